This design comes from an exercise in tuning for small area, a short achievable clock period and few clock cycles on the open sky130 flow, not from production work.
In this exercise RTL edits were held to simulation tests only and were not proved equivalent to the original.
Order is by start time. A run may have started before the one above it ended, and the first run may already hold edits.
Not every run is shown, and edits may drop behaviour that the tests do not exercise.
Power figures rest on the tool's default switching activity, not on a simulated workload.

**design/flow/config.mk**
```make
export PLATFORM = sky130hd
export DESIGN_NAME = spmv_top
export DESIGN_NICKNAME = spmv_top
export VERILOG_FILES = /design/flow/design.v
export SDC_FILE = /design/flow/constraint.sdc
export NUM_CORES = 4
export LEC_CHECK = 0
export CAP_MARGIN = 20
export CORE_MARGIN = 2
export CORE_UTILIZATION = 40
export SLEW_MARGIN = 20
```
**design/flow/constraint.sdc**
```tcl
create_clock -name core_clock -period 12.0 [get_ports {clk}]
set_input_delay 2.4000 -clock core_clock [delete_from_list [all_inputs] [get_ports {clk}]]
set_output_delay 2.4000 -clock core_clock [all_outputs]
set_load 0.01 [all_outputs]
```
**design/flow/design.v**
```verilog
`timescale 1ns/1ps
module spmv_ctrl (
    input  logic                      clk,
    input  logic                      rst_n,
    input  logic                      cmd_val,
    input  logic [5:0]                cmd_opcode,
    input  logic [64-1:0]    cmd_config_data,
    output logic                      busy,
    input  logic                      prefetch_done,
    input  logic [6:0]      rows_done,
    input  logic                      readout_done,
    input  logic                      readout_active,
    output logic                      phase_prefetch,
    output logic                      phase_compute,
    output logic                      phase_init,
    output logic                      readout_start,
    output logic [40-1:0]  val_ptr,
    output logic [40-1:0]  col_ptr,
    output logic [40-1:0]  rowlen_ptr,
    output logic [40-1:0]  vec_ptr,
    output logic [6:0]      vec_len,
    output logic [12-1:0]    spm_nnz,
    output logic [6:0]      spm_nr
);
    localparam int NR_LSB = 16;   
    logic [1:0]               op;
    logic [2:0]               state;
    logic [1:0]               load_cnt;   
    logic                     cmd_hsk, start_init, ld_spm, ld_vec;
    logic [12-1:0]   cmd_nnz;
    logic [40-1:0] cmd_nnz_w;
    assign op         = cmd_opcode[1:0];
    assign cmd_hsk    = cmd_val && !busy;
    assign cmd_nnz    = cmd_config_data[12-1:0];
    assign cmd_nnz_w  = {{(40-12){1'b0}}, cmd_nnz};
    assign start_init = cmd_hsk && op == 2'd0
                        && (state == 3'd0 || state == 3'd4);
    assign ld_spm     = cmd_hsk && state == 3'd1 && op == 2'd1;
    assign ld_vec     = cmd_hsk && state == 3'd1 && op == 2'd2;
    assign phase_init     = state == 3'd1;   
    assign phase_prefetch = state == 3'd2;
    assign phase_compute  = state == 3'd3;
    assign readout_start  = cmd_hsk && state == 3'd4 && op == 2'd3;
    assign busy           = phase_prefetch || phase_compute || readout_active;
    always_ff @(posedge clk) begin
        if (!rst_n) begin
            state    <= 3'd0;
            load_cnt <= '0;
        end else begin
            case (state)
                3'd0: begin
                    if (start_init) begin
                        state    <= 3'd1;
                        load_cnt <= '0;
                    end
                end
                3'd1: begin
                    if (ld_spm || ld_vec) begin
                        load_cnt <= load_cnt + 2'd1;
                        if (load_cnt == 2'd1) state <= 3'd2;   
                    end
                end
                3'd2: if (prefetch_done) state <= 3'd3;
                3'd3: if (rows_done == spm_nr) state <= 3'd4;
                3'd4: begin
                    if (start_init) begin   
                        state    <= 3'd1;
                        load_cnt <= '0;
                    end else if (readout_done) begin
                        state <= 3'd0;
                    end
                end
                default: state <= 3'd0;
            endcase
        end
    end
    always_ff @(posedge clk) begin
        if (start_init) val_ptr <= cmd_config_data[40-1:0];
        if (ld_spm) begin
            spm_nnz    <= cmd_nnz;
            spm_nr     <= cmd_config_data[NR_LSB +: 6+1];
            col_ptr    <= val_ptr + cmd_nnz_w;           
            rowlen_ptr <= val_ptr + (cmd_nnz_w << 1);    
        end
        if (ld_vec) begin
            vec_ptr <= cmd_config_data[40-1:0];
            vec_len <= cmd_config_data[40 +: 6+1];
        end
    end
endmodule
`timescale 1ns/1ps
module spmv_prefetch (
    input  logic                     clk,
    input  logic                     rst_n,
    input  logic                     phase_init,
    input  logic                     phase_prefetch,
    input  logic [40-1:0] vec_ptr,
    input  logic [6:0]     vec_len,
    input  logic [40-1:0] rowlen_ptr,
    input  logic [6:0]     spm_nr,
    output logic                     req_val,
    input  logic                     req_rdy,
    output logic [40-1:0] req_addr,
    output logic [1:0]               req_kind,
    input  logic                     vec_resp_val,
    input  logic                     rowlen_resp_val,
    input  logic [64-1:0]   resp_data,
    output logic                     prefetch_done,
    input  logic [6-1:0]   vec_rd_idx,
    output logic [32-1:0]  vec_rd_data,
    input  logic [6-1:0]   row_rd_idx,
    output logic [6:0]     row_rd_len
);
    localparam int               OUT_W   = $clog2(4 + 1);
    localparam logic [OUT_W-1:0] MAX_OUT = 4;
    localparam logic [OUT_W-1:0] ONE     = 1;
    localparam int               PAD_W   = 40 - 6 - 1;
    logic [6:0]    vec_issued, row_issued;   
    logic [6:0]    vec_got, row_got;         
    logic [OUT_W-1:0]        out_cnt;
    logic                    vec_left, row_left, req_hsk, resp_any;
    logic [32-1:0] vec_mem [0:64-1];
    logic [6:0]    row_mem [0:64-1];
    assign vec_left = vec_issued < vec_len;
    assign row_left = row_issued < spm_nr;
    assign req_val  = phase_prefetch && (vec_left || row_left) && out_cnt < MAX_OUT;
    assign req_kind = vec_left ? 2'd0 : 2'd1;
    assign req_addr = vec_left ? vec_ptr + {{PAD_W{1'b0}}, vec_issued}
                               : rowlen_ptr + {{PAD_W{1'b0}}, row_issued};
    assign req_hsk  = req_val && req_rdy;
    assign resp_any = vec_resp_val || rowlen_resp_val;
    assign prefetch_done = phase_prefetch && vec_got == vec_len && row_got == spm_nr;
    assign vec_rd_data = vec_mem[vec_rd_idx];
    assign row_rd_len  = row_mem[row_rd_idx];
    always_ff @(posedge clk) begin
        if (!rst_n || phase_init) begin
            vec_issued <= '0;
            row_issued <= '0;
            vec_got    <= '0;
            row_got    <= '0;
            out_cnt    <= '0;
        end else begin
            if (req_hsk && vec_left) vec_issued <= vec_issued + 1'b1;
            if (req_hsk && !vec_left) row_issued <= row_issued + 1'b1;
            if (vec_resp_val) vec_got <= vec_got + 1'b1;
            if (rowlen_resp_val) row_got <= row_got + 1'b1;
            out_cnt <= out_cnt + (req_hsk ? ONE : '0) - (resp_any ? ONE : '0);
        end
    end
    always_ff @(posedge clk) begin
        if (vec_resp_val) vec_mem[vec_got[6-1:0]] <= resp_data[32-1:0];
        if (rowlen_resp_val) row_mem[row_got[6-1:0]] <= resp_data[6:0];
    end
endmodule
`timescale 1ns/1ps
module spmv_elem_fetch (
    input  logic                     clk,
    input  logic                     rst_n,
    input  logic                     phase_init,
    input  logic                     phase_compute,
    input  logic [40-1:0] val_ptr,
    input  logic [40-1:0] col_ptr,
    input  logic [12-1:0]   spm_nnz,
    output logic                     req_val,
    input  logic                     req_rdy,
    output logic [40-1:0] req_addr,
    output logic [1:0]               req_kind,
    input  logic                     resp_seen
);
    localparam int               OUT_W   = $clog2(4 + 1);
    localparam logic [OUT_W-1:0] MAX_OUT = 4;
    localparam logic [OUT_W-1:0] ONE     = 1;
    localparam int               PAD_W   = 40 - 12;
    logic [12-1:0] k;         
    logic                   sel_col;   
    logic [OUT_W-1:0]       out_cnt;
    logic                   req_hsk, resp_dec;
    assign req_val  = phase_compute && k < spm_nnz && out_cnt < MAX_OUT;
    assign req_kind = sel_col ? 2'd3 : 2'd2;
    assign req_addr = (sel_col ? col_ptr : val_ptr) + {{PAD_W{1'b0}}, k};
    assign req_hsk  = req_val && req_rdy;
    assign resp_dec = phase_compute && resp_seen;   
    always_ff @(posedge clk) begin
        if (!rst_n || phase_init) begin
            k       <= '0;
            sel_col <= 1'b0;
            out_cnt <= '0;
        end else begin
            if (req_hsk) begin
                sel_col <= !sel_col;
                if (sel_col) k <= k + 1'b1;   
            end
            out_cnt <= out_cnt + (req_hsk ? ONE : '0) - (resp_dec ? ONE : '0);
        end
    end
endmodule
`timescale 1ns/1ps
module spmv_mem_port (
    input  logic                       phase_prefetch,
    input  logic                       phase_compute,
    input  logic                       pf_req_val,
    output logic                       pf_req_rdy,
    input  logic [40-1:0]   pf_req_addr,
    input  logic [1:0]                 pf_req_kind,
    input  logic                       ef_req_val,
    output logic                       ef_req_rdy,
    input  logic [40-1:0]   ef_req_addr,
    input  logic [1:0]                 ef_req_kind,
    input  logic                       mem_req_rdy,
    output logic                       mem_req_val,
    output logic [6-1:0] mem_req_transid,
    output logic [40-1:0]   mem_req_addr,
    input  logic                       mem_resp_val,
    input  logic [6-1:0] mem_resp_transid,
    input  logic [64-1:0]     mem_resp_data,
    output logic                       vec_resp_val,
    output logic                       rowlen_resp_val,
    output logic                       val_resp_val,
    output logic                       col_resp_val,
    output logic [64-1:0]     resp_data
);
    logic [1:0] req_kind, resp_kind;
    always_comb begin
        mem_req_val  = 1'b0;
        pf_req_rdy   = 1'b0;
        ef_req_rdy   = 1'b0;
        mem_req_addr = pf_req_addr;
        req_kind     = pf_req_kind;
        if (phase_prefetch) begin
            mem_req_val = pf_req_val;
            pf_req_rdy  = mem_req_rdy;
        end else if (phase_compute) begin
            mem_req_val  = ef_req_val;
            ef_req_rdy   = mem_req_rdy;
            mem_req_addr = ef_req_addr;
            req_kind     = ef_req_kind;
        end
    end
    assign mem_req_transid = {req_kind, mem_req_addr[6-3:0]};   
    assign resp_kind       = mem_resp_transid[6-1 -: 2];
    assign vec_resp_val    = mem_resp_val && resp_kind == 2'd0;
    assign rowlen_resp_val = mem_resp_val && resp_kind == 2'd1;
    assign val_resp_val    = mem_resp_val && resp_kind == 2'd2;
    assign col_resp_val    = mem_resp_val && resp_kind == 2'd3;
    assign resp_data       = mem_resp_data;
endmodule
`timescale 1ns/1ps
module spmv_mac (
    input  logic                    clk,
    input  logic                    rst_n,
    input  logic                    phase_init,
    input  logic                    phase_compute,
    input  logic                    val_resp_val,
    input  logic                    col_resp_val,
    input  logic [64-1:0]  resp_data,
    output logic [6-1:0]  vec_rd_idx,
    input  logic [32-1:0] vec_rd_data,
    output logic [6-1:0]  row_rd_idx,
    input  logic [6:0]    row_rd_len,
    input  logic [6:0]    spm_nr,
    output logic                    row_wr_val,
    output logic [6-1:0]  row_wr_idx,
    output logic [32-1:0] row_wr_data,
    output logic [6:0]    rows_done
);
    logic [32-1:0] val_q;                             
    logic [32-1:0] prod_mem [0:64-1];      
    logic [6:0]    wr_ptr, rd_ptr;
    logic [6:0]    row, cnt;                          
    logic [32-1:0] acc;
    logic                    row_open, pop;
    assign vec_rd_idx = resp_data[6-1:0];   
    assign row_rd_idx = row[6-1:0];
    assign row_open    = phase_compute && row < spm_nr;
    assign row_wr_val  = row_open && cnt == row_rd_len;
    assign row_wr_idx  = row[6-1:0];
    assign row_wr_data = acc;
    assign pop         = row_open && cnt != row_rd_len && wr_ptr != rd_ptr;
    assign rows_done   = row;
    always_ff @(posedge clk) begin
        if (val_resp_val) val_q <= resp_data[32-1:0];
        if (col_resp_val) prod_mem[wr_ptr[6-1:0]] <= val_q * vec_rd_data;   
    end
    always_ff @(posedge clk) begin
        if (!rst_n || phase_init) begin
            wr_ptr <= '0;
            rd_ptr <= '0;
            row    <= '0;
            cnt    <= '0;
            acc    <= '0;
        end else begin
            if (col_resp_val) wr_ptr <= wr_ptr + 1'b1;
            if (row_wr_val) begin
                row <= row + 1'b1;
                cnt <= '0;
                acc <= '0;
            end else if (pop) begin
                acc    <= acc + prod_mem[rd_ptr[6-1:0]];
                cnt    <= cnt + 1'b1;
                rd_ptr <= rd_ptr + 1'b1;
            end
        end
    end
endmodule
`timescale 1ns/1ps
module spmv_result_buf (
    input  logic                    clk,
    input  logic                    rst_n,
    input  logic                    phase_init,
    input  logic                    row_wr_val,
    input  logic [6-1:0]  row_wr_idx,
    input  logic [32-1:0] row_wr_data,
    input  logic                    readout_start,
    input  logic [6:0]    spm_nr,
    output logic                    resp_val,
    input  logic                    resp_rdy,
    output logic [64-1:0]  resp_data,
    output logic                    readout_active,
    output logic                    readout_done
);
    logic [32-1:0] out_mem [0:64-1];   
    logic [6:0]    rd_idx;
    logic                    resp_hsk, last;
    assign resp_val     = readout_active;
    assign resp_data    = {{(64-32){1'b0}}, out_mem[rd_idx[6-1:0]]};   
    assign resp_hsk     = resp_val && resp_rdy;
    assign last         = rd_idx == spm_nr - 1'b1;
    assign readout_done = resp_hsk && last;
    always_ff @(posedge clk) begin
        if (row_wr_val) out_mem[row_wr_idx] <= row_wr_data;
    end
    always_ff @(posedge clk) begin
        if (!rst_n || phase_init) begin
            readout_active <= 1'b0;
            rd_idx         <= '0;
        end else if (readout_start) begin
            readout_active <= 1'b1;
            rd_idx         <= '0;
        end else if (resp_hsk) begin
            rd_idx <= rd_idx + 1'b1;   
            if (last) readout_active <= 1'b0;
        end
    end
endmodule
`timescale 1ns/1ps
module spmv_top (
    input  logic                       clk,
    input  logic                       rst_n,
    input  logic                       cmd_val,
    input  logic [5:0]                 cmd_opcode,
    input  logic [64-1:0]     cmd_config_data,
    output logic                       busy,
    output logic                       resp_val,
    input  logic                       resp_rdy,
    output logic [64-1:0]     resp_data,
    input  logic                       mem_req_rdy,
    output logic                       mem_req_val,
    output logic [6-1:0] mem_req_transid,
    output logic [40-1:0]   mem_req_addr,
    input  logic                       mem_resp_val,
    input  logic [6-1:0] mem_resp_transid,
    input  logic [64-1:0]     mem_resp_data
);
    logic                     phase_init, phase_prefetch, phase_compute;
    logic                     readout_start, readout_active, readout_done, prefetch_done;
    logic [6:0]     rows_done, vec_len, spm_nr;
    logic [12-1:0]   spm_nnz;
    logic [40-1:0] val_ptr, col_ptr, rowlen_ptr, vec_ptr;
    logic                     pf_req_val, pf_req_rdy, ef_req_val, ef_req_rdy;
    logic [40-1:0] pf_req_addr, ef_req_addr;
    logic [1:0]               pf_req_kind, ef_req_kind;
    logic                     vec_resp_val, rowlen_resp_val, val_resp_val, col_resp_val;
    logic [64-1:0]   mem_data;
    logic [6-1:0]   vec_rd_idx, row_rd_idx, row_wr_idx;
    logic [32-1:0]  vec_rd_data, row_wr_data;
    logic [6:0]     row_rd_len;
    logic                     row_wr_val;
    spmv_ctrl i_ctrl (
        .clk             (clk),
        .rst_n           (rst_n),
        .cmd_val         (cmd_val),
        .cmd_opcode      (cmd_opcode),
        .cmd_config_data (cmd_config_data),
        .busy            (busy),
        .prefetch_done   (prefetch_done),
        .rows_done       (rows_done),
        .readout_done    (readout_done),
        .readout_active  (readout_active),
        .phase_prefetch  (phase_prefetch),
        .phase_compute   (phase_compute),
        .phase_init      (phase_init),
        .readout_start   (readout_start),
        .val_ptr         (val_ptr),
        .col_ptr         (col_ptr),
        .rowlen_ptr      (rowlen_ptr),
        .vec_ptr         (vec_ptr),
        .vec_len         (vec_len),
        .spm_nnz         (spm_nnz),
        .spm_nr          (spm_nr)
    );
    spmv_prefetch i_prefetch (
        .clk             (clk),
        .rst_n           (rst_n),
        .phase_init      (phase_init),
        .phase_prefetch  (phase_prefetch),
        .vec_ptr         (vec_ptr),
        .vec_len         (vec_len),
        .rowlen_ptr      (rowlen_ptr),
        .spm_nr          (spm_nr),
        .req_val         (pf_req_val),
        .req_rdy         (pf_req_rdy),
        .req_addr        (pf_req_addr),
        .req_kind        (pf_req_kind),
        .vec_resp_val    (vec_resp_val),
        .rowlen_resp_val (rowlen_resp_val),
        .resp_data       (mem_data),
        .prefetch_done   (prefetch_done),
        .vec_rd_idx      (vec_rd_idx),
        .vec_rd_data     (vec_rd_data),
        .row_rd_idx      (row_rd_idx),
        .row_rd_len      (row_rd_len)
    );
    spmv_elem_fetch i_elem_fetch (
        .clk           (clk),
        .rst_n         (rst_n),
        .phase_init    (phase_init),
        .phase_compute (phase_compute),
        .val_ptr       (val_ptr),
        .col_ptr       (col_ptr),
        .spm_nnz       (spm_nnz),
        .req_val       (ef_req_val),
        .req_rdy       (ef_req_rdy),
        .req_addr      (ef_req_addr),
        .req_kind      (ef_req_kind),
        .resp_seen     (mem_resp_val)   
    );
    spmv_mem_port i_mem_port (
        .phase_prefetch   (phase_prefetch),
        .phase_compute    (phase_compute),
        .pf_req_val       (pf_req_val),
        .pf_req_rdy       (pf_req_rdy),
        .pf_req_addr      (pf_req_addr),
        .pf_req_kind      (pf_req_kind),
        .ef_req_val       (ef_req_val),
        .ef_req_rdy       (ef_req_rdy),
        .ef_req_addr      (ef_req_addr),
        .ef_req_kind      (ef_req_kind),
        .mem_req_rdy      (mem_req_rdy),
        .mem_req_val      (mem_req_val),
        .mem_req_transid  (mem_req_transid),
        .mem_req_addr     (mem_req_addr),
        .mem_resp_val     (mem_resp_val),
        .mem_resp_transid (mem_resp_transid),
        .mem_resp_data    (mem_resp_data),
        .vec_resp_val     (vec_resp_val),
        .rowlen_resp_val  (rowlen_resp_val),
        .val_resp_val     (val_resp_val),
        .col_resp_val     (col_resp_val),
        .resp_data        (mem_data)
    );
    spmv_mac i_mac (
        .clk           (clk),
        .rst_n         (rst_n),
        .phase_init    (phase_init),
        .phase_compute (phase_compute),
        .val_resp_val  (val_resp_val),
        .col_resp_val  (col_resp_val),
        .resp_data     (mem_data),
        .vec_rd_idx    (vec_rd_idx),
        .vec_rd_data   (vec_rd_data),
        .row_rd_idx    (row_rd_idx),
        .row_rd_len    (row_rd_len),
        .spm_nr        (spm_nr),
        .row_wr_val    (row_wr_val),
        .row_wr_idx    (row_wr_idx),
        .row_wr_data   (row_wr_data),
        .rows_done     (rows_done)
    );
    spmv_result_buf i_result_buf (
        .clk            (clk),
        .rst_n          (rst_n),
        .phase_init     (phase_init),
        .row_wr_val     (row_wr_val),
        .row_wr_idx     (row_wr_idx),
        .row_wr_data    (row_wr_data),
        .readout_start  (readout_start),
        .spm_nr         (spm_nr),
        .resp_val       (resp_val),
        .resp_rdy       (resp_rdy),
        .resp_data      (resp_data),
        .readout_active (readout_active),
        .readout_done   (readout_done)
    );
endmodule
```
**design/flow/run.sh**
```bash
#!/bin/bash
# synth_recipe.tcl (not shown) runs the flow's synth.tcl, then flattens the netlist and writes it again
# the make line also repeats each setting of config.mk as NAME=value (left out here)
make -C /OpenROAD-flow-scripts/flow DESIGN_CONFIG=/design/flow/config.mk WORK_HOME=/design/flow/orfs CLKGATE_MAP_FILE= SYNTH_SCRIPT=/design/flow/synth_recipe.tcl finish
```
==> results of run 1 <==
==> kinds of logic after synthesis <==
logic type | count (synthesis)
xor+xnor | 363
fa+ha+maj | 666
simple gates | 1693
flops | 6948
compound gates | 638
buf+inv | 1316
mux | 2247
other cells | 1
==> worst reg2reg max path, delay by kind of cell, from the launching register on <==
kind / cells / cell delay [ps]
buf+inv: 7 / 830
simple gates: 5 / 1460
flops: 1 / 370
mux: 2 / 780
compound gates: 8 / 2170
fa+ha+maj: 9 / 3740
==> cell type report <==
type / count / share of cell area
Antenna cell: 21 / 0.000159
Sequential cell: 6948 / 0.629
Clock inverter: 356 / 0.0110
Tap cell: 9546 / 0.0362
Inverter: 598 / 0.00683
Timing Repair Buffer: 958 / 0.0266
Multi-Input combinational cell: 5639 / 0.233
Clock buffer: 925 / 0.0569
==> path summary, 6_finish.rpt <==
check	start	to	cells past startpoint
min	i_mac.cnt[2]	i_mac.cnt[2]	2
max reg2reg	i_prefetch.vec_mem[20][5]	i_mac.prod_mem[18][30]	31
max	mem_resp_data[0]	i_mac.prod_mem[18][30]	35
min reg2reg	i_mac.cnt[2]	i_mac.cnt[2]	2
==> synth_stat cells, drive strengths merged (163+ instances only) <==
| master | n |
|---|---|
| a21oi | 184 |
| fa | 416 |
| mux4 | 2050 |
| xnor2 | 204 |
| inv | 597 |
| and2 | 219 |
| nand2 | 491 |
| clkbuf | 396 |
| nor2 | 536 |
| buf | 322 |
| mux2i | 163 |
| edfxtp | 6810 |
| ha | 250 |
==> flip-flops by register name, summed over array words and instances (netlist names), 12 cells and up, named ones only <==
register and count:
i_ctrl.col_ptr 40, i_ctrl.rowlen_ptr 40, i_ctrl.spm_nnz 12, i_ctrl.val_ptr 40, i_ctrl.vec_ptr 40, i_elem_fetch.k 12, i_mac.acc 32, i_mac.prod_mem 2048
i_mac.val_q 32, i_prefetch.row_mem 448, i_prefetch.vec_mem 2048, i_result_buf.out_mem 2048
==> layout by cell type, fill, tap and decap left out, types with 200 or more instances in the layout <==
cell / count
clkbuf_16: 714
and2_1: 218
nor2_1: 341
nand2_1: 489
buf_4: 701
fa_1: 415
edfxtp_1: 6810
ha_1: 247
clkbuf_1: 200
inv_1: 593
mux4_2: 2050
==> routing by layer <==
layer	share of wire	wire length, µm	vias to the layer above	GRT usage
met2	0.49	372000	5447	0.341
met1	0.41	317000	77500	0.293
met5	0.00014	110	-	0
li1	-	-	58000	-
met4	0.030	23100	16	0.0568
met3	0.071	54300	1022	0.0291
==> metrics by stage <==
stage / setup WS, ps / hold WS (ps) / instances / cell area [µm²]
after detailed placement: -519 / 498 / 23700 / 307000
after CTS: 667 / 509 / 25000 / 330000
final: 656 / 506 / 25000 / 330000
after global routing: 356 / 516 / 25000 / 330000
after global placement: -523 / 471 / 23700 / 307000
after floorplan: -93.3 / 450 / 13900 / 288000
==> reports/qor.csv, run 1 <==
stage,metric,value,unit
clock_tree,cts_tree,done,
die,core_area,0.717,mm²
yosys,yosysTopAreaCell,edfxtp_1,
final_layout,final_util,0.460,
critical_path,cp_num_buf_inv,11,
timing,rsz0062_at_grt,no,
timing,min_period_over_period,0.945,
timing,fin_crit,11340,ps
global_route,gr-total-overflow,0,
global_route,grt_max_degree,108,
yosys,syn-mean-instance-area,20.7,µm²
timing,fin_skew,120,ps
global_route,grt_first_pass_wirelength,1080000,µm
drt,firstDrtPassIters,5,
timing,setup-tns-final,0,ps
yosys,ys_types,77,
yosys,synth_top_area_share,0.711,
timing,finalHoldViolations,0,
die,start_util,0.401,
clock_tree,cts_max_level,6,
critical_path,worstSetupPathType,in -> reg,
drt,avgRoutedWirePerCell,30.7,µm
critical_path,cpLargestDelayFamily,adder cells,
min_path,worstHoldPathType,reg -> reg,
critical_path,crit_arrival,12250,ps
yosys,ys_ff_latch,6948,
die,dieArea,0.726,mm²
drt,drt_iter0_drc,16600,
clock_tree,numCtsBuffers,710,
timing,slew_headroom,0.216,
critical_path,r2r_slack,2370,ps
global_route,antenna_found_initial,61,
yosys,synth.area.top_cells,"edfxtp_1 71%, mux4_2 16%, fa_1 2.9%",
yosys,synth-adder-area-share,0.0398,
clock_tree,cts_setup_buffers,0,
drt,vias_per_cell,5.68,
yosys,synth_edf_count,6810,
die,io_pins,259,
run_status,status,timing/DRC/antenna clean,
timing,setup_viol,0,
final_layout,fillers,59700,
clock_tree,clkLatencyLatePin,1170,ps
global_route,grt_usage,0.207,
critical_path,critPathLaunchType,input pin,
yosys,synth-xor-area-share,0.0112,
critical_path,path_common_cell,fa_1,
critical_path,crit_fanout,50,
critical_path,slowest_stage,nor4_1,
clock_tree,clkSinkCount,6948,
yosys,synth_area,0.288,mm²
yosys,yosysWarnings,6,
yosys,synth_compound_area_frac,0.0138,
placement,gp_congestion,0.819,
yosys,synthSimpleGateAreaFrac,0.0276,
clock_tree,cts_hold_buf,0,
final_layout,area_growth,14.6,%
die,die_h,852,µm
clock_tree,cts.clk_slew.worst_paths,60,ps
critical_path,worstPathRequired,12910,ps
drt,drt_wl_total,766000,µm
yosys,async_flop_share,0,
drt,route.detailed.drc,0,
drt,drtAntennaViolNets,0,
yosys,synth_comb_area_leader,multiplexers,
placement,place_hpwl,442000,µm
die,num_rows,311,
clock_tree,cts-root-buf,clkbuf_16,
drt,vias,142000,
timing,max_freq,0.0881,GHz
flow_run,drv_cap,0,
yosys,synth.yosys.seq_area_share,0.721,
final_layout,seqCellArea,0.207,mm²
final_layout,drive_above_1_share,0.272,
clock_tree,cts_buffer_depth,4,
global_route,first_global_vias,144000,
yosys,synthFlopType,edfxtp_1,
yosys,synth_mux_area_frac,0.168,
yosys,synth_cells,13900,
timing,tightest_slew,1170,ps
die,die_width,852,µm
timing,drv_slew,0,
final_layout,multi_input_comb_area,0.0770,mm²
final_layout,fin_nets,15700,
clock_tree,ctsResizeCount,0,
critical_path,critical_path.max_stage_delay,760,ps
placement,port_buffers,169,
critical_path,endpoint_kind,register,
Testbench counts, summed over its fixed seeds: cycles 94,633.
Power of run 1 is not shown: default switching activity piles up to over one toggle a cycle in this logic, so the estimate is an artifact.
==> run 2, diff against run 1 <==
==> design/flow/design.v (replaced) <==
`timescale 1ns/1ps
module spmv_top (
    input  logic                       clk,
    input  logic                       rst_n,
    input  logic                       cmd_val,
    input  logic [5:0]                 cmd_opcode,
    input  logic [64-1:0]     cmd_config_data,
    output logic                       busy,
    output logic                       resp_val,
    input  logic                       resp_rdy,
    output logic [64-1:0]     resp_data,
    input  logic                       mem_req_rdy,
    output logic                       mem_req_val,
    output logic [6-1:0] mem_req_transid,
    output logic [40-1:0]   mem_req_addr,
    input  logic                       mem_resp_val,
    input  logic [6-1:0] mem_resp_transid,
    input  logic [64-1:0]     mem_resp_data
);
    localparam logic [2:0] ST_IDLE = 3'd0;
    localparam logic [2:0] ST_COLL = 3'd1;   
    localparam logic [2:0] ST_RUN  = 3'd2;   
    localparam logic [2:0] ST_HOLD = 3'd3;   
    localparam logic [2:0] ST_READ = 3'd4;   
    localparam int D = 4;
    localparam int PW = 3;
    logic [2:0]  state, state_nx;
    logic        got_one;      
    logic        init_q;       
    logic        ld_spm_q;     
    logic [1:0]  op;
    logic        cmd_hsk, start_init, ld_spm, ld_vec, get_res, second_ld;
    logic        done_c, fin_q, rd_last;
    logic        st_run, st_hold, st_read;
    logic [40-1:0] val_ptr, vec_ptr;
    logic [12-1:0]   nnz;
    logic [6:0]     nr, vlen;
    assign op         = cmd_opcode[1:0];
    assign cmd_hsk    = cmd_val && !busy;
    assign st_run     = state == ST_RUN;
    assign st_hold    = state == ST_HOLD;
    assign st_read    = state == ST_READ;
    assign start_init = cmd_hsk && op == 2'd0 && (state == ST_IDLE || st_hold);
    assign ld_spm     = cmd_hsk && state == ST_COLL && op == 2'd1;
    assign ld_vec     = cmd_hsk && state == ST_COLL && op == 2'd2;
    assign second_ld  = (ld_spm || ld_vec) && got_one;
    assign get_res    = cmd_hsk && st_hold && op == 2'd3;
    always_comb begin
        state_nx = state;
        case (state)
            ST_IDLE: if (start_init) state_nx = ST_COLL;
            ST_COLL: if (second_ld) state_nx = ST_RUN;
            ST_RUN:  if (fin_q) state_nx = ST_HOLD;
            ST_HOLD: begin
                if (start_init) state_nx = ST_COLL;
                else if (get_res) state_nx = ST_READ;
            end
            ST_READ: if (rd_last) state_nx = ST_IDLE;
            default: state_nx = ST_IDLE;
        endcase
    end
    always_ff @(posedge clk) begin
        if (!rst_n) begin
            state   <= ST_IDLE;
            busy    <= 1'b0;
            got_one <= 1'b0;
            init_q  <= 1'b0;
            ld_spm_q <= 1'b0;
            run_go  <= 1'b0;
        end else begin
            state   <= state_nx;
            busy    <= state_nx == ST_RUN || state_nx == ST_READ;
            init_q  <= start_init;
            ld_spm_q <= ld_spm;
            run_go  <= state == ST_RUN && state_nx == ST_RUN;
            if (start_init) got_one <= 1'b0;
            else if (ld_spm || ld_vec) got_one <= 1'b1;
        end
    end
    always_ff @(posedge clk) begin
        if (start_init) val_ptr <= cmd_config_data[40-1:0];
        if (ld_spm) begin
            nnz <= cmd_config_data[12-1:0];
            nr  <= cmd_config_data[16 +: 6+1];
        end
        if (ld_vec) begin
            vec_ptr <= cmd_config_data[40-1:0];
            vlen    <= cmd_config_data[40 +: 6+1];
        end
    end
    localparam int CQ = 4;
    logic [6:0]   r_iss;             
    logic [2:0]             rl_cred;           
    logic [2:0]             cq_cred;           
    logic [12:0]   avail;             
    logic [12-1:0] kv;                
    logic [2:0]             xi3;               
    logic [2:0]             cq_wp;             
    logic                   vnext;             
    logic [12:0]   off_col;           
    logic [12+1:0] off_rl;            
    logic [6-1:0] colq [0:CQ-1];
    logic                   want_rl, want_x, want_v, want_c, gen_any, gen_fire;
    logic                   rl_more;           
    logic                   avail_nz;          
    logic [12:0]   avail_nx;
    logic                   gen_rl, gen_c, gen_x;
    logic                   s1_v, s1_vec;      
    logic [1:0]             s1_kind;
    logic [12+1:0] s1_off;
    localparam int HI_W = 40 - 12 - 2;
    logic [HI_W-1:0]        val_hi1, vec_hi1;
    logic [12+2:0] s1_lo;
    logic [12+1:0] s1_blo;            
    assign s1_lo = {1'b0, s1_blo} + {1'b0, s1_off};
    always_ff @(posedge clk) begin
        val_hi1 <= val_ptr[40-1:12+2] + 1'b1;
        vec_hi1 <= vec_ptr[40-1:12+2] + 1'b1;
    end
    logic [1:0]             pkind [0:2];       
    logic [40-1:0] paddr [0:2];
    logic                   gvec;              
    logic [12+1:0] goff;
    logic                   run_go;            
    logic [1:0]             pq_wp, pq_rp;
    logic [1:0]             pq_cnt;
    logic                   oh;                
    logic                   req_hsk, out_free, pend_move;
    logic [2:0]             out_cnt, out_cnt_nx;
    logic                   rl_back_e, rl_back_p;    
    logic [2:0]             rl_cred_in;
    assign rl_cred_in = rl_cred + {2'b00, rl_back_e} + {2'b00, rl_back_p};
    assign want_v    = vnext;
    assign want_rl   = rl_more && rl_cred != 3'd0;
    assign want_c    = avail_nz && cq_cred != 3'd0;
    assign want_x    = cq_wp != xi3;
    assign gen_any   = run_go && (want_v || want_rl || want_c || want_x);
    assign gvec      = !want_v && !want_rl && !want_c;
    always_comb begin
        if (want_v)       goff = {2'b00, kv};
        else if (want_rl) goff = off_rl;
        else if (want_c)  goff = {1'b0, off_col};
        else              goff = {{(12+2-6){1'b0}}, colq[xi3[1:0]]};
    end
    assign req_hsk   = mem_req_val && mem_req_rdy;
    assign out_free  = !oh || req_hsk;
    assign pend_move = pq_cnt != 2'd0 && out_free;
    assign gen_fire  = gen_any && (s1_v ? pq_cnt[1] == 1'b0 : pq_cnt != 2'd3);
    assign gen_rl    = gen_fire && !want_v && want_rl;
    assign gen_c     = gen_fire && !want_v && !want_rl && want_c;
    assign gen_x     = gen_fire && !want_v && !want_rl && !want_c;
    always_ff @(posedge clk) begin
        if (gen_fire) begin
            s1_kind <= want_v ? 2'd2 : want_rl ? 2'd1 :
                       want_c ? 2'd3 : 2'd0;
            s1_vec  <= gvec;
            s1_off  <= goff;
            s1_blo  <= gvec ? vec_ptr[12+1:0] : val_ptr[12+1:0];
        end
        if (s1_v) begin
            pkind[pq_wp] <= s1_kind;
            paddr[pq_wp] <= {s1_lo[12+2] ? (s1_vec ? vec_hi1 : val_hi1)
                                                  : (s1_vec ? vec_ptr[40-1:12+2]
                                                            : val_ptr[40-1:12+2]),
                             s1_lo[12+1:0]};
        end
    end
    assign out_cnt_nx = out_cnt + {2'b00, req_hsk} - {2'b00, mem_resp_val};
    always_ff @(posedge clk) begin
        if (!rst_n) begin
            s1_v        <= 1'b0;
            pq_cnt      <= '0;
            pq_wp       <= '0;
            pq_rp       <= '0;
            oh          <= 1'b0;
            mem_req_val <= 1'b0;
            out_cnt     <= '0;
        end else begin
            s1_v        <= gen_fire;
            pq_cnt      <= pq_cnt + {1'b0, s1_v} - {1'b0, pend_move};
            if (s1_v) pq_wp <= pq_wp == 2'd2 ? 2'd0 : pq_wp + 1'b1;
            if (pend_move) pq_rp <= pq_rp == 2'd2 ? 2'd0 : pq_rp + 1'b1;
            oh          <= pend_move || (oh && !req_hsk);
            mem_req_val <= (pend_move || (oh && !req_hsk)) && out_cnt_nx != 3'd4;
            out_cnt     <= out_cnt_nx;
        end
    end
    always_ff @(posedge clk) begin
        if (pend_move) begin
            mem_req_addr    <= paddr[pq_rp];
            mem_req_transid <= {4'b0000, pkind[pq_rp]};
        end
    end
    always_ff @(posedge clk) begin
        if (init_q) begin
            r_iss   <= '0;
            rl_more <= 1'b1;
            kv      <= '0;
            xi3     <= '0;
            vnext   <= 1'b0;
            rl_cred <= 3'(D);
            cq_cred <= 3'(CQ);
        end else begin
            if (gen_fire && want_v) begin
                kv    <= kv + 1'b1;
                vnext <= 1'b0;
            end
            if (gen_rl) begin
                r_iss   <= r_iss + 1'b1;
                rl_more <= r_iss + 1'b1 != nr;
                off_rl <= off_rl + 1'b1;
            end
            if (gen_c) off_col <= off_col + 1'b1;
            if (gen_x) begin
                xi3   <= xi3 + 1'b1;
                vnext <= 1'b1;
            end
            rl_cred <= gen_rl ? rl_cred_in - 1'b1 : rl_cred_in;
            if (gen_c)      cq_cred <= cq_cred - 1'b1;
            else if (gen_x) cq_cred <= cq_cred + 1'b1;
        end
        if (ld_spm_q) begin
            off_col <= {1'b0, nnz};
            off_rl  <= {1'b0, nnz, 1'b0};
        end
    end
    logic                   rv_q;
    logic [1:0]             rk_q;
    logic [6:0]   rd_q;
    logic                   is_rl, is_c;
    logic                   resp_x, resp_v;
    logic [31:0]            xb;          
    assign resp_x = mem_resp_val && mem_resp_transid[1:0] == 2'd0;
    assign resp_v = mem_resp_val && mem_resp_transid[1:0] == 2'd2;
    always_ff @(posedge clk) begin
        rv_q <= rst_n && mem_resp_val;
        rk_q <= mem_resp_transid[1:0];
        rd_q <= mem_resp_data[6:0];
        if (resp_x) xb <= mem_resp_data[31:0];
    end
    assign is_rl = rv_q && rk_q == 2'd1;
    assign is_c  = rv_q && rk_q == 2'd3;
    always_ff @(posedge clk) begin
        if (is_c) colq[cq_wp[1:0]] <= rd_q[6-1:0];
        if (init_q) cq_wp <= '0;
        else if (is_c) cq_wp <= cq_wp + 1'b1;
    end
    logic [6:0]   r_rcv;
    logic [6:0]   fifo_len [0:D-1];
    logic [PW-1:0]          wp, rp;
    logic [6:0]   rl_len;
    logic                   rl_empty, pop;
    logic [12:0]   avail_in;
    assign rl_len    = rd_q[6:0];
    assign rl_empty  = rl_len == '0;
    assign rl_back_e = is_rl && rl_empty;
    assign avail_in  = avail + {{(12-6){1'b0}}, is_rl ? rl_len : 7'd0};
    assign avail_nx  = gen_c ? avail_in - 1'b1 : avail_in;
    assign rl_back_p = pop;
    always_ff @(posedge clk) begin
        if (is_rl && !rl_empty) begin
            fifo_len[wp[PW-2:0]] <= rl_len;
        end
    end
    always_ff @(posedge clk) begin
        if (init_q) begin
            r_rcv <= '0;
            avail    <= '0;
            avail_nz <= 1'b0;
            wp    <= '0;
        end else begin
            if (is_rl) begin
                r_rcv <= r_rcv + 1'b1;
                if (!rl_empty) wp <= wp + 1'b1;
            end
            avail    <= avail_nx;
            avail_nz <= avail_nx != '0;
        end
    end
    logic                    p1, p2, p3;
    logic [31:0]             ma;          
    logic [16:0]             win_lo, win_hi;    
    logic [7:0]              d_one, d_two, d_neg;    
    logic [7:0]              lo_one, lo_two, lo_neg, hi_one, hi_two, hi_neg;
    logic                    zacc;        
    logic [31:0]             t_s, t_c, acc_s, acc_c, a_s, a_c;
    logic [31:0]             pp [0:7];
    logic [31:0]             negv;
    logic                    first;       
    logic [6:0]    cnt_row;
    logic [6:0]    head_len;
    logic                    last;
    logic                    wr_v;
    logic [31:0]             row_sum;
    assign win_lo = {xb[15:0], 1'b0};
    assign win_hi = p1 ? xb[31:15] : 17'd0;
    always_comb begin
        for (int i = 0; i < 8; i++) begin
            lo_neg[i] = win_lo[2*i+2];
            lo_one[i] = win_lo[2*i+1] ^ win_lo[2*i];
            lo_two[i] = (win_lo[2*i+2] & ~win_lo[2*i+1] & ~win_lo[2*i]) | (~win_lo[2*i+2] & win_lo[2*i+1] & win_lo[2*i]);
            hi_neg[i] = win_hi[2*i+2];
            hi_one[i] = win_hi[2*i+1] ^ win_hi[2*i];
            hi_two[i] = (win_hi[2*i+2] & ~win_hi[2*i+1] & ~win_hi[2*i]) | (~win_hi[2*i+2] & win_hi[2*i+1] & win_hi[2*i]);
        end
    end
    always_ff @(posedge clk) begin
        p1    <= rst_n && resp_v;
        p2    <= rst_n && p1;
        p3    <= rst_n && p2;
        zacc  <= p1 && (p3 ? last : first);
        d_one <= resp_v ? lo_one : hi_one;
        d_two <= resp_v ? lo_two : hi_two;
        d_neg <= resp_v ? lo_neg : hi_neg;
        if (resp_v) ma <= mem_resp_data[31:0];
        else        ma <= {ma[15:0], 16'd0};
    end
    always_comb begin
        negv = '0;
        for (int i = 0; i < 8; i++) begin
            logic [32:0] m;
            m    = ({33{d_one[i]}} & {1'b0, ma}) | ({33{d_two[i]}} & {ma, 1'b0});
            pp[i] = ({m[31:0]} ^ {32{d_neg[i]}}) << (2 * i);
            negv[2 * i] = d_neg[i];
        end
    end
    logic [31:0] l1a_s, l1a_c, l1b_s, l1b_c, l1c_s, l1c_c, l2a_s, l2a_c, l2b_s, l2b_c, l3a_s, l3a_c, l4a_s, l4a_c, m1_s, m1_c, m2_s, m2_c;
    assign l1a_s = pp[0] ^ pp[1] ^ pp[2];
    assign l1a_c = ((pp[0] & pp[1]) | (pp[0] & pp[2]) | (pp[1] & pp[2])) << 1;
    assign l1b_s = pp[3] ^ pp[4] ^ pp[5];
    assign l1b_c = ((pp[3] & pp[4]) | (pp[3] & pp[5]) | (pp[4] & pp[5])) << 1;
    assign l1c_s = pp[6] ^ pp[7] ^ negv;
    assign l1c_c = ((pp[6] & pp[7]) | (pp[6] & negv) | (pp[7] & negv)) << 1;
    assign l2a_s = l1a_s ^ l1a_c ^ l1b_s;
    assign l2a_c = ((l1a_s & l1a_c) | (l1a_s & l1b_s) | (l1a_c & l1b_s)) << 1;
    assign l2b_s = l1b_c ^ l1c_s ^ l1c_c;
    assign l2b_c = ((l1b_c & l1c_s) | (l1b_c & l1c_c) | (l1c_s & l1c_c)) << 1;
    assign l3a_s = l2a_s ^ l2a_c ^ l2b_s;
    assign l3a_c = ((l2a_s & l2a_c) | (l2a_s & l2b_s) | (l2a_c & l2b_s)) << 1;
    assign l4a_s = l3a_s ^ l3a_c ^ l2b_c;
    assign l4a_c = ((l3a_s & l3a_c) | (l3a_s & l2b_c) | (l3a_c & l2b_c)) << 1;
    assign a_s = zacc ? 32'd0 : acc_s;
    assign a_c = zacc ? 32'd0 : acc_c;
    assign m1_s = t_s ^ t_c ^ a_s;
    assign m1_c = ((t_s & t_c) | (t_s & a_s) | (t_c & a_s)) << 1;
    assign m2_s = m1_s ^ m1_c ^ a_c;
    assign m2_c = ((m1_s & m1_c) | (m1_s & a_c) | (m1_c & a_c)) << 1;
    assign head_len = fifo_len[rp[PW-2:0]];
    assign last     = cnt_row == head_len - 1'b1;
    assign pop      = p3 && last;
    assign row_sum  = acc_s + acc_c;
    always_ff @(posedge clk) begin
        t_s   <= l4a_s;
        t_c   <= l4a_c;
        acc_s <= m2_s;
        acc_c <= m2_c;
    end
    always_ff @(posedge clk) begin
        if (init_q) begin
            rp      <= '0;
            cnt_row <= '0;
            first   <= 1'b1;
            wr_v    <= 1'b0;
        end else begin
            wr_v <= pop;
            if (p3) begin
                if (last) begin
                    rp      <= rp + 1'b1;
                    cnt_row <= '0;
                    first   <= 1'b1;
                end else begin
                    cnt_row <= cnt_row + 1'b1;
                    first   <= 1'b0;
                end
            end
        end
    end
    assign done_c = all_in_q && !pad_r && !gen_any && !s1_v && pq_cnt == 2'd0 && !oh && out_cnt == 3'd0;
    logic [32-1:0] ych [0:64-1];
    logic [64-1:0] nz_row;     
    logic [6:0]    sc;          
    logic [2:0]              tsel;
    logic [32-1:0] tap, tap_m1, nxt;
    logic                    all_in, all_in_q, ld_first, ld_next, sh, sh_q;
    logic                    pad_r, first_sh;    
    logic [2:0]              pc, npad;
    logic [6:0]    p;           
    logic [32-1:0] rdata;
    logic                    out_hsk;
    assign all_in   = r_rcv == nr && wp == rp && !wr_v;
    assign npad     = 3'd0 - sc[2:0];
    assign ld_first = fin_q;
    assign ld_next  = out_hsk && !rd_last;
    assign tsel     = sc[6:3] - 1'b1;
    assign tap      = ych[{tsel, 3'b111}];
    assign tap_m1   = ych[{tsel, 3'b110}];
    assign nxt      = sh_q ? tap_m1 : tap;
    assign sh       = wr_v || pad_r || first_sh || sh_q;
    always_ff @(posedge clk) begin
        if (sh) begin
            ych[0] <= row_sum;
            for (int i = 1; i < 64; i++) ych[i] <= ych[i-1];
        end
    end
    always_ff @(posedge clk) begin
        if (init_q) begin
            nz_row <= '0;
            sc     <= '0;
            sh_q   <= 1'b0;
            all_in_q <= 1'b0;
            fin_q  <= 1'b0;
            first_sh <= 1'b0;
            pad_r  <= 1'b0;
            pc     <= '0;
        end else begin
            if (all_in && !all_in_q) begin
                all_in_q <= 1'b1;
                pc       <= npad;
                pad_r    <= npad != 3'd0;
            end else if (pad_r) begin
                pc    <= pc - 1'b1;
                pad_r <= pc != 3'd1;
            end
            fin_q    <= st_run && done_c && !fin_q;
            first_sh <= st_run && done_c && !fin_q && nz_row[0];
            sh_q <= ld_next && nz_row[p[6-1:0]];
            if (is_rl) nz_row[r_rcv[6-1:0]] <= !rl_empty;
            if (wr_v || pad_r) sc <= sc + 1'b1;
        end
    end
    assign out_hsk = resp_val && resp_rdy;
    assign rd_last = out_hsk && p == nr;
    assign resp_data = {{(64-32){1'b0}}, rdata};
    always_ff @(posedge clk) begin
        if (!rst_n) begin
            resp_val <= 1'b0;
        end else if (get_res) begin
            resp_val <= 1'b1;
        end else if (rd_last) begin
            resp_val <= 1'b0;
        end
    end
    always_ff @(posedge clk) begin
        if (ld_first) begin
            p     <= 7'd1;
            rdata <= nz_row[0] ? tap : 32'd0;
        end else if (ld_next) begin
            p     <= p + 1'b1;
            rdata <= nz_row[p[6-1:0]] ? nxt : 32'd0;
        end
    end
endmodule
==> run 2 against run 1 <==
  * Fmax rose to 2.5 times the previous value
  * Via count decreased by 63%
  * Design area is 62% lower
  * Routed wire length down 73%
  * Clock skew shrank 33 ps
  * Largest cell class unchanged
  * Flip-flop and latch count fell by 4036
  * Register-to-register slack gained 5500 ps
  * Synthesized area is 62% lower
  * Final cell count shrank 59%
  * Critical path depth is 34 lower
  * Worst hold slack got worse by 150 ps
  * Die area down 62%
  * Still clean
==> reports/qor.csv, run 2 <==
stage,metric,value,unit
final_layout,drive_above_1_share,0.0980,
critical_path,cp_cell_sequence,clkdlybuf4s50_1,
yosys,syn-mean-instance-area,17.2,µm²
yosys,async_flop_share,0,
critical_path,slowest_stage,clkdlybuf4s50_1,
critical_path,worstPathRequired,9600,ps
global_route,grt_max_degree,203,
power,ir_worst_vdd,0.124,mV
power,p_sw,5.68,mW
power,pwr-share-seq,0.504,
drt,vias,52700,
clock_tree,clkSinkCount,2912,
power,intPower,18.3,mW
global_route,grt_first_pass_wirelength,312000,µm
timing,fin_skew,87.0,ps
die,die_h,524,µm
final_layout,final_cell_mix,"2486 x edfxtp_1, 439 x a22oi_1, 411 x dfxtp_1",
timing,max_freq,0.224,GHz
critical_path,endpoint_kind,output pin,
die,io_pins,259,
clock_tree,cts.clk_slew.worst_paths,60,ps
drt,avgRoutedWirePerCell,19.9,µm
yosys,synth.area.top_cells,"edfxtp_1 69%, dfxtp_1 7.9%, fa_1 3.6%",
power,power_switching_share,0.237,
yosys,yosysTopAreaCell,edfxtp_1,
placement,place_area,0.114,mm²
drt,route.detailed.drc,0,
timing,min_period_over_period,0.372,
yosys,yosysWarnings,3,
yosys,synth_area,0.108,mm²
final_layout,largest_reg_flops,2048,
drt,firstDrtPassIters,6,
yosys,ys_types,70,
critical_path,cp_num_buf_inv,1,
yosys,synth_common_cells,"2486 x edfxtp_1, 439 x a22oi_1, 426 x dfxtp_1, 307 x nand2_1, 292 x xnor2_1",
global_route,grt_usage,0.146,
die,dieArea,0.275,mm²
run_status,status,timing/DRC/antenna clean,
final_layout,area_growth,14.3,%
yosys,synthFlopType,edfxtp_1,
clock_tree,cts_max_level,5,
power,clock_power_share,0.385,
timing,rsz0062_at_grt,no,
power,p_leak,39.2,nW
yosys,synth_edf_count,2486,
final_layout,top_register,ych,
timing,worst_hold_slack,360,ps
critical_path,worstSetupPathType,reg -> out,
drt,drt_wl_total,206000,µm
clock_tree,numCtsBuffers,305,
timing,slew_headroom,0.234,
placement,dp_cells,9779,
min_path,worstHoldPathType,reg -> reg,
critical_path,cpLargestDelayFamily,buffers and inverters,
clock_tree,cts_tree,done,
die,die_width,524,µm
clock_tree,cts_hold_buf,0,
timing,finalHoldViolations,0,
power,combPwrFrac,0.111,
drt,vias_per_cell,5.10,
final_layout,fillers,22600,
clock_tree,ctsResizeCount,0,
clock_tree,cts-root-buf,clkbuf_16,
global_route,antenna_found_initial,11,
yosys,ys_ff_latch,2912,
flow_run,drv_cap,0,
final_layout,layout_commonest_cell,edfxtp_1,
placement,gp_congestion,0.807,
global_route,gr-total-overflow,0,
timing,tightest_slew,1150,ps
drt,drt_iter0_drc,5242,
timing,fin_crit,4460,ps
placement,port_buffers,158,
critical_path,crit_fanout,4,
final_layout,instances_no_fill,10300,
yosys,synth.yosys.seq_area_share,0.769,
final_layout,fin_nets,7011,
drt,drtAntennaViolNets,0,
critical_path,critPathLaunchType,register,
clock_tree,cts_buffer_depth,4,
die,start_util,0.403,
die,core_area,0.269,mm²
die,num_rows,190,
timing,setup_viol,0,
critical_path,crit_arrival,2060,ps
yosys,yosys.cell_count.top_type,edfxtp_1,
placement,place_hpwl,119000,µm
timing,drv_slew,0,
clock_tree,cts_setup_buffers,0,
power,power_density,194,mW/mm²
final_layout,final_area,0.124,mm²
global_route,first_global_vias,52400,
yosys,synth_cells,6286,
yosys,synth_top_area_share,0.690,
final_layout,final_util,0.461,
clock_tree,clkLatencyLatePin,870,ps
critical_path,critical_path.max_stage_delay,710,ps
-- run 2: cell count changes after synthesis, moves of 88 or more --
cell	change
ha_1	-119
a22oi_1	+426
buf_1	-100
nor2_1	-258
and2_1	-173
xnor2_1	+88
inv_1	-403
fa_1	-220
nand2_1	-184
mux4_2	-1991
clkbuf_1	-155
edfxtp_1	-4324
mux2i_1	-106
dfxtp_1	+288
-- run 2: kinds of logic (layout without fill, tap and decap cells) --
family                   after synthesis  after routing  synth area share
flip-flops                          2912           2912             0.769
AND/OR/NAND/NOR                     1038           1038            0.0461
AO/OA/AOI/OAI                        896            896            0.0578
buffers and inverters                518            963            0.0196
XOR/XNOR                             462            462            0.0374
adder cells (fa/ha/maj)              327            327            0.0514
multiplexers                         132            132            0.0192
other                                  1             45         0.0000346
-- run 2: per-stage QoR --
stage	TNS, ps	total power [mW]	setup slack (ps)
2_1_floorplan	-6872190	14.3	-3360
5_1_grt	0	25.0	7430
3_5_place_dp	0	15.0	6930
3_3_place_gp	0	14.9	6970
4_1_cts	0	24.3	7430
6_report	0	24.0	7540
-- run 2: power by group through the flow --
| stage | combinational [mW] | clock [mW] | sequential [mW] |
|---|---|---|---|
| 4_1_cts | 2.69 | 9.51 | 12.1 |
| 3_5_place_dp | 2.67 | 0 | 12.3 |
| 5_1_grt | 3.00 | 9.90 | 12.1 |
| 6_report | 2.65 | 9.24 | 12.1 |
| 2_1_floorplan | 1.86 | 0 | 12.4 |
| 3_3_place_gp | 2.60 | 0 | 12.3 |
-- run 2: worst paths after layout --
path	cells past startpoint	start	slack, ps	to
max reg2reg	15	register	7820	rl_cred[1]
max	1	resp_val	7540	resp_val
min reg2reg	0	ych[25][1]	360	ych[26][1]
min	0	ych[25][1]	360	ych[26][1]
-- run 2: cell type report --
cell class                 instances  area [µm²]  share of cell area
multi-input combinational       2891       23200               0.187
inverter                         190         713             0.00576
sequential                      2912       83200               0.673
timing repair buffer             238        2300              0.0186
clock buffer                     385        8230              0.0665
clock inverter                   150        1620              0.0131
antenna                            9        22.5            0.000182
tap                             3552        4440              0.0359
-- run 2: layer usage --
| metal | GRT usage | vias up | part of all wire |
|---|---|---|---|
| met5 | 0 | - | 0.000053 |
| met4 | 0.0508 | 2 | 0.029 |
| met3 | 0.0277 | 387 | 0.063 |
| met2 | 0.217 | 1557 | 0.44 |
| met1 | 0.216 | 26700 | 0.47 |
| li1 | - | 24100 | - |
Testbench counts for the RTL of run 2, summed over its fixed seeds: cycles 130,124.
==> run 3, diff against run 2 <==
--- a/design/flow/design.v
+++ b/design/flow/design.v
@@ -119,5 +119,7 @@
     end
     logic [1:0]             pkind [0:2];       
-    logic [40-1:0] paddr [0:2];
+    logic [12+1:0] plo [0:2];         
+    logic                   pvec [0:2];        
+    logic                   pcy [0:2];
     logic                   gvec;              
     logic [12+1:0] goff;
@@ -160,8 +162,7 @@
         if (s1_v) begin
             pkind[pq_wp] <= s1_kind;
-            paddr[pq_wp] <= {s1_lo[12+2] ? (s1_vec ? vec_hi1 : val_hi1)
-                                                  : (s1_vec ? vec_ptr[40-1:12+2]
-                                                            : val_ptr[40-1:12+2]),
-                             s1_lo[12+1:0]};
+            plo[pq_wp]   <= s1_lo[12+1:0];
+            pvec[pq_wp]  <= s1_vec;
+            pcy[pq_wp]   <= s1_lo[12+2];
         end
     end
@@ -188,5 +189,8 @@
     always_ff @(posedge clk) begin
         if (pend_move) begin
-            mem_req_addr    <= paddr[pq_rp];
+            mem_req_addr    <= {pcy[pq_rp] ? (pvec[pq_rp] ? vec_hi1 : val_hi1)
+                                           : (pvec[pq_rp] ? vec_ptr[40-1:12+2]
+                                                          : val_ptr[40-1:12+2]),
+                                plo[pq_rp]};
             mem_req_transid <= {4'b0000, pkind[pq_rp]};
         end
--- a/design/flow/config.mk
+++ b/design/flow/config.mk
@@ -8,4 +8,6 @@
 export CAP_MARGIN = 20
 export CORE_MARGIN = 2
-export CORE_UTILIZATION = 40
+export CORE_UTILIZATION = 65
+export CTS_CLUSTER_DIAMETER = 100
+export CTS_CLUSTER_SIZE = 20
 export SLEW_MARGIN = 20
==> run 3 against run 2 <==
  * Non-clock buffer count shrank 10
  * Register-to-register slack got worse by 260 ps
  * Design area shrank 7.6%
  * Final cell count shrank 17%
  * Critical path depth is 9 higher
  * Power shrank 18%
  * Synthesized cell count shrank 1.4%
  * Worst hold slack better by 48 ps
==> reports/qor.csv, run 3 <==
stage,metric,value,unit
clock_tree,clkSinkCount,2842,
timing,min_period_over_period,0.370,
yosys,yosysWarnings,3,
timing,fin_skew,36.8,ps
die,die_width,408,µm
power,ir_worst_vdd,0.172,mV
critical_path,r2r_slack,7560,ps
drt,drt_iter0_drc,5229,
die,die_h,408,µm
die,dieArea,0.166,mm²
global_route,grt_max_degree,208,
timing,drv_slew,0,
final_layout,instances_no_fill,8547,
die,num_rows,148,
drt,route.detailed.drc,0,
placement,dp_slack,7160,ps
yosys,synth_cells,6197,
drt,vias_per_cell,5.94,
timing,tightest_slew,1210,ps
timing,setup_viol,0,
timing,finalHoldViolations,0,
clock_tree,ctsResizeCount,0,
clock_tree,cts_hold_buf,0,
clock_tree,cts-root-buf,clkbuf_16,
drt,drtAntennaViolNets,0,
min_path,worstHoldPathType,reg -> reg,
timing,layout_setup_ws,7560,ps
yosys,synth.yosys.seq_area_share,0.765,
yosys,yosys.cell_count.top_type,edfxtp_1,
die,core_area,0.162,mm²
drt,drt_wl_total,188000,µm
yosys,synthFlopType,edfxtp_1,
clock_tree,cts.clk_slew.worst_paths,90,ps
placement,gp_congestion,0.810,
clock_tree,numCtsBuffers,160,
global_route,gr-total-overflow,0,
drt,firstDrtPassIters,8,
global_route,grt_usage,0.226,
critical_path,worstPathRequired,12720,ps
timing,fin_crit,4440,ps
yosys,async_flop_share,0,
timing,rsz0062_at_grt,no,
timing,setup-tns-final,0,ps
global_route,grt_first_pass_wirelength,289000,µm
timing,slew_headroom,0.195,
run_status,status,timing/DRC/antenna clean,
drt,vias,50700,
yosys,synth_top_area_share,0.684,
yosys,synth.area.top_cells,"edfxtp_1 68%, dfxtp_1 8.1%, fa_1 3.7%",
final_layout,final_cell_mix,"2414 x edfxtp_1, 411 x dfxtp_1, 409 x a22oi_1",
power,power,19.6,mW
die,start_util,0.652,
yosys,syn-mean-instance-area,17.1,µm²
critical_path,crit_arrival,5170,ps
final_layout,final_util,0.704,
yosys,synth_common_cells,"2414 x edfxtp_1, 428 x dfxtp_1, 409 x a22oi_1, 306 x xnor2_1, 278 x nand2_1",
die,io_pins,259,
drt,avgRoutedWirePerCell,22.0,µm
global_route,first_global_vias,49600,
placement,port_buffers,158,
critical_path,crit_path_end,rl_cred[1],
clock_tree,cts_buffer_depth,3,
placement,place_hpwl,112000,µm
power,power_density,172,mW/mm²
final_layout,area_growth,7.87,%
critical_path,crit_fanout,11,
yosys,ys_ff_latch,2842,
clock_tree,cts_setup_buffers,0,
yosys,ys_types,77,
clock_tree,cts_max_level,4,
final_layout,n_antenna_cell,0,
final_layout,largest_reg_flops,2048,
yosys,yosysTopAreaCell,edfxtp_1,
global_route,antenna_found_initial,0,
critical_path,critPathLaunchType,register,
final_layout,layout_commonest_cell,edfxtp_1,
power,p_leak,35.9,nW
critical_path,regToRegEndpoint,rl_cred[1],
timing,max_freq,0.225,GHz
yosys,synth_area,0.106,mm²
final_layout,fin_nets,6777,
critical_path,worstSetupPathType,reg -> reg,
clock_tree,cts_tree,done,
clock_tree,clkLatencyLatePin,830,ps
critical_path,endpoint_kind,register,
yosys,synth_edf_count,2414,
flow_run,drv_cap,0,
final_layout,top_register,ych,
critical_path,r2r_cells,10,
placement,dp_cells,8317,
final_layout,drive_above_1_share,0.0610,
## run 3: how the worst min path moves through the flow
stage	startpoint	end	slack, ps	cells past startpoint
2_1_floorplan	ych[9][0]	ych[10][0]	400	0
3_3_place_gp	ych[27][8]	ych[28][8]	400	0
3_5_place_dp	ych[9][0]	ych[10][0]	400	0
4_1_cts	ych[61][28]	ych[62][28]	410	0
5_1_grt	ych[53][0]	ych[54][0]	410	0
6_report	ych[45][31]	ych[46][31]	410	0
## run 3: where the power goes
group | switching (mW) | internal (mW) | total (mW)
clock network | 2.90 | 2.53 | 5.43
registers | 0.314 | 11.2 | 11.5
logic | 1.55 | 1.09 | 2.65
total | 4.77 | 14.9 | 19.6
## run 3: stage by stage
step	instance area (µm²)	hold slack, ps
after floorplan	106000	400
after global placement	110000	400
after CTS	114000	407
after global routing	114000	412
final	114000	407
after detailed placement	110000	405
## run 3: routing by layer
metal | global-route usage | vias up | routed length [µm]
li1 | - | 23300 | -
met1 | 0.345 | 25800 | 86500
met2 | 0.350 | 1446 | 87400
met3 | 0.0298 | 258 | 9830
met4 | 0.0605 | 0 | 3980
met5 | 0 | - | 0
## run 3: cell type report
class | count | area, µm²
clock buffers | 218 | 4330
clock inverters | 12 | 164
fillers | 10400 | 48100
inverters | 191 | 717
multi-input cells | 2881 | 23100
flip-flops and latches | 2842 | 81100
well taps | 2175 | 2720
repair buffers | 228 | 2200
## run 3: logic make-up (layout without fill, tap and decap cells)
logic type	Yosys count	in the layout	synth area share
flops	2842	2842	0.765
simple gates	1040	1040	0.0480
compound gates	912	912	0.0593
buf+inv	509	649	0.0198
xor+xnor	454	454	0.0375
fa+ha+maj	327	327	0.0525
mux	112	112	0.0179
other cells	1	36	0.0000354
## run 3: worst max-delay path, cell delays in order (launching register included)
cell and delay [ps]:
dfxtp_1 640, mux4_2 630, nor3_2 330, xor2_1 140, a2111oi_0 440, o21ai_0 290, nor3_2 770, fa_1 600
inv_1 90, ha_1 220, a211oi_1 210
Testbench counts for the RTL of run 3, summed over its fixed seeds: cycles 130,124.
==> run 4, diff against run 3 <==
--- a/design/flow/design.v
+++ b/design/flow/design.v
@@ -28,5 +28,5 @@
     logic        got_one;      
     logic        init_q;       
-    logic        ld_spm_q;     
+    logic        spm_ok;       
     logic [1:0]  op;
     logic        cmd_hsk, start_init, ld_spm, ld_vec, get_res, second_ld;
@@ -34,5 +34,4 @@
     logic        st_run, st_hold, st_read;
     logic [40-1:0] val_ptr, vec_ptr;
-    logic [12-1:0]   nnz;
     logic [6:0]     nr, vlen;
     assign op         = cmd_opcode[1:0];
@@ -66,12 +65,11 @@
             got_one <= 1'b0;
             init_q  <= 1'b0;
-            ld_spm_q <= 1'b0;
-            run_go  <= 1'b0;
+            spm_ok  <= 1'b0;
         end else begin
             state   <= state_nx;
             busy    <= state_nx == ST_RUN || state_nx == ST_READ;
             init_q  <= start_init;
-            ld_spm_q <= ld_spm;
-            run_go  <= state == ST_RUN && state_nx == ST_RUN;
+            if (start_init) spm_ok <= 1'b0;
+            else if (ld_spm) spm_ok <= 1'b1;
             if (start_init) got_one <= 1'b0;
             else if (ld_spm || ld_vec) got_one <= 1'b1;
@@ -81,5 +79,4 @@
         if (start_init) val_ptr <= cmd_config_data[40-1:0];
         if (ld_spm) begin
-            nnz <= cmd_config_data[12-1:0];
             nr  <= cmd_config_data[16 +: 6+1];
         end
@@ -114,8 +111,6 @@
     logic [12+1:0] s1_blo;            
     assign s1_lo = {1'b0, s1_blo} + {1'b0, s1_off};
-    always_ff @(posedge clk) begin
-        val_hi1 <= val_ptr[40-1:12+2] + 1'b1;
-        vec_hi1 <= vec_ptr[40-1:12+2] + 1'b1;
-    end
+    assign val_hi1 = val_ptr[40-1:12+2] + 1'b1;
+    assign vec_hi1 = vec_ptr[40-1:12+2] + 1'b1;
     logic [1:0]             pkind [0:2];       
     logic [12+1:0] plo [0:2];         
@@ -124,5 +119,4 @@
     logic                   gvec;              
     logic [12+1:0] goff;
-    logic                   run_go;            
     logic [1:0]             pq_wp, pq_rp;
     logic [1:0]             pq_cnt;
@@ -137,5 +131,5 @@
     assign want_c    = avail_nz && cq_cred != 3'd0;
     assign want_x    = cq_wp != xi3;
-    assign gen_any   = run_go && (want_v || want_rl || want_c || want_x);
+    assign gen_any   = spm_ok && (want_v || want_rl || want_c || want_x);
     assign gvec      = !want_v && !want_rl && !want_c;
     always_comb begin
@@ -147,5 +141,5 @@
     assign req_hsk   = mem_req_val && mem_req_rdy;
     assign out_free  = !oh || req_hsk;
-    assign pend_move = pq_cnt != 2'd0 && out_free;
+    assign pend_move = st_run && pq_cnt != 2'd0 && out_free;
     assign gen_fire  = gen_any && (s1_v ? pq_cnt[1] == 1'b0 : pq_cnt != 2'd3);
     assign gen_rl    = gen_fire && !want_v && want_rl;
@@ -224,7 +218,7 @@
             else if (gen_x) cq_cred <= cq_cred + 1'b1;
         end
-        if (ld_spm_q) begin
-            off_col <= {1'b0, nnz};
-            off_rl  <= {1'b0, nnz, 1'b0};
+        if (ld_spm) begin
+            off_col <= {1'b0, cmd_config_data[12-1:0]};
+            off_rl  <= {1'b0, cmd_config_data[12-1:0], 1'b0};
         end
     end
==> run 4 against run 3 <==
  * Sequential share of layout area increased by 0.10 points
  * Fmax increased by 2.5%
  * Worst setup slack improved by 110 ps
  * Worst hold slack got worse by 21 ps
  * Via count decreased by 1.4%
  * Final cell count decreased by 2.5%
  * Die area decreased by 1.9%
  * Synthesized cell count decreased by 1.7%
  * Combinational power decreased by 17%
  * Synthesized area decreased by 1.9%
  * Clock power decreased by 2%
  * Global-route usage increased by 0.064 points
  * Largest power group unchanged
  * Highest routed layer unchanged
==> reports/qor.csv, run 4 <==
stage,metric,value,unit
critical_path,worstSetupPathType,reg -> reg,
critical_path,regToRegEndpoint,avail_nz,
clock_tree,numCtsBuffers,157,
yosys,synth_area,0.104,mm²
die,num_rows,146,
clock_tree,clkSinkCount,2777,
clock_tree,cts_max_level,4,
yosys,synthFlopType,edfxtp_1,
drt,drtAntennaViolNets,0,
yosys,yosys.cell_count.top_type,edfxtp_1,
drt,vias_per_cell,6.01,
power,power,18.7,mW
yosys,yosysTopAreaCell,edfxtp_1,
yosys,ys_ff_latch,2777,
final_layout,multi_input_comb_area,0.0225,mm²
final_layout,fin_nets,6672,
final_layout,area_growth,7.87,%
yosys,synth_cells,6094,
die,die_width,404,µm
critical_path,critPathLaunchType,register,
clock_tree,cts_setup_buffers,0,
critical_path,crit_path_end,avail_nz,
yosys,synth.yosys.seq_area_share,0.766,
timing,min_period_over_period,0.361,
drt,vias,50000,
timing,fin_crit,4330,ps
drt,avgRoutedWirePerCell,22.3,µm
min_path,worstHoldPathType,reg -> reg,
global_route,gr-total-overflow,0,
power,p_leak,35.2,nW
run_status,status,timing/DRC/antenna clean,
yosys,yosysWarnings,3,
clock_tree,cts_hold_buf,0,
timing,max_freq,0.231,GHz
placement,port_buffers,158,
timing,fin_skew,49.3,ps
critical_path,crit_arrival,4970,ps
final_layout,final_cell_mix,"2402 x edfxtp_1, 431 x a22oi_1, 361 x dfxtp_1",
placement,dp_slack,7060,ps
die,start_util,0.656,
timing,tightest_slew,1200,ps
die,core_area,0.159,mm²
yosys,async_flop_share,0,
final_layout,seqCellArea,0.0797,mm²
yosys,syn-mean-instance-area,17.1,µm²
die,die_h,404,µm
drt,drt_wl_total,186000,µm
clock_tree,cts_tree,done,
critical_path,reg2reg_from,rk_q[0],
yosys,ys_types,78,
timing,drv_slew,0,
placement,gp_congestion,0.825,
timing,slew_headroom,0.198,
critical_path,r2r_slack,7670,ps
yosys,synth_top_area_share,0.694,
timing,setup_viol,0,
placement,place_hpwl,111000,µm
global_route,grt_usage,0.227,
critical_path,endpoint_kind,register,
final_layout,layout_commonest_cell,edfxtp_1,
yosys,synth_edf_count,2402,
critical_path,critPathLaunch,rk_q[0],
global_route,grt_max_degree,200,
timing,rsz0062_at_grt,no,
timing,layout_setup_ws,7670,ps
flow_run,drv_cap,0,
global_route,grt_first_pass_wirelength,282000,µm
final_layout,largest_reg_flops,2048,
clock_tree,cts-root-buf,clkbuf_16,
placement,dp_cells,8113,
clock_tree,cts_buffer_depth,3,
critical_path,crit_fanout,18,
critical_path,worstPathRequired,12640,ps
clock_tree,ctsResizeCount,0,
critical_path,r2r_cells,14,
drt,drt_iter0_drc,5365,
timing,setup-tns-final,0,ps
die,dieArea,0.163,mm²
final_layout,drive_above_1_share,0.0559,
final_layout,instances_no_fill,8330,
clock_tree,cts.clk_slew.worst_paths,90,ps
drt,firstDrtPassIters,6,
final_layout,fillers,10100,
drt,route.detailed.drc,0,
global_route,first_global_vias,48500,
final_layout,final_util,0.707,
yosys,synth_common_cells,"2402 x edfxtp_1, 431 x a22oi_1, 375 x dfxtp_1, 301 x nor2_1, 272 x xnor2_1",
power,power_density,166,mW/mm²
yosys,synth.area.top_cells,"edfxtp_1 69%, dfxtp_1 7.2%, fa_1 3.8%",
power,ir_worst_vdd,0.143,mV
clock_tree,clkLatencyLatePin,800,ps
final_layout,top_register,ych,
die,io_pins,259,
global_route,antenna_found_initial,2,
timing,finalHoldViolations,0,
run 4: changes by cell type after synthesis, sizes merged, moves of 26 or more:
| cell | before | now |
|---|---|---|
| nor2 | 259 | 301 |
| a31o | 35 | 1 |
| and3 | 32 | 66 |
| o22ai | 8 | 39 |
| o21ai | 155 | 105 |
| nand4 | 92 | 59 |
| mux4 | 60 | 34 |
| dfxtp | 428 | 375 |
| xnor2 | 306 | 273 |
run 4: worst min path at each step:
| stage | from | slack, ps | cells past startpoint | end |
|---|---|---|---|---|
| after floorplan | ych[9][0] | 400 | 0 | ych[10][0] |
| after global placement | ych[8][25] | 400 | 0 | ych[9][25] |
| after detailed placement | ych[9][25] | 400 | 0 | ych[10][25] |
| after CTS | ych[18][26] | 390 | 0 | ych[19][26] |
| after global routing | ych[27][23] | 390 | 0 | ych[28][23] |
| final | ych[2][7] | 390 | 0 | ych[3][7] |
run 4: cell type report:
cell class	instances	area share
Sequential cell	2777	0.710
Multi-Input combinational cell	2853	0.201
Clock buffer	199	0.0366
Tap cell	2072	0.0231
Timing Repair Buffer	227	0.0194
Inverter	184	0.00616
Clock inverter	16	0.00327
Antenna cell	2	0.0000446
run 4: cells by family (layout without fill, tap and decap cells):
| family | after synthesis | count (layout) | synth area share |
|---|---|---|---|
| AO/OA/AOI/OAI | 901 | 901 | 0.0606 |
| buffers and inverters | 499 | 626 | 0.0195 |
| XOR/XNOR | 437 | 437 | 0.0369 |
| AND/OR/NAND/NOR | 1044 | 1044 | 0.0487 |
| multiplexers | 109 | 109 | 0.0148 |
| other | 1 | 38 | 0.0000361 |
| adder cells (fa/ha/maj) | 326 | 326 | 0.0534 |
| flip-flops | 2777 | 2777 | 0.766 |
run 4: power by group:
| part | switching [mW] | leakage, nW | internal, mW |
|---|---|---|---|
| logic | 1.31 | 9.95 | 0.882 |
| registers | 0.254 | 23.1 | 10.9 |
| clock network | 2.89 | 2.15 | 2.45 |
| total | 4.45 | 35.2 | 14.2 |
run 4: metal layers:
layer  GRT usage  wire length [µm]  up-vias
met2       0.355             87300     1459
met1       0.342             84200    25400
li1            -                 -    22800
met4      0.0613              4310        0
met3      0.0300             10100      298
met5           0                 0        -
run 4: worst max-delay path, cell delays in order, from the launching register on:
cell	delay, ps
dfxtp_1	370
nand2_1	80
nor2_1	90
buf_4	240
and2_1	170
ha_1	220
inv_1	80
fa_1	420
xnor2_1	260
or4_1	620
or3_4	410
or3_4	440
or4_4	510
xnor2_2	180
a41oi_2	110
run 4: per-stage QoR:
stage | hold slack (ps) | cell area [µm²]
after floorplan | 400 | 104000
after global placement | 401 | 108000
after detailed placement | 405 | 108000
after CTS | 386 | 112000
after global routing | 395 | 112000
final | 386 | 112000
Testbench counts for the RTL of run 4, summed over its fixed seeds: cycles 129,931.
==> run 5, diff against run 4 <==
--- a/design/flow/design.v
+++ b/design/flow/design.v
@@ -345,5 +345,5 @@
     assign m2_c = ((m1_s & m1_c) | (m1_s & a_c) | (m1_c & a_c)) << 1;
     assign head_len = fifo_len[rp[PW-2:0]];
-    assign last     = cnt_row == head_len - 1'b1;
+    always_ff @(posedge clk) last <= cnt_row == head_len - 1'b1;
     assign pop      = p3 && last;
     assign row_sum  = acc_s + acc_c;
--- a/design/flow/config.mk
+++ b/design/flow/config.mk
@@ -11,3 +11,3 @@
 export CTS_CLUSTER_DIAMETER = 100
 export CTS_CLUSTER_SIZE = 20
-export SLEW_MARGIN = 20
+export SLEW_MARGIN = 45
==> run 5 against run 4 <==
  * First-iteration DRC count fell by 13%
  * Synthesized area hardly changed
  * Worst setup slack gained 86 ps
  * Power is 2.4% higher
  * Fmax grew 2.0%
  * Via count about the same
  * Non-clock buffer count rose by 10
  * Sequential power about the same
  * Die area barely moved
  * Design area is 0.29% higher
==> reports/qor.csv, run 5 <==
stage,metric,value,unit
timing,setup_viol,0,
critical_path,slowest_stage,clkdlybuf4s50_1,
power,ir_worst_vdd,0.139,mV
critical_path,crit_path_end,resp_data[26],
critical_path,endpoint_kind,output pin,
drt,firstDrtPassIters,5,
final_layout,fillers,9943,
critical_path,crit_fanout,1,
die,io_pins,259,
yosys,yosysWarnings,3,
critical_path,regToRegEndpoint,avail_nz,
min_path,worstHoldPathType,reg -> reg,
drt,vias_per_cell,5.98,
placement,gp_congestion,0.819,
final_layout,final_area,0.112,mm²
final_layout,fin_nets,6698,
yosys,synth_area,0.104,mm²
die,die_h,404,µm
timing,slew_headroom,0.447,
clock_tree,cts_tree,done,
power,p_leak,35.4,nW
power,combPwrFrac,0.122,
timing,finalHoldViolations,0,
drt,avgRoutedWirePerCell,22.4,µm
global_route,first_global_vias,49300,
yosys,synth.area.top_cells,"edfxtp_1 69%, dfxtp_1 7.2%, fa_1 3.8%",
final_layout,drive_above_1_share,0.0625,
flow_run,drv_cap,0,
clock_tree,ctsResizeCount,0,
critical_path,worstPathRequired,9600,ps
timing,fin_skew,36.8,ps
global_route,grt_usage,0.229,
final_layout,top_register,ych,
final_layout,area_growth,8.08,%
die,start_util,0.655,
yosys,synth_top_area_share,0.693,
critical_path,critical_path.max_stage_delay,580,ps
die,num_rows,146,
final_layout,layout_commonest_cell,edfxtp_1,
timing,fin_crit,4250,ps
critical_path,cp_cell_sequence,clkdlybuf4s50_1,
timing,drv_slew,0,
clock_tree,clkLatencyLatePin,810,ps
critical_path,reg2reg_from,rk_q[0],
timing,max_freq,0.235,GHz
timing,tightest_slew,828,ps
timing,min_period_over_period,0.354,
power,power_density,170,mW/mm²
yosys,ys_ff_latch,2778,
yosys,syn-mean-instance-area,17.0,µm²
yosys,synth_common_cells,"2402 x edfxtp_1, 431 x a22oi_1, 376 x dfxtp_1, 306 x nor2_1, 290 x nand2_1",
timing,rsz0062_at_grt,no,
drt,drt_wl_total,187000,µm
clock_tree,cts.clk_slew.worst_paths,80,ps
critical_path,cp_num_buf_inv,1,
power,pwr-share-seq,0.598,
critical_path,crit_arrival,1850,ps
global_route,grt_first_pass_wirelength,286000,µm
die,core_area,0.159,mm²
final_layout,instances_no_fill,8360,
yosys,synth_cells,6105,
final_layout,largest_reg_flops,2048,
yosys,synthFlopType,edfxtp_1,
critical_path,r2r_slack,7970,ps
placement,place_area,0.108,mm²
die,die_width,404,µm
critical_path,critPathLaunch,rdata[26],
die,dieArea,0.163,mm²
clock_tree,cts-root-buf,clkbuf_16,
critical_path,cp.depth,1,
drt,drtAntennaViolNets,0,
yosys,synth_edf_count,2402,
power,intPower,14.5,mW
global_route,gr-total-overflow,0,
power,clock_power_share,0.280,
clock_tree,cts_setup_buffers,0,
final_layout,final_cell_mix,"2402 x edfxtp_1, 431 x a22oi_1, 341 x dfxtp_1",
yosys,yosysTopAreaCell,edfxtp_1,
run_status,status,timing/DRC/antenna clean,
critical_path,r2r_cells,14,
drt,drt_iter0_drc,4673,
clock_tree,cts_buffer_depth,3,
yosys,synth.yosys.seq_area_share,0.766,
yosys,ys_types,90,
power,p_sw,4.65,mW
power,power,19.1,mW
placement,dp_cells,8139,
power,power_switching_share,0.243,
yosys,async_flop_share,0,
critical_path,worstSetupPathType,reg -> out,
clock_tree,clkSinkCount,2778,
clock_tree,cts_max_level,4,
placement,place_hpwl,112000,µm
yosys,yosys.cell_count.top_type,edfxtp_1,
placement,port_buffers,158,
drt,route.detailed.drc,0,
clock_tree,cts_hold_buf,0,
critical_path,cpLargestDelayFamily,buffers and inverters,
drt,vias,50000,
clock_tree,numCtsBuffers,156,
global_route,antenna_found_initial,3,
global_route,grt_max_degree,112,
critical_path,critPathLaunchType,register,
[run 5: cell types whose count changed in the layout (fill, tap and decap cells not counted), sizes merged, moves of 6 or more]
cell	delta
inv	+13
clkbuf	+9
nor3	+7
nor2b	-17
nand2	+22
buf	+6
o21a	-12
o21ai	-8
a21oi	+19
mux2i	-8
[run 5: area by class of cell]
| cell class | count | area, µm² | area share |
|---|---|---|---|
| diodes | 2 | 5.00 | 0.0000445 |
| clock buffers | 204 | 4090 | 0.0364 |
| clock inverters | 14 | 343 | 0.00305 |
| inverters | 196 | 742 | 0.00660 |
| multi-input cells | 2857 | 22500 | 0.200 |
| flip-flops and latches | 2778 | 79700 | 0.709 |
| well taps | 2072 | 2590 | 0.0231 |
| repair buffers | 237 | 2450 | 0.0218 |
[run 5: worst min-delay path by stage]
stage / from / end / slack (ps) / cells after the start
3_3_place_gp: ych[26][1] / ych[27][1] / 400 / 0
2_1_floorplan: ych[9][0] / ych[10][0] / 400 / 0
3_5_place_dp: ych[9][15] / ych[10][15] / 400 / 0
5_1_grt: ych[3][27] / ych[4][27] / 410 / 0
4_1_cts: ych[2][11] / ych[3][11] / 400 / 0
6_report: ych[3][27] / ych[4][27] / 400 / 0
[run 5: kinds of logic (layout without fill, tap and decap cells)]
| family | after synthesis | in the layout | share of synthesized area |
|---|---|---|---|
| buffers and inverters | 505 | 651 | 0.0202 |
| adders and majority gates | 326 | 326 | 0.0533 |
| AOI/OAI and AO/OA | 908 | 908 | 0.0611 |
| xor gates and xnor gates | 440 | 440 | 0.0371 |
| and+or+nand+nor | 1045 | 1045 | 0.0485 |
| DFF | 2778 | 2778 | 0.766 |
| other | 1 | 38 | 0.0000360 |
| muxes | 102 | 102 | 0.0141 |
[run 5: power groups by stage]
stage	Clock [mW]	Sequential, mW	Combinational [mW]
6_report	5.34	11.4	2.34
5_1_grt	5.84	11.5	2.65
4_1_cts	5.52	11.4	2.36
3_5_place_dp	0	11.6	2.35
3_3_place_gp	0	11.6	2.25
2_1_floorplan	0	11.8	1.74
[run 5: metrics by stage]
stage	setup TNS (ps)	hold WS, ps	utilization	worst slack, ps
finish	0	401	0.708	7750
global route	0	408	0.708	7650
CTS	0	400	0.708	7650
detailed placement	0	405	0.680	6980
global placement	0	400	0.678	6710
floorplan	-6881590	400	-	-3360
[run 5: routing by layer]
layer,share of wire,track usage,vias to the layer above
li1,-,-,22900
met1,0.46,0.345,25400
met2,0.47,0.355,1428
met3,0.054,0.0360,251
met4,0.021,0.0587,4
met5,0.00015,0,-
Testbench counts for the RTL of run 5, summed over its fixed seeds: cycles 129,931.
==> run 6, diff against run 5 <==
==> design/flow/flow/run.sh (new file) <==
#!/bin/bash
# The standard layout (standard.sh: the standard synthesis and every ORFS step
# unchanged, at the design's clock and constraints), with one difference: the timing repair
# is asked for 8.2 ns of setup slack instead of 0, so the resizer also speeds up paths that
# already meet the 12 ns clock. make and each ORFS step log to orfs/logs/...; the make run
# itself logs to standard.log.
set -euo pipefail
cd "$(dirname "$0")/.."
export SETUP_SLACK_MARGIN=8.2
bash standard.sh > standard.log 2>&1
==> design/flow/standard.sh (new file) <==
#!/bin/bash
# synth_recipe.tcl (not shown) runs the flow's synth.tcl, then flattens the netlist and writes it again
# the make line also repeats each setting of config.mk as NAME=value (left out here)
make -C /OpenROAD-flow-scripts/flow DESIGN_CONFIG=/design/flow/config.mk WORK_HOME=/design/flow/orfs CLKGATE_MAP_FILE= SYNTH_SCRIPT=/design/flow/synth_recipe.tcl "${@:-finish}"
removed: design/flow/run.sh
==> run 6 against run 5 <==
  * Clock power about the same
  * Critical endpoint is now resp_data[30]
  * Synthesized area is the same
  * Count of clock-buffer cells in the layout stayed put
  * Still clean
  * Global-route usage is essentially flat
  * Combinational power about the same
  * Non-clock buffer count grew 6
  * Synthesized cell count unchanged
  * Clock skew rose by 2.6 ps
  * Routed wire length rose by 0.33%
  * Via count about the same
  * Worst setup slack better by 370 ps
  * Core utilization down 0.072 points
==> reports/qor.csv, run 6 <==
stage,metric,value,unit
final_layout,area_growth,7.97,%
yosys,synth.area.top_cells,"edfxtp_1 69%, dfxtp_1 7.2%, fa_1 3.8%",
critical_path,slowest_stage,edfxtp_1,
yosys,yosysTopAreaCell,edfxtp_1,
critical_path,worstPathRequired,9600,ps
final_layout,fillers,9964,
final_layout,instances_no_fill,8366,
global_route,grt_max_degree,112,
final_layout,final_cell_mix,"2402 x edfxtp_1, 431 x a22oi_1, 338 x dfxtp_1",
critical_path,worstSetupPathType,reg -> out,
clock_tree,cts_buffer_depth,3,
timing,slew_headroom,0.469,
final_layout,top_register,ych,
final_layout,drive_above_1_share,0.0775,
die,io_pins,259,
timing,max_freq,0.258,GHz
yosys,synth_top_area_share,0.693,
timing,rsz0062_at_grt,yes,
clock_tree,cts-root-buf,clkbuf_16,
placement,port_buffers,158,
clock_tree,numCtsBuffers,156,
yosys,ys_types,90,
final_layout,fin_nets,6705,
timing,layout_setup_ws,8120,ps
placement,dp_slack,6980,ps
critical_path,cp_num_buf_inv,1,
clock_tree,cts_max_level,4,
die,dieArea,0.163,mm²
timing,min_period_over_period,0.323,
timing,fin_skew,39.4,ps
timing,finalHoldViolations,0,
yosys,synthFlopType,edfxtp_1,
drt,drt_iter0_drc,4848,
critical_path,critical_path.max_stage_delay,490,ps
timing,fin_crit,3880,ps
global_route,gr-total-overflow,0,
die,core_area,0.159,mm²
die,die_h,404,µm
final_layout,largest_reg_flops,2048,
yosys,yosysWarnings,3,
timing,setup_viol,0,
critical_path,endpoint_kind,output pin,
global_route,grt_first_pass_wirelength,286000,µm
critical_path,cpLargestDelayFamily,flip-flops,
drt,route.detailed.drc,0,
run_status,status,timing/DRC/antenna clean,
drt,vias,50100,
yosys,syn-mean-instance-area,17.0,µm²
yosys,synth_cells,6105,
final_layout,layout_commonest_cell,edfxtp_1,
clock_tree,cts_tree,done,
timing,drv_slew,0,
drt,drtAntennaViolNets,0,
yosys,async_flop_share,0,
global_route,first_global_vias,49300,
global_route,antenna_found_initial,3,
placement,dp_cells,8139,
yosys,synth_common_cells,"2402 x edfxtp_1, 431 x a22oi_1, 376 x dfxtp_1, 306 x nor2_1, 290 x nand2_1",
power,p_leak,35.5,nW
drt,vias_per_cell,5.98,
yosys,synth.yosys.seq_area_share,0.766,
yosys,synth_area,0.104,mm²
drt,firstDrtPassIters,6,
placement,place_area,0.108,mm²
clock_tree,clkSinkCount,2778,
final_layout,final_area,0.112,mm²
die,start_util,0.655,
power,power_density,170,mW/mm²
critical_path,cp_cell_sequence,buf_2,
min_path,worstHoldPathType,reg -> reg,
critical_path,crit_fanout,1,
die,die_width,404,µm
die,num_rows,146,
timing,tightest_slew,796,ps
critical_path,crit_arrival,1480,ps
clock_tree,cts.clk_slew.worst_paths,80,ps
power,ir_worst_vdd,0.138,mV
drt,drt_wl_total,188000,µm
yosys,ys_ff_latch,2778,
clock_tree,clkLatencyLatePin,810,ps
placement,place_hpwl,112000,µm
placement,gp_congestion,0.819,
flow_run,drv_cap,0,
yosys,synth_edf_count,2402,
global_route,grt_usage,0.229,
yosys,yosys.cell_count.top_type,edfxtp_1,
critical_path,critPathLaunchType,register,
drt,avgRoutedWirePerCell,22.4,µm
-- run 6: cell counts after synthesis --
Identical to the previous run, type by type.
-- run 6: final timing paths --
check | start | to | slack, ps | cells past startpoint
setup / recovery | rdata[30] | resp_data[30] | 8120 | 1
hold / removal | ych[2][11] | ych[3][11] | 400 | 0
setup reg to reg | rk_q[0] | avail_nz | 8380 | 14
hold reg to reg | ych[2][11] | ych[3][11] | 400 | 0
-- run 6: area by class of cell --
cell class	instances	area, µm²	share of cell area
flip-flops and latches	2778	79700	0.710
multi-input cells	2857	22600	0.201
clock buffers	204	4090	0.0364
well taps	2072	2590	0.0231
repair buffers	243	2240	0.0200
inverters	196	756	0.00673
clock inverters	14	343	0.00305
repair inverters	1	8.76	0.0000780
diodes	1	2.50	0.0000223
-- run 6: report_power, final --
part           switching (mW)  internal [mW]  total (mW)
registers               0.306           11.1        11.4
logic                    1.45          0.904        2.35
clock network            2.90           2.43        5.34
-- run 6: logic make-up after synthesis --
| family | count (synthesis) | share of synthesized area |
|---|---|---|
| adder cells (fa/ha/maj) | 326 | 0.0533 |
| AO/OA/AOI/OAI | 908 | 0.0611 |
| flip-flops | 2778 | 0.766 |
| XOR/XNOR | 440 | 0.0371 |
| other | 1 | 0.0000360 |
| buffers and inverters | 505 | 0.0202 |
| AND/OR/NAND/NOR | 1045 | 0.0485 |
| multiplexers | 102 | 0.0141 |
-- run 6: stage by stage --
step | total power, mW | utilization | setup TNS, ps | hold slack, ps
final | 19.1 | 0.708 | 0 | 404
after global routing | 20.0 | 0.708 | 0 | 408
after CTS | 19.3 | 0.706 | 0 | 400
after detailed placement | 14.0 | 0.680 | 0 | 405
after global placement | 13.9 | 0.678 | 0 | 400
after floorplan | 13.5 | - | -6881590 | 400
-- run 6: what timing repair did --
item / CTS / global route
endpoints found under the setup margin: 255 / 264
setup buffers: 0 / 5
pin swaps: 0 / 3
resized for setup: 336 / 29
hold buffers: 0 / 0
gates cloned: 1 / 1
-- run 6: per-layer routing --
metal	global-route usage	vias up	part of all wire
met4	0.0594	4	0.022
met3	0.0360	257	0.055
met2	0.356	1482	0.47
met1	0.345	25400	0.46
li1	-	23000	-
met5	0	-	0.00015
==> run 7, diff against run 6 <==
--- a/design/flow/design.v
+++ b/design/flow/design.v
@@ -379,6 +379,6 @@
     logic [6:0]    sc;          
     logic [2:0]              tsel;
-    logic [32-1:0] tap, tap_m1, nxt;
-    logic                    all_in, all_in_q, ld_first, ld_next, sh, sh_q;
+    logic [32-1:0] tap;
+    logic                    all_in, all_in_q, ld_first, ld_next, sh;
     logic                    pad_r, first_sh;    
     logic [2:0]              pc, npad;
@@ -392,7 +392,5 @@
     assign tsel     = sc[6:3] - 1'b1;
     assign tap      = ych[{tsel, 3'b111}];
-    assign tap_m1   = ych[{tsel, 3'b110}];
-    assign nxt      = sh_q ? tap_m1 : tap;
-    assign sh       = wr_v || pad_r || first_sh || sh_q;
+    assign sh       = wr_v || pad_r || first_sh || (ld_next && nz_row[p[6-1:0]]);
     always_ff @(posedge clk) begin
         if (sh) begin
@@ -405,5 +403,4 @@
             nz_row <= '0;
             sc     <= '0;
-            sh_q   <= 1'b0;
             all_in_q <= 1'b0;
             fin_q  <= 1'b0;
@@ -422,5 +419,4 @@
             fin_q    <= st_run && done_c && !fin_q;
             first_sh <= st_run && done_c && !fin_q && nz_row[0];
-            sh_q <= ld_next && nz_row[p[6-1:0]];
             if (is_rl) nz_row[r_rcv[6-1:0]] <= !rl_empty;
             if (wr_v || pad_r) sc <= sc + 1'b1;
@@ -445,5 +441,5 @@
         end else if (ld_next) begin
             p     <= p + 1'b1;
-            rdata <= nz_row[p[6-1:0]] ? nxt : 32'd0;
+            rdata <= nz_row[p[6-1:0]] ? tap : 32'd0;
         end
     end
--- a/design/flow/config.mk
+++ b/design/flow/config.mk
@@ -9,5 +9,5 @@
 export CORE_MARGIN = 2
 export CORE_UTILIZATION = 65
-export CTS_CLUSTER_DIAMETER = 100
-export CTS_CLUSTER_SIZE = 20
+export CTS_CLUSTER_DIAMETER = 150
+export CTS_CLUSTER_SIZE = 25
 export SLEW_MARGIN = 45
==> run 7 against run 6 <==
  * Global-route usage is 0.70 points lower
  * Sequential share of layout area is 0.90 points higher
  * Non-clock buffer count is 63 higher
  * First-iteration DRC count is 7.1% lower
  * Clock skew is 13 ps higher
  * Via count is 5.7% lower
  * Routed wire length is 5.0% lower
  * Clock power is 14% lower
  * Core utilization is 0.41 points higher
==> reports/qor.csv, run 7 <==
stage,metric,value,unit
power,intPower,13.7,mW
yosys,ys_types,73,
final_layout,top_register,ych,
final_layout,instances_no_fill,8053,
run_status,status,timing/DRC/antenna clean,
global_route,grt_first_pass_wirelength,269000,µm
min_path,worstHoldPathType,reg -> reg,
die,die_h,400,µm
global_route,gr-total-overflow,0,
timing,fin_crit,3890,ps
timing,layout_setup_ws,8110,ps
final_layout,largest_reg_flops,2048,
min_path,hold_depth,0,
placement,dp_cells,7805,
power,p_sw,4.26,mW
critical_path,crit_arrival,1490,ps
die,core_area,0.156,mm²
timing,drv_slew,0,
clock_tree,cts_buffer_depth,3,
yosys,synthFlopType,edfxtp_1,
power,pwr-share-seq,0.621,
placement,dp_slack,5750,ps
critical_path,reg2reg_from,p[0],
timing,fin_skew,52.6,ps
power,clock_power_share,0.256,
die,io_pins,259,
critical_path,cp.depth,1,
critical_path,critPathLaunchType,register,
drt,avgRoutedWirePerCell,22.1,µm
clock_tree,numCtsBuffers,121,
drt,route.detailed.drc,0,
die,die_width,400,µm
final_layout,fillers,9720,
final_layout,drive_above_1_share,0.0824,
final_layout,area_growth,8.92,%
critical_path,cp_cell_sequence,buf_2,
timing,slew_headroom,0.439,
clock_tree,cts_max_level,3,
placement,place_area,0.106,mm²
yosys,yosysWarnings,3,
critical_path,r2r_cells,11,
placement,place_hpwl,102000,µm
timing,tightest_slew,840,ps
clock_tree,clkLatencyLatePin,800,ps
timing,setup_viol,0,
yosys,synth_edf_count,2402,
power,power,17.9,mW
clock_tree,clkSinkCount,2777,
critical_path,slowest_stage,edfxtp_1,
yosys,synth_cells,5751,
yosys,yosys.cell_count.top_type,edfxtp_1,
power,combPwrFrac,0.123,
placement,gp_congestion,0.823,
yosys,ys_ff_latch,2777,
drt,vias_per_cell,5.86,
timing,max_freq,0.257,GHz
global_route,grt_max_degree,97,
drt,drt_wl_total,178000,µm
yosys,synth_common_cells,"2402 x edfxtp_1, 375 x dfxtp_1, 312 x a22oi_1, 278 x nand2_1, 277 x xnor2_1",
yosys,synth.yosys.seq_area_share,0.782,
critical_path,worstSetupPathType,reg -> out,
die,num_rows,145,
timing,rsz0062_at_grt,yes,
power,power_density,162,mW/mm²
critical_path,crit_fanout,1,
yosys,yosysTopAreaCell,edfxtp_1,
drt,drt_iter0_drc,4506,
critical_path,cpLargestDelayFamily,flip-flops,
global_route,antenna_found_initial,6,
final_layout,final_area,0.111,mm²
timing,worst_hold_slack,404,ps
clock_tree,cts_tree,done,
critical_path,cp_num_buf_inv,1,
flow_run,drv_cap,0,
timing,finalHoldViolations,0,
drt,drtAntennaViolNets,0,
yosys,syn-mean-instance-area,17.7,µm²
power,ir_worst_vdd,0.161,mV
critical_path,worstPathRequired,9600,ps
timing,min_period_over_period,0.324,
clock_tree,cts.clk_slew.worst_paths,100,ps
drt,vias,47200,
yosys,synth_top_area_share,0.708,
global_route,first_global_vias,46300,
yosys,synth.area.top_cells,"edfxtp_1 71%, dfxtp_1 7.4%, fa_1 3.9%",
yosys,async_flop_share,0,
final_layout,fin_nets,6420,
placement,port_buffers,158,
die,start_util,0.653,
power,p_leak,35.2,nW
final_layout,layout_commonest_cell,edfxtp_1,
critical_path,critPathLaunch,rdata[2],
min_path,min_from,ych[3][15],
global_route,grt_usage,0.222,
critical_path,endpoint_kind,output pin,
yosys,synth_area,0.102,mm²
drt,firstDrtPassIters,6,
final_layout,final_cell_mix,"2402 x edfxtp_1, 336 x dfxtp_1, 312 x a22oi_1",
die,dieArea,0.160,mm²
power,power_switching_share,0.238,
clock_tree,cts-root-buf,clkbuf_16,
critical_path,critical_path.max_stage_delay,520,ps
## run 7: changes by cell type after synthesis, sizes merged, moves of 12 or more
cell / previous run / this run
a21oi: 148 / 91
a22oi: 431 / 312
a31oi: 8 / 44
and3: 68 / 35
buf: 96 / 80
clkbuf: 213 / 189
nand2: 290 / 278
nand4: 57 / 23
nor2: 306 / 269
o21ai: 97 / 111
o22ai: 39 / 8
## run 7: cells by family after synthesis
| group | count (synthesis) | synth area share |
|---|---|---|
| AOI/OAI and AO/OA | 723 | 0.0490 |
| xor gates and xnor gates | 437 | 0.0376 |
| adders and majority gates | 326 | 0.0545 |
| buffers and inverters | 461 | 0.0188 |
| DFF | 2777 | 0.782 |
| muxes | 111 | 0.0157 |
| other | 1 | 0.0000368 |
| and+or+nand+nor | 915 | 0.0423 |
## run 7: routing by layer
metal	up-vias	global-route usage	part of all wire
met5	-	0	0.00012
met4	4	0.0608	0.025
met3	252	0.0267	0.048
met2	1197	0.348	0.47
met1	24200	0.336	0.46
li1	21600	-	-
## run 7: layout make-up
type                            count  area [µm²]  area share
Tap cell                         2058        2570      0.0232
Sequential cell                  2777       79700       0.719
Multi-Input combinational cell   2549       20600       0.186
Timing Repair inverter              1        8.76   0.0000790
Clock inverter                      7         175     0.00158
Clock buffer                      161        3180      0.0287
Inverter                          192         747     0.00673
Timing Repair Buffer              306        3870      0.0349
Antenna cell                        2        5.00   0.0000451
## run 7: final timing paths
| kind | endpoint | slack (ps) |
|---|---|---|
| setup / recovery | resp_data[2] | 8110 |
| hold / removal | ych[4][15] | 400 |
| setup reg to reg | ych[62][9] | 8250 |
| hold reg to reg | ych[4][15] | 400 |
## run 7: repair_timing
item	4_1_cts	5_1_grt
hold buffers	0	0
setup endpoints to repair	2060	675
pin swaps	3	5
setup buffers	12	19
resized for setup	352	32
gates cloned	43	4
## run 7: power by group through the flow
stage / Combinational, mW / Sequential, mW / Clock, mW
2_1_floorplan: 1.56 / 11.4 / 0
3_3_place_gp: 2.06 / 11.3 / 0
3_5_place_dp: 2.14 / 11.4 / 0
4_1_cts: 2.22 / 11.1 / 4.74
5_1_grt: 2.51 / 11.2 / 5.05
6_report: 2.20 / 11.1 / 4.58
## run 7: metrics by stage
stage               utilization  setup TNS, ps
finish                    0.712              0
global route              0.712              0
detailed placement        0.680              0
global placement          0.678              0
floorplan                     -       -9444660
CTS                       0.709              0
Testbench counts for the RTL of run 7, summed over its fixed seeds: cycles 129,931.
==> run 8, diff against run 7 <==
--- a/design/flow/design.v
+++ b/design/flow/design.v
@@ -31,5 +31,5 @@
     logic [1:0]  op;
     logic        cmd_hsk, start_init, ld_spm, ld_vec, get_res, second_ld;
-    logic        done_c, fin_q, rd_last;
+    logic        done_c, rd_last;
     logic        st_run, st_hold, st_read;
     logic [40-1:0] val_ptr, vec_ptr;
@@ -50,5 +50,5 @@
             ST_IDLE: if (start_init) state_nx = ST_COLL;
             ST_COLL: if (second_ld) state_nx = ST_RUN;
-            ST_RUN:  if (fin_q) state_nx = ST_HOLD;
+            ST_RUN:  if (done_c) state_nx = ST_HOLD;
             ST_HOLD: begin
                 if (start_init) state_nx = ST_COLL;
@@ -282,5 +282,5 @@
     logic [7:0]              lo_one, lo_two, lo_neg, hi_one, hi_two, hi_neg;
     logic                    zacc;        
-    logic [31:0]             t_s, t_c, acc_s, acc_c, a_s, a_c;
+    logic [31:0]             t_s, t_c, acc, a_in;
     logic [31:0]             pp [0:7];
     logic [31:0]             negv;
@@ -290,5 +290,4 @@
     logic                    last;
     logic                    wr_v;
-    logic [31:0]             row_sum;
     assign win_lo = {xb[15:0], 1'b0};
     assign win_hi = p1 ? xb[31:15] : 17'd0;
@@ -323,5 +322,5 @@
         end
     end
-    logic [31:0] l1a_s, l1a_c, l1b_s, l1b_c, l1c_s, l1c_c, l2a_s, l2a_c, l2b_s, l2b_c, l3a_s, l3a_c, l4a_s, l4a_c, m1_s, m1_c, m2_s, m2_c;
+    logic [31:0] l1a_s, l1a_c, l1b_s, l1b_c, l1c_s, l1c_c, l2a_s, l2a_c, l2b_s, l2b_c, l3a_s, l3a_c, l4a_s, l4a_c, m1_s, m1_c;
     assign l1a_s = pp[0] ^ pp[1] ^ pp[2];
     assign l1a_c = ((pp[0] & pp[1]) | (pp[0] & pp[2]) | (pp[1] & pp[2])) << 1;
@@ -338,19 +337,14 @@
     assign l4a_s = l3a_s ^ l3a_c ^ l2b_c;
     assign l4a_c = ((l3a_s & l3a_c) | (l3a_s & l2b_c) | (l3a_c & l2b_c)) << 1;
-    assign a_s = zacc ? 32'd0 : acc_s;
-    assign a_c = zacc ? 32'd0 : acc_c;
-    assign m1_s = t_s ^ t_c ^ a_s;
-    assign m1_c = ((t_s & t_c) | (t_s & a_s) | (t_c & a_s)) << 1;
-    assign m2_s = m1_s ^ m1_c ^ a_c;
-    assign m2_c = ((m1_s & m1_c) | (m1_s & a_c) | (m1_c & a_c)) << 1;
+    assign a_in = zacc ? 32'd0 : acc;
+    assign m1_s = t_s ^ t_c ^ a_in;
+    assign m1_c = ((t_s & t_c) | (t_s & a_in) | (t_c & a_in)) << 1;
     assign head_len = fifo_len[rp[PW-2:0]];
     always_ff @(posedge clk) last <= cnt_row == head_len - 1'b1;
     assign pop      = p3 && last;
-    assign row_sum  = acc_s + acc_c;
     always_ff @(posedge clk) begin
         t_s   <= l4a_s;
         t_c   <= l4a_c;
-        acc_s <= m2_s;
-        acc_c <= m2_c;
+        acc   <= m1_s + m1_c;
     end
     always_ff @(posedge clk) begin
@@ -386,7 +380,8 @@
     logic [32-1:0] rdata;
     logic                    out_hsk;
-    assign all_in   = r_rcv == nr && wp == rp && !wr_v;
-    assign npad     = 3'd0 - sc[2:0];
-    assign ld_first = fin_q;
+    assign all_in   = r_rcv == nr && wp == rp;
+    assign npad     = 3'd0 - sc[2:0] - {2'b00, wr_v};
+    assign ld_first = st_run && done_c;
+    assign first_sh = ld_first && nz_row[0];
     assign ld_next  = out_hsk && !rd_last;
     assign tsel     = sc[6:3] - 1'b1;
@@ -395,5 +390,5 @@
     always_ff @(posedge clk) begin
         if (sh) begin
-            ych[0] <= row_sum;
+            ych[0] <= acc;
             for (int i = 1; i < 64; i++) ych[i] <= ych[i-1];
         end
@@ -404,6 +399,4 @@
             sc     <= '0;
             all_in_q <= 1'b0;
-            fin_q  <= 1'b0;
-            first_sh <= 1'b0;
             pad_r  <= 1'b0;
             pc     <= '0;
@@ -417,6 +410,4 @@
                 pad_r <= pc != 3'd1;
             end
-            fin_q    <= st_run && done_c && !fin_q;
-            first_sh <= st_run && done_c && !fin_q && nz_row[0];
             if (is_rl) nz_row[r_rcv[6-1:0]] <= !rl_empty;
             if (wr_v || pad_r) sc <= sc + 1'b1;
--- a/design/flow/config.mk
+++ b/design/flow/config.mk
@@ -9,5 +9,5 @@
 export CORE_MARGIN = 2
 export CORE_UTILIZATION = 65
-export CTS_CLUSTER_DIAMETER = 150
-export CTS_CLUSTER_SIZE = 25
+export CTS_CLUSTER_DIAMETER = 100
+export CTS_CLUSTER_SIZE = 20
 export SLEW_MARGIN = 45
==> run 8 against run 7 <==
  * Synthesized area decreased by 0.97%
  * Final cell count increased by 0.26%
  * Clock skew decreased by 14 ps
  * Sequential share of layout area decreased by 0.55 points
  * Fmax decreased by 2.3%
  * Power increased by 9.3%
  * Via count increased by 0.62%
  * Critical path type unchanged
  * Critical endpoint is now mem_req_addr[30]
  * Largest cell class unchanged
  * Largest power group unchanged
==> reports/qor.csv, run 8 <==
stage,metric,value,unit
placement,place_hpwl,108000,µm
yosys,synth_area,0.101,mm²
clock_tree,clkLatencyLatePin,810,ps
drt,vias,47500,
timing,max_freq,0.251,GHz
critical_path,slowest_stage,edfxtp_1,
critical_path,critPathLaunchType,register,
min_path,worstHoldPathType,reg -> reg,
global_route,first_global_vias,46700,
drt,avgRoutedWirePerCell,23.2,µm
timing,rsz0062_at_grt,yes,
global_route,gr-total-overflow,0,
yosys,synth_top_area_share,0.715,
die,core_area,0.154,mm²
drt,drtAntennaViolNets,0,
yosys,syn-mean-instance-area,17.6,µm²
die,die_width,398,µm
yosys,synth_common_cells,"2402 x edfxtp_1, 343 x dfxtp_1, 307 x nand2_1, 289 x a22oi_1, 269 x xnor2_1",
yosys,ys_ff_latch,2745,
final_layout,layout_commonest_cell,edfxtp_1,
die,dieArea,0.158,mm²
timing,fin_crit,3980,ps
final_layout,final_cell_mix,"2402 x edfxtp_1, 306 x dfxtp_1, 304 x nand2_1",
die,start_util,0.655,
drt,vias_per_cell,5.88,
clock_tree,cts_tree,done,
yosys,yosys.cell_count.top_type,edfxtp_1,
global_route,grt_usage,0.236,
power,pwr-share-seq,0.575,
final_layout,largest_reg_flops,2048,
yosys,synthFlopType,edfxtp_1,
power,clock_power_share,0.275,
drt,route.detailed.drc,0,
placement,dp_slack,5690,ps
timing,finalHoldViolations,0,
global_route,antenna_found_initial,2,
power,p_leak,35.0,nW
final_layout,fin_nets,6393,
yosys,yosysWarnings,3,
die,num_rows,144,
final_layout,drive_above_1_share,0.0912,
final_layout,fillers,9358,
clock_tree,cts.clk_slew.worst_paths,80,ps
critical_path,endpoint_kind,output pin,
placement,dp_cells,7775,
critical_path,worstPathRequired,9600,ps
timing,layout_setup_ws,8020,ps
critical_path,crit_arrival,1580,ps
yosys,synth_cells,5732,
clock_tree,cts_buffer_depth,3,
placement,port_buffers,158,
critical_path,cp_num_buf_inv,1,
critical_path,crit_fanout,1,
placement,gp_congestion,0.849,
final_layout,area_growth,9.95,%
timing,setup-tns-final,0,ps
timing,setup_viol,0,
final_layout,top_register,ych,
yosys,synth.yosys.seq_area_share,0.783,
timing,slew_headroom,0.462,
clock_tree,cts_max_level,4,
yosys,ys_types,80,
critical_path,worstSetupPathType,reg -> out,
timing,tightest_slew,805,ps
clock_tree,cts_hold_buf,0,
drt,firstDrtPassIters,6,
clock_tree,cts-root-buf,clkbuf_16,
power,p_sw,4.94,mW
yosys,async_flop_share,0,
drt,drt_iter0_drc,4568,
clock_tree,clkSinkCount,2745,
global_route,grt_max_degree,155,
clock_tree,numCtsBuffers,156,
timing,min_period_over_period,0.332,
final_layout,instances_no_fill,8074,
final_layout,final_util,0.720,
die,io_pins,259,
power,intPower,14.6,mW
yosys,yosysTopAreaCell,edfxtp_1,
critical_path,cpLargestDelayFamily,flip-flops,
power,combPwrFrac,0.150,
power,ir_worst_vdd,0.163,mV
timing,drv_slew,0,
timing,fin_skew,38.9,ps
global_route,grt_first_pass_wirelength,281000,µm
yosys,synth_edf_count,2402,
flow_run,drv_cap,0,
drt,drt_wl_total,188000,µm
run_status,status,timing/DRC/antenna clean,
power,power_switching_share,0.252,
power,power_density,177,mW/mm²
die,die_h,398,µm
critical_path,critical_path.max_stage_delay,580,ps
yosys,synth.area.top_cells,"edfxtp_1 72%, dfxtp_1 6.8%, fa_1 3.3%",
critical_path,cp_cell_sequence,buf_6,
## run 8: power groups by stage
stage                     registers [mW]  clock network (mW)  logic [mW]
after floorplan                     11.6                   0        2.07
after global placement              11.5                   0        2.68
after detailed placement            11.5                   0        2.78
after global routing                11.3                5.85        3.27
after CTS                           11.3                5.52        2.90
final                               11.3                5.38        2.94
## run 8: per-layer routing
layer  routed length, µm  GRT usage
met5                   0          0
met4                4620     0.0662
met3               10500     0.0326
met2               90400      0.378
met1               82100      0.347
## run 8: per-stage QoR
stage / power [mW] / hold slack [ps] / area, µm²
after floorplan: 13.7 / 400 / 101000
after global placement: 14.1 / 400 / 105000
after detailed placement: 14.3 / 405 / 105000
after CTS: 19.7 / 390 / 110000
after global routing: 20.4 / 405 / 111000
final: 19.6 / 388 / 111000
## run 8: area by class of cell
type	instances	area, µm²	area share
tap	2044	2560	0.0231
timing repair buffer	295	3620	0.0327
sequential	2745	79100	0.713
timing repair inverter	1	8.76	0.0000790
clock inverter	14	310	0.00280
inverter	184	707	0.00638
multi-input combinational	2567	20400	0.184
antenna	1	2.50	0.0000226
clock buffer	223	4240	0.0382
## run 8: final timing paths
kind / end / slack (ps) / cells after the start / start
max: mem_req_addr[30] / 8020 / 1 / mem_req_addr[30]
min: ych[5][23] / 390 / 0 / ych[4][23]
max reg2reg: ych[39][7] / 8270 / 11 / p[0]
min reg2reg: ych[5][23] / 390 / 0 / ych[4][23]
## run 8: kinds of logic (layout without fill, tap and decap cells)
family          after synthesis  in the layout  synth area share
other cells                   1             37         0.0000372
buf+inv                     457            717            0.0188
mux                         112            112            0.0162
fa+ha+maj                   297            297            0.0493
simple gates                921            921            0.0432
flops                      2745           2745             0.783
compound gates              759            761            0.0510
xor+xnor                    440            440            0.0382
## run 8: what timing repair did
| action | in CTS | in global routing |
|---|---|---|
| hold endpoints to repair | 0 | 0 |
| setup endpoints to repair | 2117 | 850 |
| resized for setup | 373 | 50 |
| setup buffers | 18 | 3 |
| gates cloned | 29 | 7 |
| pin swaps | 4 | 9 |
Testbench counts for the RTL of run 8, summed over its fixed seeds: cycles 129,715.
==> run 9, diff against run 8 <==
--- a/design/flow/design.v
+++ b/design/flow/design.v
@@ -34,5 +34,5 @@
     logic        st_run, st_hold, st_read;
     logic [40-1:0] val_ptr, vec_ptr;
-    logic [6:0]     nr, vlen;
+    logic [6:0]     nr;
     assign op         = cmd_opcode[1:0];
     assign cmd_hsk    = cmd_val && !busy;
@@ -78,11 +78,6 @@
     always_ff @(posedge clk) begin
         if (start_init) val_ptr <= cmd_config_data[40-1:0];
-        if (ld_spm) begin
-            nr  <= cmd_config_data[16 +: 6+1];
-        end
-        if (ld_vec) begin
-            vec_ptr <= cmd_config_data[40-1:0];
-            vlen    <= cmd_config_data[40 +: 6+1];
-        end
+        if (ld_spm) nr <= cmd_config_data[16 +: 6+1];
+        if (ld_vec) vec_ptr <= cmd_config_data[40-1:0];   
     end
     localparam int CQ = 4;
--- a/design/flow/config.mk
+++ b/design/flow/config.mk
@@ -11,3 +11,3 @@
 export CTS_CLUSTER_DIAMETER = 100
 export CTS_CLUSTER_SIZE = 20
-export SLEW_MARGIN = 45
+export SLEW_MARGIN = 20
==> run 9 against run 8 <==
  * Synthesized cell count grew 0.28%
  * Non-clock buffer count shrank 13
  * Synthesized area is essentially flat
  * Global-route usage shrank 0.96 points
  * Via count shrank 0.22%
  * Clock skew grew 33 ps
  * Largest power group unchanged
  * Clock power is essentially flat
  * First-iteration DRC count shrank 2.5%
==> reports/qor.csv, run 9 <==
stage,metric,value,unit
run_status,status,timing/DRC/antenna clean,
timing,max_freq,0.259,GHz
yosys,synth.yosys.seq_area_share,0.783,
drt,vias,47400,
timing,min_period_over_period,0.321,
timing,rsz0062_at_grt,yes,
yosys,ys_types,85,
die,num_rows,144,
placement,port_buffers,158,
global_route,grt_max_degree,105,
yosys,synth_top_area_share,0.715,
global_route,antenna_found_initial,0,
final_layout,seqCellArea,0.0791,mm²
drt,route.detailed.drc,0,
critical_path,critical_path.max_stage_delay,470,ps
die,io_pins,259,
critical_path,slowest_stage,edfxtp_1,
min_path,worstHoldPathType,reg -> reg,
yosys,yosysTopAreaCell,edfxtp_1,
power,p_leak,34.8,nW
global_route,grt_usage,0.227,
clock_tree,cts_max_level,4,
global_route,gr-total-overflow,0,
timing,fin_skew,72.0,ps
yosys,synth_area,0.101,mm²
critical_path,worstPathRequired,9600,ps
die,start_util,0.655,
clock_tree,cts_buffer_depth,3,
clock_tree,cts_hold_buf,0,
critical_path,worstSetupPathType,reg -> out,
yosys,syn-mean-instance-area,17.5,µm²
timing,drv_slew,0,
drt,firstDrtPassIters,7,
final_layout,layout_commonest_cell,edfxtp_1,
global_route,first_global_vias,46100,
final_layout,fillers,9533,
power,ir_worst_vdd,0.135,mV
final_layout,largest_reg_flops,2048,
drt,drtAntennaViolNets,0,
critical_path,cp_num_buf_inv,1,
yosys,synth_cells,5748,
final_layout,drive_above_1_share,0.0871,
final_layout,final_cell_mix,"2402 x edfxtp_1, 316 x dfxtp_1, 306 x nand2_1",
final_layout,fin_nets,6400,
final_layout,top_register,ych,
critical_path,critPathLaunchType,register,
power,power,19.2,mW
final_layout,area_growth,9.55,%
drt,vias_per_cell,5.88,
drt,drt_wl_total,183000,µm
die,dieArea,0.158,mm²
clock_tree,cts-root-buf,clkbuf_16,
final_layout,multi_input_comb_area,0.0204,mm²
timing,fin_crit,3860,ps
drt,drt_iter0_drc,4454,
yosys,synth_edf_count,2402,
global_route,grt_first_pass_wirelength,271000,µm
timing,tightest_slew,1050,ps
die,die_width,398,µm
critical_path,cpLargestDelayFamily,flip-flops,
clock_tree,numCtsBuffers,156,
clock_tree,clkSinkCount,2745,
power,power_density,173,mW/mm²
min_path,min_from,ych[14][17],
flow_run,drv_cap,0,
yosys,synthFlopType,edfxtp_1,
critical_path,critPathLaunch,rdata[20],
die,core_area,0.154,mm²
timing,finalHoldViolations,0,
clock_tree,clkLatencyLatePin,840,ps
drt,avgRoutedWirePerCell,22.6,µm
yosys,yosysWarnings,3,
yosys,async_flop_share,0,
placement,place_hpwl,102000,µm
critical_path,reg2reg_from,ma[7],
clock_tree,cts.clk_slew.worst_paths,80,ps
timing,slew_headroom,0.293,
yosys,synth_common_cells,"2402 x edfxtp_1, 343 x dfxtp_1, 308 x nand2_1, 278 x xnor2_1, 264 x a22oi_1",
yosys,yosys.cell_count.top_type,edfxtp_1,
critical_path,endpoint_kind,output pin,
die,die_h,398,µm
critical_path,crit_fanout,2,
timing,setup-tns-final,0,ps
yosys,ys_ff_latch,2745,
yosys,synth.area.top_cells,"edfxtp_1 72%, dfxtp_1 6.8%, fa_1 3.3%",
clock_tree,cts_tree,done,
timing,setup_viol,0,
placement,gp_congestion,0.827,
critical_path,crit_arrival,1460,ps
critical_path,cp_cell_sequence,buf_2,
-- run 9: kinds of logic after synthesis --
| group | count (synthesis) | synth area share |
|---|---|---|
| AND/OR/NAND/NOR | 922 | 0.0438 |
| buffers and inverters | 459 | 0.0187 |
| flip-flops | 2745 | 0.783 |
| AO/OA/AOI/OAI | 786 | 0.0525 |
| multiplexers | 104 | 0.0148 |
| adder cells (fa/ha/maj) | 297 | 0.0493 |
| other | 1 | 0.0000372 |
| XOR/XNOR | 434 | 0.0378 |
-- run 9: final timing paths --
check	endpoint	slack, ps	cells past startpoint
min reg2reg	ych[15][17]	390	0
min	ych[15][17]	390	0
max reg2reg	t_s[11]	8310	8
max	resp_data[20]	8140	1
-- run 9: repair_timing --
action	4_1_cts	5_1_grt
setup buffers	11	10
setup endpoints to repair	2192	820
pin swaps	5	9
resized for setup	394	58
cloned	26	14
-- run 9: metal layers --
| layer | up-vias | GRT usage | routed length [µm] | share of wire |
|---|---|---|---|---|
| met2 | 1358 | 0.359 | 87400 | 0.48 |
| met1 | 24000 | 0.338 | 81600 | 0.45 |
| met3 | 271 | 0.0279 | 9390 | 0.051 |
| li1 | 21700 | - | - | - |
| met4 | 0 | 0.0655 | 4180 | 0.023 |
| met5 | - | 0 | 0 | 0 |
-- run 9: cell type report --
class | instances | share of cell area
flip-flops and latches | 2745 | 0.715
multi-input cells | 2581 | 0.185
clock buffers | 202 | 0.0369
repair buffers | 282 | 0.0298
well taps | 2044 | 0.0231
inverters | 191 | 0.00653
clock inverters | 17 | 0.00354
diodes | 1 | 0.0000226
-- run 9: per-stage QoR --
step / util / std cells / hold WS (ps) / area [µm²] / worst slack [ps]
4_1_cts: 0.713 / 8038 / 388 / 110000 / 8040
5_1_grt: 0.717 / 8062 / 400 / 110000 / 8080
6_report: 0.717 / 8063 / 392 / 110000 / 8140
2_1_floorplan: - / 5783 / 400 / 101000 / -5380
3_3_place_gp: 0.680 / 7781 / 400 / 105000 / 5580
3_5_place_dp: 0.680 / 7782 / 405 / 105000 / 5530
-- run 9: report_power, final --
group          total (mW)  leakage, nW  switching (mW)  internal (mW)
Clock                5.35         2.14            2.91           2.44
Sequential           11.2         22.9           0.276           10.9
Combinational        2.64         9.84            1.57           1.07
Testbench counts for the RTL of run 9, summed over its fixed seeds: cycles 129,715.
==> run 10, diff against run 9 <==
--- a/design/flow/design.v
+++ b/design/flow/design.v
@@ -98,21 +98,17 @@
     logic [12:0]   avail_nx;
     logic                   gen_rl, gen_c, gen_x;
-    logic                   s1_v, s1_vec;      
-    logic [1:0]             s1_kind;
-    logic [12+1:0] s1_off;
     localparam int HI_W = 40 - 12 - 2;
     logic [HI_W-1:0]        val_hi1, vec_hi1;
-    logic [12+2:0] s1_lo;
-    logic [12+1:0] s1_blo;            
-    assign s1_lo = {1'b0, s1_blo} + {1'b0, s1_off};
+    logic [12+2:0] g_lo;
+    logic [12+1:0] g_blo;             
     assign val_hi1 = val_ptr[40-1:12+2] + 1'b1;
     assign vec_hi1 = vec_ptr[40-1:12+2] + 1'b1;
-    logic [1:0]             pkind [0:2];       
-    logic [12+1:0] plo [0:2];         
-    logic                   pvec [0:2];        
-    logic                   pcy [0:2];
+    logic [1:0]             pkind [0:1];       
+    logic [12+1:0] plo [0:1];         
+    logic                   pvec [0:1];        
+    logic                   pcy [0:1];
     logic                   gvec;              
     logic [12+1:0] goff;
-    logic [1:0]             pq_wp, pq_rp;
+    logic                   pq_wp, pq_rp;
     logic [1:0]             pq_cnt;
     logic                   oh;                
@@ -128,4 +124,6 @@
     assign gen_any   = spm_ok && (want_v || want_rl || want_c || want_x);
     assign gvec      = !want_v && !want_rl && !want_c;
+    assign g_blo     = gvec ? vec_ptr[12+1:0] : val_ptr[12+1:0];
+    assign g_lo      = {1'b0, g_blo} + {1'b0, goff};
     always_comb begin
         if (want_v)       goff = {2'b00, kv};
@@ -137,5 +135,5 @@
     assign out_free  = !oh || req_hsk;
     assign pend_move = st_run && pq_cnt != 2'd0 && out_free;
-    assign gen_fire  = gen_any && (s1_v ? pq_cnt[1] == 1'b0 : pq_cnt != 2'd3);
+    assign gen_fire  = gen_any && pq_cnt != 2'd2;
     assign gen_rl    = gen_fire && !want_v && want_rl;
     assign gen_c     = gen_fire && !want_v && !want_rl && want_c;
@@ -143,15 +141,9 @@
     always_ff @(posedge clk) begin
         if (gen_fire) begin
-            s1_kind <= want_v ? 2'd2 : want_rl ? 2'd1 :
-                       want_c ? 2'd3 : 2'd0;
-            s1_vec  <= gvec;
-            s1_off  <= goff;
-            s1_blo  <= gvec ? vec_ptr[12+1:0] : val_ptr[12+1:0];
-        end
-        if (s1_v) begin
-            pkind[pq_wp] <= s1_kind;
-            plo[pq_wp]   <= s1_lo[12+1:0];
-            pvec[pq_wp]  <= s1_vec;
-            pcy[pq_wp]   <= s1_lo[12+2];
+            pkind[pq_wp] <= want_v ? 2'd2 : want_rl ? 2'd1 :
+                            want_c ? 2'd3 : 2'd0;
+            plo[pq_wp]   <= g_lo[12+1:0];
+            pvec[pq_wp]  <= gvec;
+            pcy[pq_wp]   <= g_lo[12+2];
         end
     end
@@ -159,5 +151,4 @@
     always_ff @(posedge clk) begin
         if (!rst_n) begin
-            s1_v        <= 1'b0;
             pq_cnt      <= '0;
             pq_wp       <= '0;
@@ -167,8 +158,7 @@
             out_cnt     <= '0;
         end else begin
-            s1_v        <= gen_fire;
-            pq_cnt      <= pq_cnt + {1'b0, s1_v} - {1'b0, pend_move};
-            if (s1_v) pq_wp <= pq_wp == 2'd2 ? 2'd0 : pq_wp + 1'b1;
-            if (pend_move) pq_rp <= pq_rp == 2'd2 ? 2'd0 : pq_rp + 1'b1;
+            pq_cnt      <= pq_cnt + {1'b0, gen_fire} - {1'b0, pend_move};
+            if (gen_fire) pq_wp <= !pq_wp;
+            if (pend_move) pq_rp <= !pq_rp;
             oh          <= pend_move || (oh && !req_hsk);
             mem_req_val <= (pend_move || (oh && !req_hsk)) && out_cnt_nx != 3'd4;
@@ -363,5 +353,5 @@
         end
     end
-    assign done_c = all_in_q && !pad_r && !gen_any && !s1_v && pq_cnt == 2'd0 && !oh && out_cnt == 3'd0;
+    assign done_c = all_in_q && !pad_r && !gen_any && pq_cnt == 2'd0 && !oh && out_cnt == 3'd0;
     logic [32-1:0] ych [0:64-1];
     logic [64-1:0] nz_row;     
==> run 10 against run 9 <==
  * Clock power decreased by 3%
  * Register-to-register slack worse by 40 ps
  * First-iteration DRC count down 0.49%
  * Clock skew decreased by 35 ps
  * Non-clock buffer count decreased by 8
  * Synthesized area fell by 2.1%
  * Design area decreased by 2.2%
  * Sequential share of layout area up 0.16 points
  * Flip-flop and latch count down 53
  * Critical endpoint is now resp_data[12]
  * Final cell count shrank 2.0%
  * Critical path depth unchanged
==> reports/qor.csv, run 10 <==
stage,metric,value,unit
clock_tree,cts_max_level,4,
min_path,min_to,ych[6][4],
timing,finalHoldViolations,0,
global_route,grt_max_degree,173,
yosys,synth_compound_area_frac,0.0516,
yosys,synthFlopType,edfxtp_1,
yosys,synth_mux_area_frac,0.0134,
drt,vias_per_cell,5.85,
die,die_width,394,µm
yosys,synth_top_area_share,0.716,
die,core_area,0.151,mm²
critical_path,r2r_cells,9,
die,die_h,394,µm
clock_tree,cts_buffer_depth,3,
yosys,synth_edf_count,2353,
drt,firstDrtPassIters,6,
critical_path,cp_cell_sequence,buf_2,
yosys,ys_ff_latch,2692,
critical_path,cp_num_buf_inv,1,
drt,drtAntennaViolNets,0,
critical_path,worstSetupPathType,reg -> out,
global_route,grt_usage,0.224,
drt,vias,46200,
critical_path,r2r_slack,8270,ps
global_route,antenna_found_initial,3,
yosys,synth-adder-area-share,0.0503,
critical_path,slowest_stage,edfxtp_1,
die,start_util,0.652,
placement,place_hpwl,99300,µm
critical_path,crit_fanout,1,
final_layout,layout_commonest_cell,edfxtp_1,
power,p_leak,34.2,nW
timing,fin_skew,36.7,ps
yosys,yosys.cell_count.top_type,edfxtp_1,
timing,max_freq,0.262,GHz
placement,gp_congestion,0.840,
yosys,syn-mean-instance-area,17.6,µm²
global_route,first_global_vias,45200,
yosys,ys_types,81,
flow_run,drv_cap,0,
clock_tree,clkSinkCount,2692,
placement,port_buffers,158,
final_layout,final_area,0.108,mm²
yosys,yosysTopAreaCell,edfxtp_1,
yosys,synthSimpleGateAreaFrac,0.0435,
final_layout,multi_input_comb_area,0.0200,mm²
placement,place_area,0.103,mm²
die,num_rows,143,
drt,route.detailed.drc,0,
critical_path,reg2reg_from,p[1],
die,io_pins,259,
final_layout,seqCellArea,0.0775,mm²
final_layout,fillers,9513,
yosys,synth_area,0.0987,mm²
yosys,synth_comb_area_leader,compound AO/OA/AOI/OAI gates,
timing,drv_slew,0,
min_path,min_from,ych[5][4],
critical_path,regToRegEndpoint,ych[35][12],
min_path,hold_depth,0,
timing,tightest_slew,1060,ps
final_layout,drive_above_1_share,0.0884,
power,ir_worst_vdd,0.155,mV
drt,avgRoutedWirePerCell,22.0,µm
clock_tree,cts.clk_slew.worst_paths,80,ps
critical_path,critical_path.max_stage_delay,460,ps
critical_path,endpoint_kind,output pin,
timing,min_period_over_period,0.318,
critical_path,cpLargestDelayFamily,flip-flops,
power,power_density,174,mW/mm²
yosys,async_flop_share,0,
clock_tree,cts-root-buf,clkbuf_16,
clock_tree,cts_hold_buf,0,
run_status,status,timing/DRC/antenna clean,
timing,setup-tns-final,0,ps
yosys,synth.yosys.seq_area_share,0.784,
final_layout,largest_reg_flops,2048,
yosys,synth_cells,5610,
clock_tree,cts_tree,done,
yosys,synth-xor-area-share,0.0383,
global_route,grt_first_pass_wirelength,265000,µm
clock_tree,numCtsBuffers,153,
global_route,gr-total-overflow,0,
yosys,synth.area.top_cells,"edfxtp_1 72%, dfxtp_1 6.9%, fa_1 3.4%",
clock_tree,clkLatencyLatePin,790,ps
drt,drt_iter0_drc,4432,
yosys,yosysWarnings,3,
timing,fin_crit,3820,ps
yosys,synth_common_cells,"2353 x edfxtp_1, 339 x dfxtp_1, 309 x nand2_1, 281 x a22oi_1, 273 x xnor2_1",
critical_path,crit_arrival,1420,ps
final_layout,area_growth,9.46,%
critical_path,critPathLaunchType,register,
min_path,worstHoldPathType,reg -> reg,
drt,drt_wl_total,174000,µm
timing,slew_headroom,0.289,
final_layout,fin_nets,6258,
final_layout,top_register,ych,
die,dieArea,0.155,mm²
timing,rsz0062_at_grt,yes,
final_layout,final_cell_mix,"2353 x edfxtp_1, 317 x dfxtp_1, 307 x nand2_1",
timing,setup_viol,0,
critical_path,worstPathRequired,9600,ps
run 10: cell count changes in the layout (fill, tap and decap cells not counted), sizes merged, moves of 6 or more:
cell	delta
a21oi	-23
a22oi	+17
and3	-11
clkbuf	-15
edfxtp	-49
inv	-6
mux2i	-12
nand3	-10
nor2	+12
nor2b	-6
o21ai	-32
o22ai	+9
xnor2	-6
run 10: routing by layer:
metal | share of wire | track usage
met5 | 0 | 0
met4 | 0.021 | 0.0593
met3 | 0.052 | 0.0340
met2 | 0.47 | 0.350
met1 | 0.45 | 0.336
run 10: cell families after synthesis:
group,count (synthesis)
mux,88
xor+xnor,432
fa+ha+maj,297
simple gates,903
buf+inv,449
flops,2692
other cells,1
compound gates,748
run 10: timing repair:
item | 4_1_cts | 5_1_grt
hold endpoints to repair | 0 | 0
gates resized for setup | 401 | 61
setup buffers | 19 | 2
endpoints found under the setup margin | 2290 | 1483
pin swaps | 8 | 12
cloned | 24 | 1
run 10: worst max-delay path by stage:
stage	start	slack [ps]	to	cells past startpoint
after global routing	rdata[12]	8070	resp_data[12]	1
after CTS	rdata[12]	8050	resp_data[12]	1
after detailed placement	resp_rdy	5600	ych[53][1]	6
final	rdata[12]	8180	resp_data[12]	1
after global placement	resp_rdy	5680	ych[52][1]	6
after floorplan	resp_rdy	-5350	ych[0][0]	3
run 10: report_power, final:
part           switching (mW)  internal [mW]
clock network            2.79           2.41
registers               0.266           10.7
logic                    1.56           1.06
total                    4.62           14.2
run 10: per-stage QoR:
step	hold slack (ps)	total power, mW	setup slack, ps	utilization	std cells
after detailed placement	405	13.7	5600	0.678	7644
after global placement	400	13.6	5680	0.678	7644
after floorplan	400	13.2	-5350	-	5645
after CTS	403	19.0	8050	0.712	7901
final	401	18.8	8180	0.714	7905
after global routing	406	19.7	8070	0.714	7905
run 10: cell type report:
cell class | instances | share of cell area
sequential | 2692 | 0.717
tap | 2030 | 0.0235
inverter | 187 | 0.00653
antenna | 1 | 0.0000232
clock inverter | 15 | 0.00276
multi-input combinational | 2507 | 0.185
clock buffer | 199 | 0.0376
timing repair buffer | 274 | 0.0273
Testbench counts for the RTL of run 10, summed over its fixed seeds: cycles 129,440.
==> run 11, diff against run 10 <==
==> design/flow/run.sh (new file) <==
#!/bin/bash
# synth_recipe.tcl (not shown) runs the flow's synth.tcl, then flattens the netlist and writes it again
# the make line also repeats each setting of config.mk as NAME=value (left out here)
make -C /OpenROAD-flow-scripts/flow DESIGN_CONFIG=/design/flow/config.mk WORK_HOME=/design/flow/orfs CLKGATE_MAP_FILE= SYNTH_SCRIPT=/design/flow/synth_recipe.tcl finish
--- a/design/flow/config.mk
+++ b/design/flow/config.mk
@@ -11,3 +11,3 @@
 export CTS_CLUSTER_DIAMETER = 100
 export CTS_CLUSTER_SIZE = 20
-export SLEW_MARGIN = 20
+export SLEW_MARGIN = 45
removed: design/flow/flow/run.sh
removed: design/flow/standard.sh
==> run 11 against run 10 <==
  * Synthesized cell count is the same
  * Power shrank 0.63%
  * Sequential power is essentially flat
  * Non-clock buffer count shrank 31
==> reports/qor.csv, run 11 <==
stage,metric,value,unit
critical_path,critical_path.max_stage_delay,650,ps
final_layout,top_register,ych,
die,dieArea,0.155,mm²
critical_path,slowest_stage,inv_1,
critical_path,cp_cell_sequence,"o31a_1, nor2_1, nand2_2, inv_1, nand4_1, a21oi_1, buf_4, a221o_4, buf_12, buf_12, buf_16, buf_16",
critical_path,cp_num_buf_inv,6,
yosys,yosysTopAreaCell,edfxtp_1,
yosys,async_flop_share,0,
timing,min_period_over_period,0.470,
final_layout,final_cell_mix,"2353 x edfxtp_1, 315 x dfxtp_1, 306 x nand2_1",
clock_tree,cts_tree,done,
final_layout,multi_input_comb_area,0.0198,mm²
timing,setup-tns-final,0,ps
power,combPwrFrac,0.133,
timing,tightest_slew,799,ps
critical_path,reg2reg_from,rl_cred[0],
drt,vias,45700,
yosys,syn-mean-instance-area,17.6,µm²
placement,port_buffers,158,
flow_run,drv_cap,0,
clock_tree,clkLatencyLatePin,800,ps
critical_path,critPathLaunchType,register,
drt,vias_per_cell,5.80,
power,clock_power_share,0.279,
final_layout,drive_above_1_share,0.0656,
yosys,ys_types,81,
power,power_switching_share,0.244,
clock_tree,numCtsBuffers,153,
critical_path,r2r_cells,12,
yosys,yosys.cell_count.top_type,edfxtp_1,
global_route,antenna_found_initial,2,
yosys,synth_common_cells,"2353 x edfxtp_1, 339 x dfxtp_1, 309 x nand2_1, 281 x a22oi_1, 273 x xnor2_1",
placement,dp_slack,5840,ps
power,pwr-share-seq,0.588,
timing,fin_crit,5640,ps
critical_path,regToRegEndpoint,ych[53][3],
power,power_density,174,mW/mm²
critical_path,endpoint_kind,register,
drt,drtAntennaViolNets,0,
clock_tree,ctsResizeCount,0,
timing,finalHoldViolations,0,
global_route,gr-total-overflow,0,
yosys,synth_edf_count,2353,
die,num_rows,143,
power,p_sw,4.56,mW
clock_tree,cts.clk_slew.worst_paths,90,ps
run_status,status,timing/DRC/antenna clean,
global_route,grt_usage,0.217,
drt,avgRoutedWirePerCell,21.5,µm
global_route,first_global_vias,44300,
power,p_leak,33.8,nW
yosys,synth.area.top_cells,"edfxtp_1 72%, dfxtp_1 6.9%, fa_1 3.4%",
yosys,synth_area,0.0987,mm²
critical_path,cpLargestDelayFamily,buffers and inverters,
die,io_pins,259,
drt,route.detailed.drc,0,
die,die_width,394,µm
critical_path,critPathLaunch,rl_cred[0],
critical_path,crit_path_end,ych[53][3],
timing,max_freq,0.177,GHz
yosys,synthFlopType,edfxtp_1,
min_path,min_from,ych[13][31],
timing,rsz0062_at_grt,no,
min_path,worstHoldPathType,reg -> reg,
die,start_util,0.652,
clock_tree,cts_buffer_depth,3,
yosys,synth_cells,5610,
global_route,grt_first_pass_wirelength,258000,µm
final_layout,seqCellArea,0.0775,mm²
final_layout,largest_reg_flops,2048,
timing,fin_skew,37.8,ps
critical_path,worstPathRequired,12450,ps
timing,layout_setup_ws,6360,ps
yosys,ys_ff_latch,2692,
die,core_area,0.151,mm²
timing,setup_viol,0,
placement,gp_congestion,0.840,
critical_path,worstSetupPathType,reg -> reg,
final_layout,fin_nets,6224,
clock_tree,cts_hold_buf,0,
drt,drt_wl_total,169000,µm
final_layout,layout_commonest_cell,edfxtp_1,
clock_tree,cts_max_level,4,
critical_path,r2r_slack,6360,ps
critical_path,crit_arrival,6090,ps
drt,drt_iter0_drc,4319,
final_layout,area_growth,8.82,%
placement,place_hpwl,100000,µm
yosys,synth.yosys.seq_area_share,0.784,
global_route,grt_max_degree,161,
critical_path,cp.depth,12,
placement,place_area,0.103,mm²
timing,slew_headroom,0.463,
yosys,yosysWarnings,3,
critical_path,crit_fanout,134,
timing,drv_slew,0,
power,intPower,14.1,mW
yosys,synth_top_area_share,0.716,
clock_tree,cts-root-buf,clkbuf_16,
final_layout,final_area,0.107,mm²
power,ir_worst_vdd,0.129,mV
final_layout,fillers,9623,
clock_tree,cts_setup_buffers,0,
clock_tree,clkSinkCount,2692,
die,die_h,394,µm
drt,firstDrtPassIters,6,
[run 11: area by class of cell]
class,count,area share
flip-flops and latches,2692,0.721
multi-input cells,2504,0.184
clock buffers,199,0.0380
repair buffers,243,0.0238
well taps,2030,0.0236
inverters,187,0.00653
clock inverters,14,0.00283
diodes,1,0.0000233
[run 11: worst reg2reg max path, cell delays in order, from the launching register on]
cell     delay, ps
dfxtp_1        350
o31a_1         520
nor2_1         270
nand2_2        320
inv_1          650
nand4_1        290
a21oi_1        240
buf_4          230
a221o_4        530
buf_12         610
buf_12         450
buf_16         360
buf_16         410
[run 11: metal layers]
| metal | GRT usage | wire (µm) | up-vias |
|---|---|---|---|
| li1 | - | - | 21100 |
| met4 | 0.0603 | 4020 | 0 |
| met3 | 0.0328 | 8620 | 293 |
| met1 | 0.328 | 77700 | 23100 |
| met2 | 0.336 | 78600 | 1238 |
| met5 | 0 | 0 | - |
[run 11: cells by family after synthesis]
logic type      Yosys count  synth area share
compound gates          748            0.0516
xor+xnor                432            0.0383
fa+ha+maj               297            0.0503
buf+inv                 449            0.0185
flops                  2692             0.784
mux                      88            0.0134
other cells               1         0.0000380
simple gates            903            0.0435
[run 11: metrics by stage]
| stage | power (mW) | util | hold WS [ps] | cells |
|---|---|---|---|---|
| 2_1_floorplan | 13.2 | - | 400 | 5645 |
| 3_3_place_gp | 13.6 | 0.678 | 400 | 7644 |
| 3_5_place_dp | 13.7 | 0.680 | 405 | 7652 |
| 4_1_cts | 18.9 | 0.709 | 405 | 7865 |
| 5_1_grt | 19.6 | 0.710 | 408 | 7870 |
| 6_report | 18.7 | 0.710 | 409 | 7870 |
[run 11: power by group through the flow]
stage | clock network, mW | registers, mW | logic (mW)
2_1_floorplan | 0 | 11.3 | 1.86
5_1_grt | 5.72 | 11.0 | 2.80
6_report | 5.22 | 11.0 | 2.49
4_1_cts | 5.39 | 11.0 | 2.50
3_3_place_gp | 0 | 11.2 | 2.40
3_5_place_dp | 0 | 11.2 | 2.49
[run 11: worst min path at each step]
| stage | end | cells after the start | slack, ps |
|---|---|---|---|
| after floorplan | ych[10][0] | 0 | 400 |
| after CTS | ych[46][1] | 0 | 400 |
| final | ych[14][31] | 0 | 410 |
| after global routing | ych[46][1] | 0 | 410 |
| after detailed placement | ych[10][29] | 0 | 400 |
| after global placement | ych[45][7] | 0 | 400 |

-- afterwards: timing with drivers on the ports --
The results above use ideal ports. As a check the final layouts listed here were re-extracted and re-timed, cells and wires unchanged. Step 1 sets driving cells, clkbuf_16 on the clock port and buf_2 on the other inputs (assumed; they add their load-dependent delay and slew). Step 2, shift: input delay + t, output delay - t, t = (earliest + latest rising clock arrival at the registers) / 2. This alone moves slack from input paths to output paths. Slacks: ideal ports / drivers / drivers and shift; pairs: ideal ports / drivers.
run	shift t [ns]	slack for setup (ns)	hold slack, ns	worst setup path at the end	worst slew at a driven data input, ns
run 1	1.236	0.656 / 0.728 / -0.507	0.506 / 0.506 / 0.506	input to register	0.66
run 2	0.919	7.538 / 7.441 / 6.939	0.360 / 0.360 / 0.360	input to register	0.12
run 3	0.895	7.557 / 7.557 / 7.195	0.407 / 0.407 / 0.407	input to register	0.07
run 4	0.865	7.667 / 7.639 / 7.060	0.386 / 0.386 / 0.386	input to register	0.09
run 5	0.875	7.753 / 7.672 / 7.032	0.401 / 0.401 / 0.401	input to register	0.15
run 6	0.873	8.121 / 8.039 / 7.499	0.404 / 0.404 / 0.404	input to register	0.15
run 7	0.840	8.108 / 8.030 / 7.389	0.404 / 0.404 / 0.404	input to register	0.08
run 8	0.878	8.016 / 7.933 / 7.444	0.388 / 0.388 / 0.388	input to register	0.07
run 9	0.891	8.144 / 8.056 / 7.358	0.392 / 0.392 / 0.392	input to register	0.08
run 10	0.857	8.180 / 8.096 / 7.428	0.401 / 0.401 / 0.401	input to register	0.09
run 11	0.867	6.363 / 6.363 / 5.855	0.409 / 0.409 / 0.409	input to register	0.09
With both steps, setup timing fails in run 1, where it was met with ideal ports. The setup slack of run 1, which loses most, moves by +0.072 ns with the drivers and by -1.163 ns with both steps.
